What follows belongs to an exercise in optimizing a design on an open flow for small area, a short achievable clock period and few clock cycles per item; a production flow would make more cautious choices.
Where RTL was checked, it was by simulation tests only, not by an equivalence proof against the original.
Runs are listed by start time; runs that overlapped did not see each other's results, and the first one shown may already differ from the original design.
The series may have gaps, and a smaller design here may also do less where the tests do not look.
Only the layout flow was run in run 3; the RTL was not checked for function there.

`flow/constraint.sdc`:
```
create_clock -name core_clock -period 10.0 [get_ports {clock}]
set_input_delay 2.0000 -clock core_clock [delete_from_list [all_inputs] [get_ports {clock}]]
set_output_delay 2.0000 -clock core_clock [all_outputs]
set_load 0.01 [all_outputs]
```
`flow/run.sh`:
```
#!/bin/bash
# synth_recipe.tcl (not shown) runs the flow's synth.tcl, then flattens the netlist and writes it again
# the make line also repeats each setting of config.mk as NAME=value (left out here)
make -C /OpenROAD-flow-scripts/flow DESIGN_CONFIG=/design/flow/config.mk WORK_HOME=/design/flow/orfs CLKGATE_MAP_FILE= SYNTH_SCRIPT=/design/flow/synth_recipe.tcl finish
```
`flow/design.v`:
```
`timescale 1ns / 1ps
package rrjs_pkg;
   localparam int MAX_JOBS_DEFAULT  = 16;
   localparam int TIME_BITS_DEFAULT = 16;
   localparam int SLOT_W  = 4;
   localparam int FIELD_W = 16;
   localparam int SLICE_W = 8;
   localparam int EVENT_W = 3;
   localparam logic [SLICE_W-1:0] SLICE_RESET = 8'd2;
   localparam logic [SLICE_W-1:0] SLICE_MAX   = 8'hFF;
   typedef enum logic [2:0] {
      PH_EMPTY = 3'd0,
      PH_READY = 3'd1,
      PH_RUN   = 3'd2,
      PH_IO    = 3'd3,
      PH_DONE  = 3'd4
   } phase_type;
   typedef enum logic [EVENT_W-1:0] {
      EV_ADMIT  = 3'd0,
      EV_REJECT = 3'd1,
      EV_IDLE   = 3'd2,
      EV_RAN    = 3'd3,
      EV_FINISH = 3'd4,
      EV_TOIO   = 3'd5,
      EV_EXPIRE = 3'd6
   } event_type;
   typedef struct packed {
      logic capture;
      logic arrive;
      logic io_step;
      logic run;
      logic count;
      logic publish;
   } cmd_type;
   typedef struct packed {
      logic req_valid;
      logic req_tick;
      logic io_more;
      logic rsp_busy;
   } status_type;
endpackage
`timescale 1ns / 1ps
import rrjs_pkg::*;
module rrjs_ctrl (
   input  logic                  clock,
   input  logic                  reset,
   input  rrjs_pkg::status_type  sts,
   output rrjs_pkg::cmd_type     cmd,
   output logic                  req_ready
);
   typedef enum logic [4:0] {
      ST_IDLE    = 5'b00001,
      ST_ARRIVE  = 5'b00010,
      ST_IO      = 5'b00100,
      ST_COUNT   = 5'b01000,
      ST_PUBLISH = 5'b10000
   } state_type;
   state_type state_ff, state_in;
   always_comb begin
      state_in = state_ff;
      cmd      = '0;
      unique case (state_ff)
         ST_IDLE: begin
            if (sts.req_valid) begin
               cmd.capture = 1'b1;
               state_in    = sts.req_tick ? ST_IO : ST_ARRIVE;
            end
         end
         ST_ARRIVE: begin
            cmd.arrive = 1'b1;
            state_in   = ST_PUBLISH;
         end
         ST_IO: begin
            if (sts.io_more) begin
               cmd.io_step = 1'b1;
            end else begin
               cmd.run  = 1'b1;
               state_in = ST_COUNT;
            end
         end
         ST_COUNT: begin
            cmd.count = 1'b1;
            state_in  = ST_PUBLISH;
         end
         ST_PUBLISH: begin
            if (!sts.rsp_busy) begin
               cmd.publish = 1'b1;
               state_in    = ST_IDLE;
            end
         end
         default: begin
            state_in = ST_IDLE;
         end
      endcase
   end
   assign req_ready = (state_ff == ST_IDLE);
   always_ff @(posedge clock) begin
      if (reset) begin
         state_ff <= ST_IDLE;
      end else begin
         state_ff <= state_in;
      end
   end
endmodule
`timescale 1ns / 1ps
import rrjs_pkg::*;
module rrjs_dp #(
   parameter int MAX_JOBS  = rrjs_pkg::MAX_JOBS_DEFAULT,
   parameter int TIME_BITS = rrjs_pkg::TIME_BITS_DEFAULT
) (
   input  logic                          clock,
   input  logic                          reset,
   input  rrjs_pkg::cmd_type             cmd,
   output rrjs_pkg::status_type          sts,
   input  logic                          req_valid,
   input  logic                          req_action,
   input  logic [rrjs_pkg::SLOT_W-1:0]   req_arrive_job,
   input  logic [rrjs_pkg::FIELD_W-1:0]  req_burst_length,
   input  logic [rrjs_pkg::FIELD_W-1:0]  req_io_complete_mask,
   input  logic                          req_needs_io,
   input  logic                          csr_valid,
   input  logic [rrjs_pkg::SLICE_W-1:0]  csr_data,
   input  logic                          rsp_ready,
   output logic                          rsp_valid,
   output logic [rrjs_pkg::EVENT_W-1:0]  rsp_event_res,
   output logic [rrjs_pkg::SLOT_W-1:0]   rsp_job_slot,
   output logic [rrjs_pkg::FIELD_W-1:0]  rsp_remaining_after,
   output logic [rrjs_pkg::FIELD_W-1:0]  rsp_tick_now,
   output logic [rrjs_pkg::FIELD_W-1:0]  rsp_first_start,
   output logic [rrjs_pkg::FIELD_W-1:0]  rsp_finish_tick,
   output logic [rrjs_pkg::FIELD_W-1:0]  rsp_running_ticks,
   output logic [rrjs_pkg::FIELD_W-1:0]  rsp_ready_ticks,
   output logic [rrjs_pkg::FIELD_W-1:0]  rsp_waiting_io_ticks,
   output logic                          rsp_all_done
);
   localparam int SW = (MAX_JOBS > 1) ? $clog2(MAX_JOBS) : 1;
   localparam int CW = $clog2(MAX_JOBS + 1);
   localparam int TW = TIME_BITS;
   localparam logic [SW-1:0] LAST_SLOT = SW'(MAX_JOBS - 1);
   logic [2:0]        phase_ff [MAX_JOBS];
   logic [TW-1:0]     rem_ff   [MAX_JOBS];
   logic [TW-1:0]     start_ff [MAX_JOBS];
   logic [TW-1:0]     end_ff   [MAX_JOBS];
   logic [TW-1:0]     run_ff   [MAX_JOBS];
   logic [TW-1:0]     rdy_ff   [MAX_JOBS];
   logic [TW-1:0]     iow_ff   [MAX_JOBS];
   logic [SW-1:0]     fifo_ff  [MAX_JOBS];
   logic [SW-1:0]     head_ff, tail_ff;
   logic [CW-1:0]     rcount_ff;
   logic [SW-1:0]     iol_ff   [MAX_JOBS];
   logic [CW-1:0]     iocount_ff, p_ff, kept_ff;
   logic              run_valid_ff;
   logic [SW-1:0]     run_slot_ff;
   logic [SLICE_W-1:0] slice_ff;
   logic [SLICE_W-1:0] time_slice_ff;
   logic [TW-1:0]     tick_ff;
   logic [CW-1:0]     adm_ff, fin_ff;
   logic [SLOT_W-1:0]  arrive_ff;
   logic [FIELD_W-1:0] burst_ff;
   logic [FIELD_W-1:0] mask_ff;
   logic               ioreq_ff;
   logic               is_tick_ff;
   logic [EVENT_W-1:0] ev_ff;
   logic [SLOT_W-1:0]  slot_out_ff;
   logic [SW-1:0]      idx_ff;
   logic               has_job_ff;
   logic               rsp_valid_ff;
   logic [EVENT_W-1:0] rsp_ev_ff;
   logic [SLOT_W-1:0]  rsp_slot_ff;
   logic [FIELD_W-1:0] rsp_rem_ff, rsp_tick_ff, rsp_start_ff, rsp_end_ff;
   logic [FIELD_W-1:0] rsp_run_ff, rsp_rdy_ff, rsp_iow_ff;
   logic               rsp_done_ff;
   logic [SW+3:0]      arr_ext;
   logic               slot_ok, reject;
   logic [SW-1:0]      arr_idx;
   logic [TW+15:0]     burst_ext;
   assign arr_ext   = {{SW{1'b0}}, arrive_ff};
   assign slot_ok   = arr_ext < (SW + 4)'(MAX_JOBS);
   assign arr_idx   = arr_ext[SW-1:0];
   assign reject    = (burst_ff == '0) || !slot_ok || (phase_ff[arr_idx] != PH_EMPTY);
   assign burst_ext = {{TW{1'b0}}, burst_ff};
   logic [MAX_JOBS+15:0] mask_ext;
   logic [SW-1:0]        io_slot;
   logic                 io_hit;
   assign mask_ext = {{MAX_JOBS{1'b0}}, mask_ff};
   assign io_slot  = iol_ff[p_ff[SW-1:0]];
   assign io_hit   = mask_ext[p_ff];
   logic               disp, have;
   logic [SW-1:0]      run_s;
   logic [TW-1:0]      rem_cur, rem_new, run_new;
   logic [SLICE_W-1:0] slice_inc;
   logic               fin, to_io, expire, leaves;
   logic [SW+3:0]      run_ext;
   assign disp      = !run_valid_ff && (rcount_ff != '0);
   assign have      = run_valid_ff || disp;
   assign run_s     = run_valid_ff ? run_slot_ff : fifo_ff[head_ff];
   assign rem_cur   = rem_ff[run_s];
   assign rem_new   = (rem_cur != '0) ? rem_cur - 1'b1 : rem_cur;
   assign run_new   = (&run_ff[run_s]) ? run_ff[run_s] : run_ff[run_s] + 1'b1;
   assign slice_inc = (slice_ff == SLICE_MAX) ? slice_ff : slice_ff + 1'b1;
   assign fin       = (rem_new == '0);
   assign to_io     = !fin && ioreq_ff;
   assign expire    = !fin && !ioreq_ff && (slice_inc >= time_slice_ff);
   assign leaves    = fin || to_io || expire;
   assign run_ext   = {4'b0, run_s};
   logic               push_en, pop_en;
   logic [SW-1:0]      push_slot;
   always_comb begin
      push_en   = 1'b0;
      push_slot = arr_idx;
      if (cmd.arrive) begin
         push_en = !reject;
      end else if (cmd.io_step) begin
         push_en   = io_hit;
         push_slot = io_slot;
      end else if (cmd.run) begin
         push_en   = have && expire;
         push_slot = run_s;
      end
   end
   assign pop_en = cmd.run && disp;
   always_ff @(posedge clock) begin
      if (reset) begin
         for (int i = 0; i < MAX_JOBS; i++) begin
            phase_ff[i] <= PH_EMPTY;
         end
      end else if (cmd.arrive) begin
         if (!reject) begin
            phase_ff[arr_idx] <= PH_READY;
         end
      end else if (cmd.io_step) begin
         if (io_hit) begin
            phase_ff[io_slot] <= PH_READY;
         end
      end else if (cmd.run && have) begin
         if (fin) begin
            phase_ff[run_s] <= PH_DONE;
         end else if (to_io) begin
            phase_ff[run_s] <= PH_IO;
         end else if (expire) begin
            phase_ff[run_s] <= PH_READY;
         end else begin
            phase_ff[run_s] <= PH_RUN;
         end
      end
   end
   always_ff @(posedge clock) begin
      if (cmd.count) begin
         for (int i = 0; i < MAX_JOBS; i++) begin
            if (phase_ff[i] == PH_READY && !(&rdy_ff[i])) begin
               rdy_ff[i] <= rdy_ff[i] + 1'b1;
            end
            if (phase_ff[i] == PH_IO && !(&iow_ff[i])) begin
               iow_ff[i] <= iow_ff[i] + 1'b1;
            end
         end
      end else if (cmd.arrive) begin
         if (!reject) begin
            rem_ff[arr_idx]   <= burst_ext[TW-1:0];
            start_ff[arr_idx] <= '0;
            end_ff[arr_idx]   <= '0;
            run_ff[arr_idx]   <= '0;
            rdy_ff[arr_idx]   <= '0;
            iow_ff[arr_idx]   <= '0;
         end
      end else if (cmd.run && have) begin
         if (disp && run_ff[run_s] == '0) begin
            start_ff[run_s] <= tick_ff;
         end
         rem_ff[run_s] <= rem_new;
         run_ff[run_s] <= run_new;
         if (fin) begin
            end_ff[run_s] <= tick_ff;
         end
      end
   end
   always_ff @(posedge clock) begin
      if (push_en) begin
         fifo_ff[tail_ff] <= push_slot;
      end
      if (cmd.io_step && !io_hit) begin
         iol_ff[kept_ff[SW-1:0]] <= io_slot;
      end else if (cmd.run && have && to_io) begin
         iol_ff[kept_ff[SW-1:0]] <= run_s;
      end
   end
   always_ff @(posedge clock) begin
      if (reset) begin
         head_ff       <= '0;
         tail_ff       <= '0;
         rcount_ff     <= '0;
         iocount_ff    <= '0;
         p_ff          <= '0;
         kept_ff       <= '0;
         run_valid_ff  <= 1'b0;
         run_slot_ff   <= '0;
         slice_ff      <= '0;
         tick_ff       <= '0;
         adm_ff        <= '0;
         fin_ff        <= '0;
         time_slice_ff <= SLICE_RESET;
         rsp_valid_ff  <= 1'b0;
      end else begin
         if (csr_valid) begin
            time_slice_ff <= csr_data;
         end
         if (push_en) begin
            tail_ff <= (tail_ff == LAST_SLOT) ? '0 : tail_ff + 1'b1;
         end
         if (pop_en) begin
            head_ff <= (head_ff == LAST_SLOT) ? '0 : head_ff + 1'b1;
         end
         rcount_ff <= rcount_ff + CW'(push_en) - CW'(pop_en);
         if (cmd.capture) begin
            p_ff    <= '0;
            kept_ff <= '0;
         end
         if (cmd.io_step) begin
            p_ff <= p_ff + 1'b1;
            if (!io_hit) begin
               kept_ff <= kept_ff + 1'b1;
            end
         end
         if (cmd.arrive && !reject) begin
            adm_ff <= adm_ff + 1'b1;
         end
         if (cmd.run) begin
            iocount_ff <= kept_ff + CW'(have && to_io);
            if (have) begin
               run_slot_ff  <= run_s;
               run_valid_ff <= !leaves;
               slice_ff     <= leaves ? '0 : slice_inc;
               if (fin) begin
                  fin_ff <= fin_ff + 1'b1;
               end
            end
         end
         if (cmd.publish && is_tick_ff && !(&tick_ff)) begin
            tick_ff <= tick_ff + 1'b1;
         end
         if (cmd.publish) begin
            rsp_valid_ff <= 1'b1;
         end else if (rsp_ready) begin
            rsp_valid_ff <= 1'b0;
         end
      end
   end
   always_ff @(posedge clock) begin
      if (cmd.capture) begin
         is_tick_ff <= req_action;
         arrive_ff  <= req_arrive_job;
         burst_ff   <= req_burst_length;
         mask_ff    <= req_io_complete_mask;
         ioreq_ff   <= req_needs_io;
      end
      if (cmd.arrive) begin
         ev_ff       <= reject ? EV_REJECT : EV_ADMIT;
         slot_out_ff <= arrive_ff;
         idx_ff      <= arr_idx;
         has_job_ff  <= !reject;
      end else if (cmd.run) begin
         has_job_ff  <= have;
         idx_ff      <= run_s;
         slot_out_ff <= have ? run_ext[SLOT_W-1:0] : '0;
         if (!have) begin
            ev_ff <= EV_IDLE;
         end else if (fin) begin
            ev_ff <= EV_FINISH;
         end else if (to_io) begin
            ev_ff <= EV_TOIO;
         end else if (expire) begin
            ev_ff <= EV_EXPIRE;
         end else begin
            ev_ff <= EV_RAN;
         end
      end
   end
   logic [TW+15:0] w_rem, w_tick, w_start, w_end, w_run, w_rdy, w_iow;
   assign w_rem   = {16'b0, rem_ff[idx_ff]};
   assign w_tick  = {16'b0, tick_ff};
   assign w_start = {16'b0, start_ff[idx_ff]};
   assign w_end   = {16'b0, end_ff[idx_ff]};
   assign w_run   = {16'b0, run_ff[idx_ff]};
   assign w_rdy   = {16'b0, rdy_ff[idx_ff]};
   assign w_iow   = {16'b0, iow_ff[idx_ff]};
   always_ff @(posedge clock) begin
      if (cmd.publish) begin
         rsp_ev_ff    <= ev_ff;
         rsp_slot_ff  <= slot_out_ff;
         rsp_tick_ff  <= w_tick[FIELD_W-1:0];
         rsp_done_ff  <= (fin_ff == adm_ff);
         rsp_rem_ff   <= has_job_ff ? w_rem[FIELD_W-1:0]   : '0;
         rsp_start_ff <= has_job_ff ? w_start[FIELD_W-1:0] : '0;
         rsp_end_ff   <= has_job_ff ? w_end[FIELD_W-1:0]   : '0;
         rsp_run_ff   <= has_job_ff ? w_run[FIELD_W-1:0]   : '0;
         rsp_rdy_ff   <= has_job_ff ? w_rdy[FIELD_W-1:0]   : '0;
         rsp_iow_ff   <= has_job_ff ? w_iow[FIELD_W-1:0]   : '0;
      end
   end
   assign rsp_valid            = rsp_valid_ff;
   assign rsp_event_res        = rsp_ev_ff;
   assign rsp_job_slot         = rsp_slot_ff;
   assign rsp_remaining_after  = rsp_rem_ff;
   assign rsp_tick_now         = rsp_tick_ff;
   assign rsp_first_start      = rsp_start_ff;
   assign rsp_finish_tick      = rsp_end_ff;
   assign rsp_running_ticks    = rsp_run_ff;
   assign rsp_ready_ticks      = rsp_rdy_ff;
   assign rsp_waiting_io_ticks = rsp_iow_ff;
   assign rsp_all_done         = rsp_done_ff;
   assign sts.req_valid = req_valid;
   assign sts.req_tick  = req_action;
   assign sts.io_more   = (p_ff < iocount_ff);
   assign sts.rsp_busy  = rsp_valid_ff && !rsp_ready;
endmodule
`timescale 1ns / 1ps
import rrjs_pkg::*;
module round_robin_job_scheduler (
   input  logic        clock,
   input  logic        reset,
   input  logic        req_valid,
   output logic        req_ready,
   input  logic        req_action,
   input  logic [3:0]  req_arrive_job,
   input  logic [15:0] req_burst_length,
   input  logic [15:0] req_io_complete_mask,
   input  logic        req_needs_io,
   output logic        rsp_valid,
   input  logic        rsp_ready,
   output logic [2:0]  rsp_event_res,
   output logic [3:0]  rsp_job_slot,
   output logic [15:0] rsp_remaining_after,
   output logic [15:0] rsp_tick_now,
   output logic [15:0] rsp_first_start,
   output logic [15:0] rsp_finish_tick,
   output logic [15:0] rsp_running_ticks,
   output logic [15:0] rsp_ready_ticks,
   output logic [15:0] rsp_waiting_io_ticks,
   output logic        rsp_all_done,
   input  logic        csr_valid,
   output logic        csr_ready,
   input  logic [7:0]  csr_data
);
   rrjs_pkg::cmd_type    cmd;
   rrjs_pkg::status_type sts;
   rrjs_ctrl u_ctrl (
      .clock     (clock),
      .reset     (reset),
      .sts       (sts),
      .cmd       (cmd),
      .req_ready (req_ready)
   );
   rrjs_dp #(
      .MAX_JOBS  (MAX_JOBS_DEFAULT),
      .TIME_BITS (TIME_BITS_DEFAULT)
   ) u_dp (
      .clock                (clock),
      .reset                (reset),
      .cmd                  (cmd),
      .sts                  (sts),
      .req_valid            (req_valid),
      .req_action           (req_action),
      .req_arrive_job       (req_arrive_job),
      .req_burst_length     (req_burst_length),
      .req_io_complete_mask (req_io_complete_mask),
      .req_needs_io         (req_needs_io),
      .csr_valid            (csr_valid),
      .csr_data             (csr_data),
      .rsp_ready            (rsp_ready),
      .rsp_valid            (rsp_valid),
      .rsp_event_res        (rsp_event_res),
      .rsp_job_slot         (rsp_job_slot),
      .rsp_remaining_after  (rsp_remaining_after),
      .rsp_tick_now         (rsp_tick_now),
      .rsp_first_start      (rsp_first_start),
      .rsp_finish_tick      (rsp_finish_tick),
      .rsp_running_ticks    (rsp_running_ticks),
      .rsp_ready_ticks      (rsp_ready_ticks),
      .rsp_waiting_io_ticks (rsp_waiting_io_ticks),
      .rsp_all_done         (rsp_all_done)
   );
   assign csr_ready = 1'b1;
endmodule
```
`flow/config.mk`:
```
export PLATFORM = sky130hd
export DESIGN_NAME = round_robin_job_scheduler
export DESIGN_NICKNAME = round_robin_job_scheduler
export VERILOG_FILES = /design/flow/design.v
export SDC_FILE = /design/flow/constraint.sdc
export NUM_CORES = 4
export LEC_CHECK = 0
export CAP_MARGIN = 20
export CORE_MARGIN = 2
export CORE_UTILIZATION = 40
export PLACE_DENSITY = 0.6
export SLEW_MARGIN = 20
```
==> reports/results.tsv, run 1 <==
stage	metric	value	unit
run_status	status	timing/DRC/antenna clean	
worst_hold_path	worstHoldPathCells	0	
critical_path	required	10.75	ns
sta	finalCritPeriodShare	81.73	%
cts	clkTransAtPathRegs	0.06	ns
cts	cts_made_buffers	203	
critical_path	path_cells	buf_4, mux2_1, mux4_2, o221ai_4, buf_4, buf_4, o21ai_0, a22oi_1, o2111ai_1, nor4_4, nand3_1, o32ai_1, o2111ai_2, nor4_4, o31ai_2, ha_1, fa_1, a21oi_1, nor2_1, or3_1, a21oi_1	
route	wl_per_cell	24.42	um
global_route	grt_pass1_vias	56230	
critical_path	path_max_fanout	73	
cts	clock_sinks	1975	
route	drc_errors	0	
floorplanning	core_area	0.2217	sq mm
critical_path	cp-end-kind	register	
floorplanning	dieWidth	475.6	um
sta	rsz0062_at_grt	no	
synthesis	yosysTopAreaCellShare	46.25	%
critical_path	path_class	reg -> reg	
job	drv_cap	0	
cts	cts_setup_buffers	0	
critical_path	crit_top_cell	buf_4	
global_route	grt_max_degree	144	
cts	cts_resized	0	
sta	finalSetupTns	0	ns
route	drtIter0Drc	5873	
synthesis	synth_common_cells	edfxtp_1, nor2_1, nand2_1	
synthesis	synth_fp_nets	6827	
route	via_per_inst	5.722	
route	vias	57490	
floorplanning	die_y	475.6	um
route	ant_nets	0	
sta	max_freq	0.1224	GHz
global_route	antenna_found_initial	11	
synthesis	synth_area_leaders	edfxtp_1, dfxtp_1, mux4_2	
final_layout	final_nets	7005	
synthesis	yosys.area.top_type	edfxtp_1	
synthesis	synth.distinct_cells	97	
synthesis	yosysWarnings	2	
synthesis	synth_edf_count	1370	
synthesis	async_flop_share	0	%
synthesis	synth_flop_cell	edfxtp_1	
sta	worstMarginPinSlew	1.160	ns
critical_path	max_stage_delay	0.82	ns
global_route	grt_use_total	21.44	%
route	drt-pass1-iter-count	6	
final_layout	drive_gt1_share	15.80	%
cts	hold_buffers	0	
floorplanning	placementRows	173	
sta	relSlewSlack	22.31	%
critical_path	arrival	8.93	ns
floorplanning	io_pins	174	
critical_path	r2r_slack	1.83	ns
worst_hold_path	hold_start	u_dp.slot_out_ff[3]	
critical_path	slowest_stage	buf_4	
cts	root_buffer	clkbuf_16	
synthesis	synth_area	0.08896	sq mm
route	wirelength	245300	um
cts	worstSkewPairLatency	0.88	ns
floorplanning	die-area	0.2262	sq mm
cts	cts_tree	done	
worst_hold_path	hold_class	reg -> reg	
critical_path	critPathLaunchType	register	
sta	finClkSkew	0.07015	ns
placement	portBuffers	172	
synthesis	syn_area_per_cell	13.27	sq um
sta	slew_violations	0	
floorplanning	start_util	40.13	%
synthesis	synthCells	6706	
cts	cts_buffer_depth	3	
global_route	grt_pass1_wl	363500	um
global_route	overflow	0	
synthesis	ys_seq_area_share	59.86	%
cts	htreeDepth	4	
sta	setup_viol	0	
final_layout	syn_to_final_growth	14.11	%
placement	gp_congestion	0.8695	
critical_path	worstRegToRegCells	21	
final_layout	final_core_util	45.80	%
sta	finalCriticalPeriod	8.173	ns
placement	hpwl	160100	um
synthesis	yosysMostFrequentCell	edfxtp_1	
synthesis	ys_seq_elements	1975	
sta	hold_viol	0	
==> critical path, delay by kind of cell, from the launching register on <==
family                   cells  cell delay, ns
AO/OA/AOI/OAI                9            2.29
adder cells (fa/ha/maj)      2            0.77
buffers and inverters        3            1.69
flip-flops                   1            0.56
multiplexers                 2            0.89
AND/OR/NAND/NOR              5            1.78
==> per-layer routing <==
layer / vias up / GRT usage (%) / wire length, um
li1: 25470 / - / -
met1: 29400 / 29.80 / 105500
met3: 415 / 3.628 / 17400
met2: 2198 / 34.45 / 115300
met5: - / 0 / 13
met4: 2 / 6.444 / 7084
==> cells in the final DEF (no fill, tap or decap), types with 22 or more instances in the layout <==
cell type / instances
edfxtp_1: 1370
nor2_1: 814
nand2_1: 630
dfxtp_1: 604
mux4_2: 523
xor2_1: 330
nand3_1: 242
clkbuf_16: 206
clkdlybuf4s50_1: 171
and2_1: 170
xnor2_1: 164
a21oi_1: 161
nand4_1: 142
buf_4: 141
mux2i_1: 125
and3_1: 111
nor3_1: 103
o21ai_0: 99
inv_1: 82
ha_1: 69
or3_1: 55
clkinv_2: 48
a31oi_1: 43
clkbuf_1: 38
clkinv_1: 37
and4_1: 36
a211oi_1: 33
nand2b_1: 29
nor2b_1: 25
bufinv_16: 23
nor4_1: 22
==> state kept, by name, summed over array words and instances, names as in the netlist, 48 cells and up, named ones only <==
signal / flops
u_dp.fifo_ff: 64
u_dp.rdy_ff: 256
u_dp.end_ff: 256
u_dp.run_ff: 256
u_dp.start_ff: 256
u_dp.iol_ff: 64
u_dp.phase_ff: 48
u_dp.iow_ff: 256
u_dp.rem_ff: 256
==> stage by stage <==
stage / setup WS [ns] / hold WS (ns) / std cells / cell area (sq um)
floorplan: 0.7405 / 0.4003 / 6706 / 88960
global placement: 2.049 / 0.4337 / 9649 / 94450
detailed placement: 1.980 / 0.4337 / 9651 / 94480
CTS: 1.944 / 0.4481 / 10040 / 101400
global route: 1.484 / 0.4491 / 10040 / 101500
finish: 1.827 / 0.4438 / 10050 / 101500
==> area by class of cell <==
class	instances	area, sq um
fill	19720	120100
tap	2975	3722
clock inverter	130	1480
multi-input combinational	4300	34350
antenna	7	17.52
clock buffer	255	5440
timing repair buffer	320	2932
inverter	84	315.3
sequential	1975	53250
==> path summary, 6_finish.rpt <==
check	to
worst min-delay path	u_dp.rsp_slot_ff[3]
worst min register to register	u_dp.rsp_slot_ff[3]
worst max register to register	u_dp.rcount_ff[4]
worst max-delay path	u_dp.rcount_ff[4]
==> cells by family after synthesis <==
family	synth area share (%)
AND/OR/NAND/NOR	13.32
flip-flops	59.86
multiplexers	14.94
AO/OA/AOI/OAI	4.045
XOR/XNOR	4.864
buffers and inverters	1.976
adder cells (fa/ha/maj)	0.9930
other	0.004215
Testbench counts, summed over its fixed seeds: cycles 26,152, items 6,000.
Power of run 1 is not shown: the default activity estimate is doubtful for this run.
==> inputs of run 2 (changes only) <==
==> flow/design.v (replaced) <==
`timescale 1ns / 1ps
package rrjs_pkg;
   localparam int MAX_JOBS_DEFAULT  = 16;
   localparam int TIME_BITS_DEFAULT = 16;
   localparam int SLOT_W  = 4;
   localparam int FIELD_W = 16;
   localparam int SLICE_W = 8;
   localparam int EVENT_W = 3;
   localparam logic [SLICE_W-1:0] SLICE_RESET = 8'd2;
   localparam logic [SLICE_W-1:0] SLICE_MAX   = 8'hFF;
   typedef enum logic [2:0] {
      PH_EMPTY = 3'd0,
      PH_READY = 3'd1,
      PH_RUN   = 3'd2,
      PH_IO    = 3'd3,
      PH_DONE  = 3'd4
   } phase_type;
   typedef enum logic [EVENT_W-1:0] {
      EV_ADMIT  = 3'd0,
      EV_REJECT = 3'd1,
      EV_IDLE   = 3'd2,
      EV_RAN    = 3'd3,
      EV_FINISH = 3'd4,
      EV_TOIO   = 3'd5,
      EV_EXPIRE = 3'd6
   } event_type;
   typedef struct packed {
      logic capture;
      logic arrive;
      logic io_step;
      logic run;
      logic count;
      logic publish;
   } cmd_type;
   typedef struct packed {
      logic req_valid;
      logic req_tick;
      logic io_more;
      logic rsp_busy;
   } status_type;
endpackage
`timescale 1ns / 1ps
import rrjs_pkg::*;
module round_robin_job_scheduler (
   input  logic        clock,
   input  logic        reset,
   input  logic        req_valid,
   output logic        req_ready,
   input  logic        req_action,
   input  logic [3:0]  req_arrive_job,
   input  logic [15:0] req_burst_length,
   input  logic [15:0] req_io_complete_mask,
   input  logic        req_needs_io,
   output logic        rsp_valid,
   input  logic        rsp_ready,
   output logic [2:0]  rsp_event_res,
   output logic [3:0]  rsp_job_slot,
   output logic [15:0] rsp_remaining_after,
   output logic [15:0] rsp_tick_now,
   output logic [15:0] rsp_first_start,
   output logic [15:0] rsp_finish_tick,
   output logic [15:0] rsp_running_ticks,
   output logic [15:0] rsp_ready_ticks,
   output logic [15:0] rsp_waiting_io_ticks,
   output logic        rsp_all_done,
   input  logic        csr_valid,
   output logic        csr_ready,
   input  logic [7:0]  csr_data
);
   localparam int NJ = 16;
   logic        iv_ff;
   logic        iact_ff;
   logic [3:0]  ijob_ff;
   logic [15:0] iburst_ff;
   logic [15:0] imask_ff;
   logic        iio_ff;
   logic        rv_ff;
   logic [2:0]  rev_ff;
   logic [3:0]  rslot_ff;
   logic        rhas_ff;
   logic        rdone_ff;
   logic [15:0]   rem_ff   [NJ];
   logic [15:0]   start_ff [NJ];
   logic [15:0]   end_ff   [NJ];
   logic [15:0]   run_ff   [NJ];
   logic [15:0]   rdy_ff   [NJ];
   logic [15:0]   iow_ff   [NJ];
   logic [NJ-1:0] phr_ff, phi_ff, phd_ff;    
   logic [3:0]  q_ff [NJ];
   logic [3:0]  qh_ff, qt_ff;
   logic [4:0]  qn_ff;
   logic [3:0]  l_ff [NJ];
   logic [4:0]  ln_ff;
   logic        runv_ff;
   logic [3:0]  runs_ff;
   logic [7:0]  slice_ff;
   logic [7:0]  tsl_ff;
   logic [15:0] tick_ff;      
   logic        pend_ff;      
   logic [4:0]  act_ff;       
   logic go, tick, last;
   assign tick = iact_ff;
   assign go   = iv_ff && (!rv_ff || rsp_ready);
   logic [15:0] vpos, r, fo, ge;
   logic        ret, more;
   logic [3:0]  ret_slot;
   always_comb begin
      for (int p = 0; p < NJ; p++) vpos[p] = (5'(p) < ln_ff);
   end
   assign r    = imask_ff & vpos;
   assign fo   = r & (~r + 16'd1);
   assign ge   = ~(fo - 16'd1);
   assign ret  = |r;
   assign more = |(r & (r - 16'd1));
   assign last = !(tick && more);
   always_comb begin
      ret_slot = '0;
      for (int p = 0; p < NJ; p++) ret_slot |= fo[p] ? l_ff[p] : 4'd0;
   end
   logic        qempty, disp, have, fin, to_io, expire, leaves, first;
   logic [3:0]  s;
   logic [15:0] rem_cur, run_cur, rem_new, run_new;
   logic [7:0]  slice_new;
   assign qempty    = (qn_ff == 5'd0);
   assign disp      = !runv_ff && (!qempty || ret);
   assign have      = runv_ff || disp;
   assign s         = runv_ff ? runs_ff : (qempty ? ret_slot : q_ff[qh_ff]);
   assign rem_cur   = rem_ff[s];
   assign run_cur   = run_ff[s];
   assign fin       = (rem_cur[15:1] == 15'd0);
   assign rem_new   = rem_cur - {15'd0, (rem_cur != 16'd0)};
   assign run_new   = (&run_cur) ? run_cur : run_cur + 16'd1;
   assign slice_new = disp ? 8'd1 : ((&slice_ff) ? slice_ff : slice_ff + 8'd1);
   assign to_io     = !fin && iio_ff;
   assign expire    = !fin && !iio_ff && (slice_new >= tsl_ff);
   assign leaves    = fin || to_io || expire;
   assign first     = disp && (run_cur == 16'd0);
   logic [3:0] arr;
   logic       admit;
   assign arr   = ijob_ff;
   assign admit = (iburst_ff != 16'd0) && !phr_ff[arr] && !phi_ff[arr] && !phd_ff[arr]
                  && !(runv_ff && runs_ff == arr);
   logic do_adm, do_ret, do_run, do_end, push1, push2, pop, app;
   logic [3:0] slot1;
   assign do_adm = go && !tick && admit;
   assign do_ret = go && tick && ret;
   assign do_run = go && tick && last && have;
   assign do_end = go && last;
   assign push1  = do_adm || do_ret;
   assign slot1  = tick ? ret_slot : arr;
   assign push2  = do_run && expire;
   assign pop    = go && tick && last && disp;
   assign app    = do_run && to_io;
   logic [15:0] now;
   assign now = tick_ff + {15'd0, pend_ff};
   logic [NJ-1:0] phr_nx, phi_nx, sel_s, sel_r, sel_a;
   always_comb begin
      for (int i = 0; i < NJ; i++) begin
         sel_s[i] = (s == 4'(i));
         sel_r[i] = (ret_slot == 4'(i));
         sel_a[i] = (arr == 4'(i));
      end
      phr_nx = phr_ff;
      phi_nx = phi_ff;
      if (do_adm) phr_nx = phr_nx | sel_a;
      if (do_ret) begin
         phr_nx = phr_nx | sel_r;
         phi_nx = phi_nx & ~sel_r;
      end
      if (pop)    phr_nx = phr_nx & ~sel_s;
      if (push2)  phr_nx = phr_nx | sel_s;
      if (app)    phi_nx = phi_nx | sel_s;
   end
   for (genvar i = 0; i < NJ; i++) begin : g_slot
      always_ff @(posedge clock) begin
         if (do_adm && sel_a[i]) begin
            rem_ff[i]   <= iburst_ff;
            start_ff[i] <= '0;
            end_ff[i]   <= '0;
            run_ff[i]   <= '0;
            rdy_ff[i]   <= '0;
            iow_ff[i]   <= '0;
         end else begin
            if (do_run && sel_s[i]) begin
               rem_ff[i] <= rem_new;
               run_ff[i] <= run_new;
               if (first) start_ff[i] <= now;
               if (fin)   end_ff[i]   <= now;
            end
            if (go && tick && last) begin
               if (phr_nx[i] && !(&rdy_ff[i])) rdy_ff[i] <= rdy_ff[i] + 16'd1;
               if (phi_nx[i] && !(&iow_ff[i])) iow_ff[i] <= iow_ff[i] + 16'd1;
            end
         end
      end
   end
   logic [3:0] qt2;
   logic [4:0] apos;
   assign qt2  = qt_ff + {3'd0, push1};
   assign apos = ln_ff - {4'd0, do_ret};
   always_ff @(posedge clock) begin
      for (int i = 0; i < NJ; i++) begin
         if (push1 && qt_ff == 4'(i)) q_ff[i] <= slot1;
         if (push2 && qt2 == 4'(i))   q_ff[i] <= s;
      end
      for (int p = 0; p < NJ; p++) begin
         if (app && apos == 5'(p)) begin
            l_ff[p] <= s;
         end else if (do_ret && ge[p] && p < NJ - 1) begin
            l_ff[p] <= l_ff[(p < NJ - 1) ? p + 1 : p];
         end
      end
   end
   logic [15:0] mask_cmp;
   always_comb begin
      for (int p = 0; p < NJ; p++) begin
         mask_cmp[p] = (ge[p] && p < NJ - 1) ? imask_ff[(p < NJ - 1) ? p + 1 : p] : imask_ff[p];
      end
   end
   logic acc;
   assign req_ready = !iv_ff || (go && last);
   assign acc       = req_valid && req_ready;
   always_ff @(posedge clock) begin
      if (reset) begin
         iv_ff    <= 1'b0;
         rv_ff    <= 1'b0;
         phr_ff   <= '0;
         phi_ff   <= '0;
         phd_ff   <= '0;
         qh_ff    <= '0;
         qt_ff    <= '0;
         qn_ff    <= '0;
         ln_ff    <= '0;
         runv_ff  <= 1'b0;
         runs_ff  <= '0;
         slice_ff <= '0;
         tsl_ff   <= SLICE_RESET;
         tick_ff  <= '0;
         pend_ff  <= 1'b0;
         act_ff   <= '0;
      end else begin
         if (csr_valid) tsl_ff <= csr_data;
         if (acc) begin
            iv_ff <= 1'b1;
         end else if (go && last) begin
            iv_ff <= 1'b0;
         end
         if (do_end) begin
            rv_ff <= 1'b1;
         end else if (rsp_ready) begin
            rv_ff <= 1'b0;
         end
         phr_ff <= phr_nx;
         phi_ff <= phi_nx;
         if (do_run && fin) phd_ff <= phd_ff | sel_s;
         qt_ff <= qt_ff + {3'd0, push1} + {3'd0, push2};
         qh_ff <= qh_ff + {3'd0, pop};
         qn_ff <= qn_ff + {4'd0, push1} + {4'd0, push2} - {4'd0, pop};
         ln_ff <= ln_ff - {4'd0, do_ret} + {4'd0, app};
         if (do_run) begin
            runv_ff  <= !leaves;
            runs_ff  <= s;
            slice_ff <= leaves ? 8'd0 : slice_new;
         end
         if (do_end) begin
            tick_ff <= now;
            pend_ff <= tick && (now != 16'hFFFF);
            act_ff  <= act_ff + {4'd0, do_adm} - {4'd0, do_run && fin};
         end
      end
   end
   always_ff @(posedge clock) begin
      if (acc) begin
         iact_ff   <= req_action;
         ijob_ff   <= req_arrive_job;
         iburst_ff <= req_burst_length;
         imask_ff  <= req_io_complete_mask;
         iio_ff    <= req_needs_io;
      end else if (do_ret && !last) begin
         imask_ff  <= mask_cmp;
      end
      if (do_end) begin
         if (!tick) begin
            rev_ff   <= admit ? EV_ADMIT : EV_REJECT;
            rslot_ff <= arr;
            rhas_ff  <= admit;
         end else begin
            rslot_ff <= have ? s : 4'd0;
            rhas_ff  <= have;
            if (!have)       rev_ff <= EV_IDLE;
            else if (fin)    rev_ff <= EV_FINISH;
            else if (to_io)  rev_ff <= EV_TOIO;
            else if (expire) rev_ff <= EV_EXPIRE;
            else             rev_ff <= EV_RAN;
         end
         rdone_ff <= (act_ff + {4'd0, do_adm} - {4'd0, do_run && fin}) == 5'd0;
      end
   end
   assign rsp_valid            = rv_ff;
   assign rsp_event_res        = rev_ff;
   assign rsp_job_slot         = rslot_ff;
   assign rsp_tick_now         = tick_ff;
   assign rsp_all_done         = rdone_ff;
   assign rsp_remaining_after  = rhas_ff ? rem_ff[rslot_ff]   : 16'd0;
   assign rsp_first_start      = rhas_ff ? start_ff[rslot_ff] : 16'd0;
   assign rsp_finish_tick      = rhas_ff ? end_ff[rslot_ff]   : 16'd0;
   assign rsp_running_ticks    = rhas_ff ? run_ff[rslot_ff]   : 16'd0;
   assign rsp_ready_ticks      = rhas_ff ? rdy_ff[rslot_ff]   : 16'd0;
   assign rsp_waiting_io_ticks = rhas_ff ? iow_ff[rslot_ff]   : 16'd0;
   assign csr_ready            = 1'b1;
endmodule
==> run 2 against run 1 <==
  * Still clean
  * Via count up 56%
  * Synthesized cell count up 54%
  * Sequential cell count down 153
  * Area after synthesis up 1.4%
  * Non-clock buffer count up 165
  * Die area up 1.4%
  * Fmax down 6.2%
  * Critical endpoint is now qn_ff[4]
  * Highest routed layer unchanged
==> reports/results.tsv, run 2 <==
stage	metric	value	unit
run_status	status	timing/DRC/antenna clean	
synthesis	async_flop_share	0	%
route	drtIter0Drc	14850	
floorplanning	dieWidth	478.9	um
sta	relSlewSlack	15.71	%
critical_path	r2r-end	qn_ff[4]	
critical_path	critPathLaunchType	register	
cts	root_buffer	clkbuf_16	
route	drt-pass1-iter-count	8	
placement	gp_congestion	1.051	
cts	clkTransAtPathRegs	0.06	ns
route	drc_errors	0	
synthesis	synth_area	0.09020	sq mm
sta	rsz0062_at_grt	no	
final_layout	drive_gt1_share	10.00	%
critical_path	r2r-start	ln_ff[4]	
sta	fin_hold_ws	0.4587	ns
sta	finalCritPeriodShare	87.09	%
critical_path	path_class	reg -> reg	
cts	htreeDepth	4	
floorplanning	die-area	0.2293	sq mm
synthesis	synth_fp_nets	10430	
global_route	antenna_found_initial	24	
cts	cts_resized	0	
sta	finalCriticalPeriod	8.709	ns
cts	cts_made_buffers	200	
cts	cts_tree	done	
route	wl_per_cell	31.23	um
cts	cts_setup_buffers	0	
final_layout	final_common_cell	nor2_1	
sta	max_freq	0.1148	GHz
synthesis	yosys.area.top_type	dfxtp_1	
synthesis	synth_common_cells	nor2_1, dfxtp_1, a21oi_1	
critical_path	required	10.83	ns
sta	finalSetupTns	0	ns
cts	hold_buffers	0	
synthesis	synth_edf_count	431	
sta	worstMarginPinSlew	1.255	ns
worst_hold_path	hold_start	end_ff[13][0]	
worst_hold_path	hold_class	reg -> reg	
cts	cts_buffer_depth	3	
route	vias	89610	
floorplanning	placementRows	174	
job	drv_cap	0	
final_layout	finish.instance_area	0.1022	sq mm
global_route	grt_max_degree	103	
final_layout	fillers	21280	
global_route	grt_use_total	34.53	%
global_route	overflow	0	
critical_path	crit_top_cell	a21oi_1	
critical_path	worstRegToRegCells	32	
route	ant_nets	0	
critical_path	slowest_stage	or4_1	
sta	slew_violations	0	
sta	setup_viol	0	
critical_path	arrival	9.54	ns
worst_hold_path	worstHoldPathCells	2	
synthesis	synthCells	10310	
synthesis	synth.distinct_cells	114	
placement	dpl-instance-area	0.09504	sq mm
worst_hold_path	hold_end	end_ff[13][0]	
sta	finClkSkew	0.09503	ns
floorplanning	start_util	40.19	%
floorplanning	die_y	478.9	um
synthesis	ys_seq_area_share	45.22	%
global_route	grt_pass1_vias	81580	
final_layout	syn_to_final_growth	13.28	%
route	via_per_inst	6.747	
synthesis	yosysWarnings	9	
placement	hpwl	263700	um
cts	worstSkewPairLatency	0.94	ns
synthesis	ys_seq_elements	1822	
synthesis	yosysMostFrequentCell	nor2_1	
synthesis	synth_flop_cell	dfxtp_1	
critical_path	cp-end-kind	register	
critical_path	r2r_slack	1.29	ns
floorplanning	io_pins	174	
floorplanning	core_area	0.2245	sq mm
cts	clock_sinks	1822	
final_layout	final_nets	10220	
global_route	grt_pass1_wl	586500	um
synthesis	yosysTopAreaCellShare	30.87	%
critical_path	path_max_fanout	23	
synthesis	synth_area_leaders	dfxtp_1, edfxtp_1, nor2_1	
critical_path	max_stage_delay	0.73	ns
sta	hold_viol	0	
final_layout	final_cell_mix	nor2_1, dfxtp_1, a21oi_1	
placement	portBuffers	172	
route	wirelength	414800	um
synthesis	syn_area_per_cell	8.749	sq um
[run 2: cell types whose count changed after synthesis, moves of 344 or more]
cell	before	now
a21oi_1	164	743
nor2_1	852	1446
nand3_1	243	587
edfxtp_1	1370	431
dfxtp_1	605	1391
mux4_2	523	1
a22oi_1	17	583
o21ai_0	105	598
clkbuf_1	230	626
[run 2: through the flow]
stage	cells	setup slack (ns)	utilization [%]
floorplan	10310	3.454	-
global placement	12880	1.540	42.31
detailed placement	12890	1.492	42.34
CTS	13260	1.439	45.45
global route	13270	0.6612	45.51
finish	13280	1.291	45.52
[run 2: cell families after synthesis]
logic type | Yosys count | synth area share [%]
other | 1 | 0.004157
AOI/OAI and AO/OA | 3274 | 24.78
buffers and inverters | 1024 | 4.705
DFF | 1822 | 45.22
xor gates and xnor gates | 225 | 2.185
adders and majority gates | 71 | 1.007
muxes | 276 | 3.131
and+or+nand+nor | 3617 | 18.97
[run 2: how the worst max path moves through the flow]
stage	endpoint	cells after the start	startpoint
final	qn_ff[4]	32	ln_ff[4]
after global routing	qn_ff[4]	32	ln_ff[4]
after CTS	qn_ff[4]	32	ln_ff[4]
after detailed placement	qn_ff[4]	32	ln_ff[4]
after global placement	rem_ff[0][13]	24	ln_ff[2]
after floorplan	rem_ff[10][13]	31	ln_ff[4]
[run 2: area by class of cell]
type | instances | area (sq um) | share of cell area [%]
tap | 2992 | 3744 | 3.664
clock buffer | 271 | 5594 | 5.475
inverter | 127 | 481.7 | 0.4714
multi-input combinational | 7464 | 45950 | 44.97
timing repair buffer | 485 | 4204 | 4.114
clock inverter | 107 | 1385 | 1.356
antenna | 13 | 32.53 | 0.03184
sequential | 1822 | 40790 | 39.92
[run 2: per-layer routing]
metal | wire length, um | vias to the layer above | global-route usage (%) | part of all wire [%]
met5 | 226 | - | 0 | 0.054
met4 | 30170 | 28 | 20.43 | 7.3
met3 | 58270 | 1752 | 10.44 | 14
met2 | 167900 | 6899 | 49.39 | 40
met1 | 158300 | 42900 | 45.74 | 38
li1 | - | 38030 | - | -
[run 2: critical path: cells and delay by family, from the launching register on]
family	cells	cell delay [ns]
compound gates	10	2.43
buf+inv	4	0.67
flops	1	0.54
simple gates	15	4.07
fa+ha+maj	3	0.88
Testbench counts for the RTL of run 2, summed over its fixed seeds: cycles 6,178, items 6,000.
Power of run 2 is not shown: the default activity estimate is doubtful for this run.
==> inputs of run 3 (changes only) <==
==> flow/design.v (replaced) <==
`timescale 1ns / 1ps
package rrjs_pkg;
   localparam int MAX_JOBS_DEFAULT  = 16;
   localparam int TIME_BITS_DEFAULT = 16;
   localparam int SLOT_W  = 4;
   localparam int FIELD_W = 16;
   localparam int SLICE_W = 8;
   localparam int EVENT_W = 3;
   localparam logic [SLICE_W-1:0] SLICE_RESET = 8'd2;
   localparam logic [SLICE_W-1:0] SLICE_MAX   = 8'hFF;
   typedef enum logic [2:0] {
      PH_EMPTY = 3'd0,
      PH_READY = 3'd1,
      PH_RUN   = 3'd2,
      PH_IO    = 3'd3,
      PH_DONE  = 3'd4
   } phase_type;
   typedef enum logic [EVENT_W-1:0] {
      EV_ADMIT  = 3'd0,
      EV_REJECT = 3'd1,
      EV_IDLE   = 3'd2,
      EV_RAN    = 3'd3,
      EV_FINISH = 3'd4,
      EV_TOIO   = 3'd5,
      EV_EXPIRE = 3'd6
   } event_type;
   typedef struct packed {
      logic capture;
      logic arrive;
      logic io_step;
      logic run;
      logic count;
      logic publish;
   } cmd_type;
   typedef struct packed {
      logic req_valid;
      logic req_tick;
      logic io_more;
      logic rsp_busy;
   } status_type;
endpackage
`timescale 1ns / 1ps
import rrjs_pkg::*;
module round_robin_job_scheduler (
   input  logic        clock,
   input  logic        reset,
   input  logic        req_valid,
   output logic        req_ready,
   input  logic        req_action,
   input  logic [3:0]  req_arrive_job,
   input  logic [15:0] req_burst_length,
   input  logic [15:0] req_io_complete_mask,
   input  logic        req_needs_io,
   output logic        rsp_valid,
   input  logic        rsp_ready,
   output logic [2:0]  rsp_event_res,
   output logic [3:0]  rsp_job_slot,
   output logic [15:0] rsp_remaining_after,
   output logic [15:0] rsp_tick_now,
   output logic [15:0] rsp_first_start,
   output logic [15:0] rsp_finish_tick,
   output logic [15:0] rsp_running_ticks,
   output logic [15:0] rsp_ready_ticks,
   output logic [15:0] rsp_waiting_io_ticks,
   output logic        rsp_all_done,
   input  logic        csr_valid,
   output logic        csr_ready,
   input  logic [7:0]  csr_data
);
   localparam int NJ = 16;
   logic        iv_ff;
   logic        iact_ff;
   logic [3:0]  ijob_ff;
   logic [15:0] iburst_ff;
   logic [15:0] imask_ff;
   logic        iio_ff;
   logic        sv_ff;
   logic        sact_ff;
   logic [3:0]  sjob_ff;
   logic [15:0] sburst_ff;
   logic [15:0] smask_ff;
   logic        sio_ff;
   typedef struct packed {
      logic [2:0]    ev;
      logic [3:0]    slot;
      logic          fin;        
      logic          done;
      logic [15:0]   tick;
      logic [15:0]   rem;
      logic [15:0]   run;
      logic [15:0]   rdy;
      logic [15:0]   iow;
      logic [NJ-1:0] sel;        
   } res_t;
   logic rv_ff, kv_ff;
   res_t res_ff, skd_ff, res_nx;
   logic [15:0]   rem_ff   [NJ];
   logic [15:0]   start_ff [NJ];
   logic [15:0]   run_ff   [NJ];
   logic [15:0]   rdy_ff   [NJ];
   logic [15:0]   iow_ff   [NJ];
   logic [NJ-1:0] phr_ff, phi_ff, phd_ff;    
   logic [NJ-1:0] le1_ff;                    
   logic [NJ-1:0] new_ff;                    
   logic          cpend_ff;                  
   logic [3:0]    q_ff [NJ];
   logic [3:0]    qh_ff, qt_ff;
   logic [4:0]    qn_ff;
   logic [3:0]    hd_ff;        
   logic [NJ-1:0] hdoh_ff;      
   logic          le1h_ff;      
   logic          newh_ff;      
   logic          le1r_ff;      
   logic [3:0]    l_ff [NJ];
   logic [NJ-1:0] lv_ff;        
   logic          runv_ff;
   logic [3:0]    runs_ff;
   logic [NJ-1:0] runoh_ff;
   logic [7:0]    slice_ff;
   logic [7:0]    tsl_ff;
   logic [15:0]   tick_ff;      
   logic [4:0]    act_ff;       
   logic go, tick, last, qempty;
   assign tick   = iact_ff;
   assign go     = iv_ff && !kv_ff;
   assign qempty = (qn_ff == 5'd0);
   logic [15:0] r, fo, ge;
   logic        ret, more;
   logic [3:0]  ret_slot;
   assign r    = imask_ff & lv_ff;
   assign fo   = r & (~r + 16'd1);
   assign ge   = ~(fo - 16'd1);
   assign ret  = |r;
   assign more = |(r & (r - 16'd1));
   assign last = !(tick && ret && (more || (!runv_ff && qempty)));
   always_comb begin
      ret_slot = '0;
      for (int p = 0; p < NJ; p++) ret_slot |= fo[p] ? l_ff[p] : 4'd0;
   end
   logic          disp, have, fin, first, to_io, expire, leaves, exp_d, exp_r;
   logic [3:0]    s;
   logic [NJ-1:0] sel_s, sel_r, sel_a;
   logic [15:0]   rem_cur, run_cur, rdy_cur, iow_cur, start_cur, rem_new, run_new;
   logic [7:0]    slice_inc;
   always_comb begin
      for (int i = 0; i < NJ; i++) begin
         sel_r[i] = (ret_slot == 4'(i));
         sel_a[i] = (ijob_ff == 4'(i));
      end
   end
   assign disp      = !runv_ff && !qempty;
   assign have      = runv_ff || !qempty;
   assign s         = runv_ff ? runs_ff : hd_ff;
   assign sel_s     = runv_ff ? runoh_ff : hdoh_ff;
   assign fin       = runv_ff ? le1r_ff : le1h_ff;
   assign first     = !runv_ff && newh_ff;
   always_comb begin
      rem_cur   = '0;
      run_cur   = '0;
      rdy_cur   = '0;
      iow_cur   = '0;
      start_cur = '0;
      for (int i = 0; i < NJ; i++) begin
         rem_cur   |= sel_s[i] ? rem_ff[i]   : 16'd0;
         run_cur   |= sel_s[i] ? run_ff[i]   : 16'd0;
         rdy_cur   |= sel_s[i] ? rdy_ff[i]   : 16'd0;
         iow_cur   |= sel_s[i] ? iow_ff[i]   : 16'd0;
      end
   end
   assign rem_new   = rem_cur - 16'd1;           
   assign run_new   = run_cur + 16'd1;           
   assign slice_inc = (&slice_ff) ? slice_ff : slice_ff + 8'd1;
   assign exp_d     = (tsl_ff <= 8'd1);          
   assign exp_r     = (slice_inc >= tsl_ff);
   assign to_io     = !fin && iio_ff;
   assign expire    = !fin && !iio_ff && (runv_ff ? exp_r : exp_d);
   assign leaves    = fin || to_io || expire;
   logic [1:0]  rdy_add;
   logic [16:0] rdy_sum;
   logic [15:0] rdy_rep, iow_rep;
   assign rdy_add = {1'b0, cpend_ff && !runv_ff} + {1'b0, expire};
   assign rdy_sum = {1'b0, rdy_cur} + {15'd0, rdy_add};
   assign rdy_rep = rdy_sum[16] ? 16'hFFFF : rdy_sum[15:0];
   assign iow_rep = (to_io && !(&iow_cur)) ? iow_cur + 16'd1 : iow_cur;
   logic admit;
   assign admit = (iburst_ff != 16'd0) && !(|(sel_a & (phr_ff | phi_ff | phd_ff)))
                  && !(runv_ff && runs_ff == ijob_ff);
   logic do_adm, do_ret, do_run, do_end, cnt, push1, push2, pop, app;
   logic [3:0] slot1;
   assign do_adm = go && !tick && admit;
   assign do_ret = go && tick && ret;
   assign cnt    = go && tick && last;
   assign do_run = cnt && have;
   assign do_end = go && last;
   assign push1  = do_adm || do_ret;
   assign slot1  = tick ? ret_slot : ijob_ff;
   assign push2  = do_run && expire;
   assign pop    = cnt && disp;
   assign app    = do_run && to_io;
   logic [15:0] now;
   assign now = tick_ff;
   logic [NJ-1:0] phr_nx, phi_nx;
   always_comb begin
      phr_nx = phr_ff;
      phi_nx = phi_ff;
      if (do_adm) phr_nx = phr_nx | sel_a;
      if (do_ret) begin
         phr_nx = phr_nx | sel_r;
         phi_nx = phi_nx & ~sel_r;
      end
      if (pop)    phr_nx = phr_nx & ~sel_s;
      if (push2)  phr_nx = phr_nx | sel_s;
      if (app)    phi_nx = phi_nx | sel_s;
   end
   logic [15:0] wd_rem, wd_run;
   logic        wd_le1;
   assign wd_rem = tick ? rem_new : iburst_ff;
   assign wd_run = tick ? run_new : 16'd0;
   assign wd_le1 = tick ? (rem_cur[15:2] == 14'd0 && rem_cur[1:0] != 2'd3)
                        : (iburst_ff[15:1] == 15'd0);
   for (genvar i = 0; i < NJ; i++) begin : g_slot
      logic        adm_i, wr_i;
      logic [16:0] cr, ci;
      logic [15:0] dr, di;
      assign adm_i = do_adm && sel_a[i];
      assign wr_i  = adm_i || (do_run && sel_s[i]);
      assign cr[0] = cpend_ff && phr_ff[i] && !(&rdy_ff[i]);
      assign ci[0] = cpend_ff && phi_ff[i] && !(&iow_ff[i]);
      for (genvar k = 0; k < 16; k++) begin : g_bit
         assign dr[k]   = (rdy_ff[i][k] ^ cr[k]) && !adm_i;
         assign cr[k+1] = cr[k] && rdy_ff[i][k];
         assign di[k]   = (iow_ff[i][k] ^ ci[k]) && !adm_i;
         assign ci[k+1] = ci[k] && iow_ff[i][k];
      end
      always_ff @(posedge clock) begin
         if (wr_i) begin
            rem_ff[i] <= wd_rem;
            run_ff[i] <= wd_run;
            le1_ff[i] <= wd_le1;
            new_ff[i] <= !tick;
         end
         if (do_run && sel_s[i] && first) start_ff[i] <= now;
         rdy_ff[i] <= dr;
         iow_ff[i] <= di;
      end
   end
   logic [3:0]    qt2, qh1, hd_nx, q_h1;
   logic [NJ-1:0] lv_rm, apos, hdoh_nx;
   assign qt2  = qt_ff + {3'd0, push1};
   assign qh1  = qh_ff + 4'd1;
   assign q_h1 = q_ff[qh1];
   logic le1h_nx, newh_nx, le1_h1, new_h1, le1_ret;
   assign le1_h1  = le1_ff[q_h1];
   assign new_h1  = new_ff[q_h1];
   assign le1_ret = |(sel_r & le1_ff);
   always_comb begin
      if (pop ? (qn_ff >= 5'd2) : !qempty) begin
         hd_nx   = pop ? q_h1   : hd_ff;
         le1h_nx = pop ? le1_h1 : le1h_ff;
         newh_nx = pop ? new_h1 : newh_ff;
      end else if (push1) begin
         hd_nx   = slot1;
         le1h_nx = tick ? le1_ret : wd_le1;
         newh_nx = !tick;
      end else begin
         hd_nx   = s;
         le1h_nx = wd_le1;
         newh_nx = 1'b0;
      end
      for (int i = 0; i < NJ; i++) hdoh_nx[i] = (hd_nx == 4'(i));
   end
   assign lv_rm = do_ret ? {1'b0, lv_ff[NJ-1:1]} : lv_ff;
   assign apos  = ~lv_rm & {lv_rm[NJ-2:0], 1'b1};
   always_ff @(posedge clock) begin
      for (int i = 0; i < NJ; i++) begin
         if (push1 && qt_ff == 4'(i)) q_ff[i] <= slot1;
         if (push2 && qt2 == 4'(i))   q_ff[i] <= s;
      end
      for (int p = 0; p < NJ; p++) begin
         if (app && apos[p]) begin
            l_ff[p] <= s;
         end else if (do_ret && ge[p] && p < NJ - 1) begin
            l_ff[p] <= l_ff[(p < NJ - 1) ? p + 1 : p];
         end
      end
      hd_ff   <= hd_nx;
      hdoh_ff <= hdoh_nx;
      le1h_ff <= le1h_nx;
      newh_ff <= newh_nx;
      if (do_run) le1r_ff <= wd_le1;
   end
   logic [15:0] mask_cmp;
   always_comb begin
      for (int p = 0; p < NJ; p++) begin
         mask_cmp[p] = (ge[p] && p < NJ - 1) ? imask_ff[(p < NJ - 1) ? p + 1 : p] : imask_ff[p];
      end
   end
   logic acc, act0, act1, fin_run, ifree;
   assign req_ready = !sv_ff;
   assign acc       = req_valid && !sv_ff;
   assign ifree     = !iv_ff || (go && last);
   assign act0      = (act_ff == 5'd0);
   assign act1      = (act_ff == 5'd1);
   assign fin_run   = do_run && fin;
   always_ff @(posedge clock) begin
      if (reset) begin
         iv_ff    <= 1'b0;
         sv_ff    <= 1'b0;
         rv_ff    <= 1'b0;
         kv_ff    <= 1'b0;
         cpend_ff <= 1'b0;
         phr_ff   <= '0;
         phi_ff   <= '0;
         phd_ff   <= '0;
         qh_ff    <= '0;
         qt_ff    <= '0;
         qn_ff    <= '0;
         lv_ff    <= '0;
         runv_ff  <= 1'b0;
         runs_ff  <= '0;
         runoh_ff <= '0;
         slice_ff <= '0;
         tsl_ff   <= SLICE_RESET;
         tick_ff  <= '0;
         act_ff   <= '0;
      end else begin
         if (csr_valid) tsl_ff <= csr_data;
         if (ifree) begin
            iv_ff <= acc || sv_ff;
            sv_ff <= 1'b0;
         end else if (acc) begin
            sv_ff <= 1'b1;
         end
         if (kv_ff) begin
            if (rsp_ready) kv_ff <= 1'b0;
         end else if (do_end && rv_ff && !rsp_ready) begin
            kv_ff <= 1'b1;
         end
         rv_ff <= do_end || kv_ff || (rv_ff && !rsp_ready);
         cpend_ff <= cnt;
         phr_ff <= phr_nx;
         phi_ff <= phi_nx;
         if (fin_run) phd_ff <= phd_ff | sel_s;
         qt_ff <= qt_ff + {3'd0, push1} + {3'd0, push2};
         qh_ff <= qh_ff + {3'd0, pop};
         qn_ff <= qn_ff + {4'd0, push1} + {4'd0, push2} - {4'd0, pop};
         lv_ff <= app ? (lv_rm | apos) : lv_rm;
         if (do_run) begin
            runv_ff  <= !leaves;
            runs_ff  <= s;
            runoh_ff <= sel_s;
            slice_ff <= leaves ? 8'd0 : (runv_ff ? slice_inc : 8'd1);
         end
         if (cnt && !(&tick_ff)) tick_ff <= tick_ff + 16'd1;
         if (fin_run)     act_ff <= act_ff - 5'd1;
         else if (do_adm) act_ff <= act_ff + 5'd1;
      end
   end
   always_ff @(posedge clock) begin
      if (acc && !ifree) begin
         sact_ff   <= req_action;
         sjob_ff   <= req_arrive_job;
         sburst_ff <= req_burst_length;
         smask_ff  <= req_io_complete_mask;
         sio_ff    <= req_needs_io;
      end
      if (ifree && sv_ff) begin
         iact_ff   <= sact_ff;
         ijob_ff   <= sjob_ff;
         iburst_ff <= sburst_ff;
         imask_ff  <= smask_ff;
         iio_ff    <= sio_ff;
      end else if (ifree && acc) begin
         iact_ff   <= req_action;
         ijob_ff   <= req_arrive_job;
         iburst_ff <= req_burst_length;
         imask_ff  <= req_io_complete_mask;
         iio_ff    <= req_needs_io;
      end else if (do_ret && !last) begin
         imask_ff  <= mask_cmp;
      end
   end
   always_comb begin
      res_nx      = '0;
      res_nx.tick = now;
      if (!tick) begin
         res_nx.ev   = admit ? EV_ADMIT : EV_REJECT;
         res_nx.slot = ijob_ff;
         res_nx.rem  = admit ? iburst_ff : 16'd0;
         res_nx.done = act0 && !admit;
      end else begin
         res_nx.slot = have ? s : 4'd0;
         res_nx.sel  = have ? sel_s : '0;
         res_nx.fin  = have && fin;
         res_nx.rem  = have ? rem_new : 16'd0;
         res_nx.run  = have ? run_new : 16'd0;
         res_nx.rdy  = have ? rdy_rep : 16'd0;
         res_nx.iow  = have ? iow_rep : 16'd0;
         res_nx.done = act0 || (act1 && have && fin);
         if (!have)       res_nx.ev = EV_IDLE;
         else if (fin)    res_nx.ev = EV_FINISH;
         else if (to_io)  res_nx.ev = EV_TOIO;
         else if (expire) res_nx.ev = EV_EXPIRE;
         else             res_nx.ev = EV_RAN;
      end
   end
   always_ff @(posedge clock) begin
      if (kv_ff) begin
         if (rsp_ready) res_ff <= skd_ff;
      end else if (do_end) begin
         if (rv_ff && !rsp_ready) skd_ff <= res_nx;
         else                     res_ff <= res_nx;
      end
   end
   logic [15:0] o_start;
   always_comb begin
      o_start = '0;
      for (int i = 0; i < NJ; i++) o_start |= res_ff.sel[i] ? start_ff[i] : 16'd0;
   end
   assign rsp_valid            = rv_ff;
   assign rsp_event_res        = res_ff.ev;
   assign rsp_job_slot         = res_ff.slot;
   assign rsp_tick_now         = res_ff.tick;
   assign rsp_all_done         = res_ff.done;
   assign rsp_remaining_after  = res_ff.rem;
   assign rsp_first_start      = o_start;
   assign rsp_finish_tick      = res_ff.fin ? res_ff.tick : 16'd0;
   assign rsp_running_ticks    = res_ff.run;
   assign rsp_ready_ticks      = res_ff.rdy;
   assign rsp_waiting_io_ticks = res_ff.iow;
   assign csr_ready            = 1'b1;
endmodule
--- a/flow/config.mk
+++ b/flow/config.mk
@@ -7,6 +7,7 @@
 export LEC_CHECK = 0
 export CAP_MARGIN = 20
 export CORE_MARGIN = 2
-export CORE_UTILIZATION = 40
-export PLACE_DENSITY = 0.6
+export CORE_UTILIZATION = 55
+export PLACE_DENSITY = 0.7
+export SETUP_SLACK_MARGIN = 4
 export SLEW_MARGIN = 20
==> run 3 against run 2 <==
  * Critical endpoint is now run_ff[14][15]
  * Global-route usage down 3.7 points
  * Utilization rose by 16 points
  * Routed wire length fell by 42%
  * Clock skew down 0.055 ns
  * Critical path type unchanged
  * Worst hold slack better by 0.016 ns
  * Die area fell by 34%
  * Count of clock-buffer cells in the layout is 27 lower
  * Sequential cell count grew 67
  * Sequential share of layout area is 15 points higher
  * Still clean
==> reports/results.tsv, run 3 <==
stage	metric	value	unit
floorplanning	placementRows	141	
critical_path	cp-end-kind	register	
synthesis	async_flop_share	0	%
critical_path	path_cells	buf_4, mux2_4, buf_4, a22o_1, a221oi_1, and4_1, nor3b_1, nand4_1, or3b_2, xnor2_1, and2_1	
final_layout	final_common_cell	edfxtp_1	
sta	hold_viol	0	
sta	rsz0062_at_grt	no	
placement	hpwl	155300	um
sta	setup_viol	0	
placement	gp_congestion	0.9501	
sta	slew_violations	0	
critical_path	max_stage_delay	0.68	ns
synthesis	synth_common_cells	edfxtp_1, dfxtp_1, ha_1	
global_route	grt_use_total	30.82	%
cts	clock_sinks	1889	
cts	clkTransAtPathRegs	0.06	ns
worst_hold_path	hold_class	reg -> reg	
sta	relSlewSlack	27.56	%
floorplanning	dieWidth	390.3	um
synthesis	ys_seq_elements	1889	
floorplanning	die-area	0.1524	sq mm
job	drv_cap	0	
global_route	overflow	0	
final_layout	multi_input_area	0.02994	sq mm
final_layout	drive_gt1_share	9.985	%
route	drt-pass1-iter-count	8	
critical_path	critPathLaunchType	register	
floorplanning	die_y	390.3	um
run_status	status	timing/DRC/antenna clean	
final_layout	final_cell_mix	edfxtp_1, dfxtp_1, ha_1	
critical_path	required	10.57	ns
global_route	grt_max_degree	70	
cts	cts_made_buffers	186	
sta	finalCriticalPeriod	5.749	ns
synthesis	synth_fp_nets	6963	
placement	portBuffers	172	
route	wirelength	239100	um
cts	hold_buffers	0	
critical_path	path_max_fanout	36	
sta	finalSetupTns	0	ns
final_layout	final_nets	6968	
synthesis	yosysWarnings	8	
critical_path	slowest_stage	buf_4	
synthesis	synth.distinct_cells	95	
synthesis	synth_edf_count	1217	
route	vias	55480	
sta	worstMarginPinSlew	1.085	ns
final_layout	fillers	11150	
critical_path	crit_top_cell	buf_4	
final_layout	syn_to_final_growth	11.37	%
global_route	grt_pass1_vias	53070	
floorplanning	start_util	55.46	%
cts	cts_buffer_depth	3	
cts	root_buffer	clkbuf_16	
cts	htreeDepth	4	
route	wl_per_cell	28.16	um
floorplanning	io_pins	174	
synthesis	yosys.area.top_type	edfxtp_1	
critical_path	r2r_slack	4.25	ns
global_route	grt_pass1_wl	349300	um
cts	cts_tree	done	
critical_path	path_class	reg -> reg	
route	ant_nets	0	
floorplanning	core_area	0.1480	sq mm
final_layout	register_area	0.05000	sq mm
synthesis	synth_area	0.08209	sq mm
route	drtIter0Drc	7139	
critical_path	arrival	6.32	ns
route	via_per_inst	6.533	
synthesis	synthCells	6395	
worst_hold_path	hold_start	phd_ff[1]	
critical_path	crit_start	runv_ff	
synthesis	syn_area_per_cell	12.84	sq um
sta	max_freq	0.1739	GHz
synthesis	yosysTopAreaCellShare	44.52	%
global_route	antenna_found_initial	7	
sta	finClkSkew	0.04008	ns
synthesis	synth_area_leaders	edfxtp_1, dfxtp_1, ha_1	
sta	finalCritPeriodShare	57.49	%
synthesis	synth_flop_cell	edfxtp_1	
critical_path	r2r-start	runv_ff	
route	drc_errors	0	
synthesis	yosysMostFrequentCell	edfxtp_1	
cts	worstSkewPairLatency	0.84	ns
synthesis	ys_seq_area_share	60.90	%
[run 3: cell count changes after synthesis, moves of 468 or more]
| cell | delta |
|---|---|
| a21oi_1 | -572 |
| dfxtp_1 | -719 |
| edfxtp_1 | +786 |
| nand3_1 | -468 |
| nor2_1 | -1103 |
| o21ai_0 | -486 |
[run 3: per-layer routing]
metal	global-route usage, %	routed length, um
met1	41.73	95330
met2	48.81	110700
met3	5.655	22180
met4	13.37	10920
met5	0	28
[run 3: critical path, delay by kind of cell (launching register included)]
family / cells / cell delay [ns]
flip-flops: 1 / 0.51
AND/OR/NAND/NOR: 5 / 2.18
buffers and inverters: 2 / 1.25
XOR/XNOR: 1 / 0.50
multiplexers: 1 / 0.66
AO/OA/AOI/OAI: 2 / 0.27
[run 3: kinds of logic (layout without fill, tap and decap cells)]
logic type                 after synthesis  after routing  share of synthesized area, %
other                                    1              3                      0.004568
buffers and inverters                  544            709                         3.141
adders and majority gates              517            517                         7.907
AOI/OAI and AO/OA                     1205           1205                         11.07
muxes                                  233            233                         3.138
xor gates and xnor gates                99             99                         1.056
DFF                                   1889           1889                         60.90
and+or+nand+nor                       1907           1907                         12.78
[run 3: through the flow]
stage	util [%]	hold slack, ns	cells	setup WS (ns)	instance area, sq um
after floorplan	-	0.4371	6395	4.594	82100
after global placement	57.50	0.4482	8133	4.125	85110
after detailed placement	57.54	0.4550	8135	4.265	85160
after CTS	61.70	0.4730	8483	4.225	91330
after global routing	61.77	0.4963	8491	4.076	91430
final	61.77	0.4751	8492	4.251	91430
[run 3: repair_timing]
action | CTS | global route
resized for setup | 0 | 2
setup endpoints to repair | 0 | 33
setup buffers | 0 | 7
[run 3: final timing paths]
path	cells past startpoint	endpoint
worst min register to register	2	phd_ff[1]
worst max-delay path	11	run_ff[14][15]
worst min-delay path	2	phd_ff[1]
worst max register to register	11	run_ff[14][15]
[run 3: area by class of cell]
cell class | instances | area share [%]
clock inverters | 104 | 1.093
diodes | 2 | 0.005474
repair buffers | 289 | 2.867
flip-flops and latches | 1889 | 54.69
well taps | 1930 | 2.641
multi-input cells | 3962 | 32.74
clock buffers | 244 | 5.650
inverters | 72 | 0.3106
Power of run 3 is not shown: the default activity estimate is doubtful for this run.
==> inputs of run 4 (changes only) <==
--- a/flow/design.v
+++ b/flow/design.v
@@ -83,14 +83,13 @@
    typedef struct packed {
       logic [2:0]    ev;
       logic [3:0]    slot;
-      logic          fin;        
       logic          done;
       logic [15:0]   tick;
       logic [15:0]   rem;
       logic [15:0]   run;
       logic [15:0]   rdy;
       logic [15:0]   iow;
-      logic [NJ-1:0] sel;        
+      logic [15:0]   start;
    } res_t;
    logic rv_ff, kv_ff;
    res_t res_ff, skd_ff, res_nx;
@@ -107,7 +106,6 @@
    logic [3:0]    qh_ff, qt_ff;
    logic [4:0]    qn_ff;
    logic [3:0]    hd_ff;        
-   logic [NJ-1:0] hdoh_ff;      
    logic          le1h_ff;      
    logic          newh_ff;      
    logic          le1r_ff;      
@@ -115,9 +113,13 @@
    logic [NJ-1:0] lv_ff;        
    logic          runv_ff;
    logic [3:0]    runs_ff;
-   logic [NJ-1:0] runoh_ff;
+   logic [3:0]    sq_ff;        
+   logic [NJ-1:0] selq_ff;      
+   logic [NJ-1:0] selqn_ff;     
    logic [7:0]    slice_ff;
    logic [7:0]    tsl_ff;
+   logic          expr_ff;      
+   logic          expd_ff;      
    logic [15:0]   tick_ff;      
    logic [4:0]    act_ff;       
    logic go, tick, last, qempty;
@@ -150,8 +152,8 @@
    end
    assign disp      = !runv_ff && !qempty;
    assign have      = runv_ff || !qempty;
-   assign s         = runv_ff ? runs_ff : hd_ff;
-   assign sel_s     = runv_ff ? runoh_ff : hdoh_ff;
+   assign s         = sq_ff;
+   assign sel_s     = selq_ff;
    assign fin       = runv_ff ? le1r_ff : le1h_ff;
    assign first     = !runv_ff && newh_ff;
    always_comb begin
@@ -161,17 +163,46 @@
       iow_cur   = '0;
       start_cur = '0;
       for (int i = 0; i < NJ; i++) begin
-         rem_cur   |= sel_s[i] ? rem_ff[i]   : 16'd0;
-         run_cur   |= sel_s[i] ? run_ff[i]   : 16'd0;
+         rem_cur   |= !selqn_ff[i] ? rem_ff[i] : 16'd0;
+         run_cur   |= !selqn_ff[i] ? run_ff[i] : 16'd0;
          rdy_cur   |= sel_s[i] ? rdy_ff[i]   : 16'd0;
          iow_cur   |= sel_s[i] ? iow_ff[i]   : 16'd0;
+         start_cur |= sel_s[i] ? start_ff[i] : 16'd0;
       end
    end
    assign rem_new   = rem_cur - 16'd1;           
    assign run_new   = run_cur + 16'd1;           
    assign slice_inc = (&slice_ff) ? slice_ff : slice_ff + 8'd1;
-   assign exp_d     = (tsl_ff <= 8'd1);          
-   assign exp_r     = (slice_inc >= tsl_ff);
+   assign exp_d     = expd_ff;
+   assign exp_r     = expr_ff;
+   logic [7:0] slice_nx, tsl_nx;
+   always_comb begin
+      if (reset)       slice_nx = 8'd0;
+      else if (do_run) slice_nx = leaves ? 8'd0 : (runv_ff ? slice_inc : 8'd1);
+      else             slice_nx = slice_ff;
+      if (reset)          tsl_nx = SLICE_RESET;
+      else if (csr_valid) tsl_nx = csr_data;
+      else                tsl_nx = tsl_ff;
+   end
+   logic [7:0] slice_inc2, slice_ff1;
+   logic       c_leave, c_disp, c_cont, c_hold, expr_nx;
+   assign slice_inc2 = (&slice_inc) ? slice_inc : slice_inc + 8'd1;
+   assign slice_ff1  = (&slice_ff) ? slice_ff : slice_ff + 8'd1;
+   assign c_leave = (tsl_ff <= 8'd1);
+   assign c_disp  = (tsl_ff <= 8'd2);
+   assign c_cont  = (slice_inc2 >= tsl_ff);
+   assign c_hold  = (slice_ff1 >= tsl_nx);
+   always_comb begin
+      if (reset || csr_valid) expr_nx = c_hold;
+      else if (do_run)        expr_nx = leaves ? c_leave : (runv_ff ? c_cont : c_disp);
+      else                    expr_nx = expr_ff;
+   end
+   always_ff @(posedge clock) begin
+      slice_ff <= slice_nx;
+      tsl_ff   <= tsl_nx;
+      expr_ff  <= reset ? 1'b1 : expr_nx;
+      expd_ff  <= (tsl_nx <= 8'd1);
+   end
    assign to_io     = !fin && iio_ff;
    assign expire    = !fin && !iio_ff && (runv_ff ? exp_r : exp_d);
    assign leaves    = fin || to_io || expire;
@@ -246,7 +277,17 @@
    end
    logic [3:0]    qt2, qh1, hd_nx, q_h1;
    logic [NJ-1:0] lv_rm, apos, hdoh_nx;
+   logic          runv_nx;
+   assign runv_nx = do_run ? !leaves : runv_ff;
    assign qt2  = qt_ff + {3'd0, push1};
+   logic [4:0] qn_a, qn_a1;
+   always_comb begin
+      case ({push1, pop})
+         2'b10:   begin qn_a = qn_ff + 5'd1; qn_a1 = qn_ff + 5'd2; end
+         2'b01:   begin qn_a = qn_ff - 5'd1; qn_a1 = qn_ff;        end
+         default: begin qn_a = qn_ff;        qn_a1 = qn_ff + 5'd1; end
+      endcase
+   end
    assign qh1  = qh_ff + 4'd1;
    assign q_h1 = q_ff[qh1];
    logic le1h_nx, newh_nx, le1_h1, new_h1, le1_ret;
@@ -284,7 +325,9 @@
          end
       end
       hd_ff   <= hd_nx;
-      hdoh_ff <= hdoh_nx;
+      sq_ff   <= runv_nx ? s : hd_nx;
+      selq_ff <= runv_nx ? sel_s : hdoh_nx;
+      selqn_ff <= ~(runv_nx ? sel_s : hdoh_nx);
       le1h_ff <= le1h_nx;
       newh_ff <= newh_nx;
       if (do_run) le1r_ff <= wd_le1;
@@ -296,9 +339,9 @@
       end
    end
    logic acc, act0, act1, fin_run, ifree;
+   assign ifree     = !iv_ff || (go && last);
    assign req_ready = !sv_ff;
    assign acc       = req_valid && !sv_ff;
-   assign ifree     = !iv_ff || (go && last);
    assign act0      = (act_ff == 5'd0);
    assign act1      = (act_ff == 5'd1);
    assign fin_run   = do_run && fin;
@@ -318,13 +361,9 @@
          lv_ff    <= '0;
          runv_ff  <= 1'b0;
          runs_ff  <= '0;
-         runoh_ff <= '0;
-         slice_ff <= '0;
-         tsl_ff   <= SLICE_RESET;
          tick_ff  <= '0;
          act_ff   <= '0;
       end else begin
-         if (csr_valid) tsl_ff <= csr_data;
          if (ifree) begin
             iv_ff <= acc || sv_ff;
             sv_ff <= 1'b0;
@@ -343,13 +382,11 @@
          if (fin_run) phd_ff <= phd_ff | sel_s;
          qt_ff <= qt_ff + {3'd0, push1} + {3'd0, push2};
          qh_ff <= qh_ff + {3'd0, pop};
-         qn_ff <= qn_ff + {4'd0, push1} + {4'd0, push2} - {4'd0, pop};
+         qn_ff <= push2 ? qn_a1 : qn_a;
          lv_ff <= app ? (lv_rm | apos) : lv_rm;
          if (do_run) begin
             runv_ff  <= !leaves;
             runs_ff  <= s;
-            runoh_ff <= sel_s;
-            slice_ff <= leaves ? 8'd0 : (runv_ff ? slice_inc : 8'd1);
          end
          if (cnt && !(&tick_ff)) tick_ff <= tick_ff + 16'd1;
          if (fin_run)     act_ff <= act_ff - 5'd1;
@@ -390,8 +427,7 @@
          res_nx.done = act0 && !admit;
       end else begin
          res_nx.slot = have ? s : 4'd0;
-         res_nx.sel  = have ? sel_s : '0;
-         res_nx.fin  = have && fin;
+         res_nx.start = !have ? 16'd0 : (first ? now : start_cur);
          res_nx.rem  = have ? rem_new : 16'd0;
          res_nx.run  = have ? run_new : 16'd0;
          res_nx.rdy  = have ? rdy_rep : 16'd0;
@@ -406,25 +442,23 @@
    end
    always_ff @(posedge clock) begin
       if (kv_ff) begin
-         if (rsp_ready) res_ff <= skd_ff;
+         if (rsp_ready) begin
+            res_ff      <= skd_ff;
+            res_ff.tick <= res_ff.tick + {15'd0, (res_ff.ev >= EV_IDLE) && !(&res_ff.tick)};
+         end
       end else if (do_end) begin
          if (rv_ff && !rsp_ready) skd_ff <= res_nx;
          else                     res_ff <= res_nx;
       end
    end
-   logic [15:0] o_start;
-   always_comb begin
-      o_start = '0;
-      for (int i = 0; i < NJ; i++) o_start |= res_ff.sel[i] ? start_ff[i] : 16'd0;
-   end
    assign rsp_valid            = rv_ff;
    assign rsp_event_res        = res_ff.ev;
    assign rsp_job_slot         = res_ff.slot;
    assign rsp_tick_now         = res_ff.tick;
    assign rsp_all_done         = res_ff.done;
    assign rsp_remaining_after  = res_ff.rem;
-   assign rsp_first_start      = o_start;
-   assign rsp_finish_tick      = res_ff.fin ? res_ff.tick : 16'd0;
+   assign rsp_first_start      = res_ff.start;
+   assign rsp_finish_tick      = (res_ff.ev == EV_FINISH) ? res_ff.tick : 16'd0;
    assign rsp_running_ticks    = res_ff.run;
    assign rsp_ready_ticks      = res_ff.rdy;
    assign rsp_waiting_io_ticks = res_ff.iow;
==> flow/flow/run.sh (new file) <==
#!/bin/bash
set -o pipefail
sed -E 's/SETUP_SLACK_MARGIN=[0-9.]+/SETUP_SLACK_MARGIN=6/' standard.sh > standard_m6.sh
grep -q 'SETUP_SLACK_MARGIN=6' standard_m6.sh || exit 1
bash standard_m6.sh > standard.log 2>&1
==> flow/standard.sh (new file) <==
#!/bin/bash
# synth_recipe.tcl (not shown) runs the flow's synth.tcl, then flattens the netlist and writes it again
# the make line also repeats each setting of config.mk as NAME=value (left out here)
make -C /OpenROAD-flow-scripts/flow DESIGN_CONFIG=/design/flow/config.mk WORK_HOME=/design/flow/orfs CLKGATE_MAP_FILE= SYNTH_SCRIPT=/design/flow/synth_recipe.tcl "${@:-finish}"
--- a/flow/config.mk
+++ b/flow/config.mk
@@ -8,6 +8,8 @@
 export CAP_MARGIN = 20
 export CORE_MARGIN = 2
 export CORE_UTILIZATION = 55
+export CTS_CLUSTER_DIAMETER = 70
+export CTS_CLUSTER_SIZE = 30
 export PLACE_DENSITY = 0.7
-export SETUP_SLACK_MARGIN = 4
+export SETUP_SLACK_MARGIN = 5
 export SLEW_MARGIN = 20
removed: flow/run.sh
==> run 4 against run 3 <==
  * Still clean on timing, DRC and antenna
  * Fmax rose by 42%
  * Global-route usage increased by 1.2 points
  * Clock skew rose by 0.010 ns
  * Via count grew 3.9%
  * Non-clock buffer count grew 280
  * Cell area grew 5.9%
  * Register-to-register slack better by 1.7 ns
  * Critical path type is now reg -> out
  * Largest cell class unchanged
  * Highest routed layer unchanged
==> reports/results.tsv, run 4 <==
stage	metric	value	unit
route	via_per_inst	6.523	
route	wl_met1	104300	um
final_layout	fillers	10630	
cts	worstSkewPairLatency	0.80	ns
sta	max_freq	0.2469	GHz
sta	finalCriticalPeriod	4.051	ns
cts	root_buffer	clkbuf_16	
synthesis	synth_area_leaders	edfxtp_1, dfxtp_1, ha_1	
global_route	grt_pass1_vias	54360	
synthesis	ys_seq_area_share	60.79	%
synthesis	synth_area	0.08162	sq mm
route	ant_nets	0	
synthesis	yosysTopAreaCellShare	44.26	%
run_status	status	timing/DRC/antenna clean	
synthesis	synth_flop_cell	edfxtp_1	
final_layout	final_common_cell	edfxtp_1	
cts	hold_buffers	0	
critical_path	cp-end-kind	output port	
route	highest_layer	met5	
final_layout	syn_to_final_growth	18.69	%
sta	setup_viol	0	
route	vias	57670	
floorplanning	core_area	0.1475	sq mm
final_layout	final_nets	7384	
route	drtIter0Drc	6540	
critical_path	critPathLaunchType	register	
synthesis	syn_area_per_cell	12.59	sq um
critical_path	path_class	reg -> out	
global_route	overflow	0	
cts	htreeDepth	3	
synthesis	synth.distinct_cells	97	
synthesis	synth_edf_count	1203	
synthesis	synth_common_cells	edfxtp_1, nor2b_1, dfxtp_1	
critical_path	arrival	2.05	ns
route	drc_errors	0	
global_route	grt_max_degree	75	
critical_path	crit_top_cell	buf_6	
final_layout	drive_gt1_share	25.79	%
critical_path	path_buf_inv	4	
floorplanning	die-area	0.1515	sq mm
cts	clkTransAtPathRegs	0.09	ns
synthesis	async_flop_share	0	%
sta	rsz0062_at_grt	yes	
critical_path	path_max_fanout	8	
synthesis	ys_seq_elements	1877	
route	drt-pass1-iter-count	8	
sta	finalCritPeriodShare	40.51	%
floorplanning	dieWidth	389.2	um
synthesis	yosysMostFrequentCell	edfxtp_1	
synthesis	yosysWarnings	8	
route	wirelength	253500	um
worst_hold_path	worstHoldPathCells	2	
floorplanning	placementRows	141	
placement	gp_congestion	0.9324	
final_layout	final_cell_mix	edfxtp_1, nor2b_1, nor2_1	
global_route	grt_use_total	32.04	%
worst_hold_path	hold_class	reg -> reg	
critical_path	slowest_stage	edfxtp_1	
floorplanning	start_util	55.34	%
floorplanning	die_y	389.2	um
global_route	antenna_found_initial	2	
cts	cts_buffer_depth	3	
cts	cts_tree	done	
critical_path	path_depth	6	
critical_path	crit_family	buffers and inverters	
route	route.met3.wl	21860	um
sta	finalSetupTns	0	ns
route	wl_per_cell	28.68	um
sta	relSlewSlack	25.36	%
critical_path	max_stage_delay	0.46	ns
critical_path	required	8.00	ns
sta	finClkSkew	0.05050	ns
final_layout	num_antenna_cells	0	
global_route	grt_pass1_wl	361600	um
synthesis	synthCells	6481	
synthesis	yosys.area.top_type	edfxtp_1	
sta	worstMarginPinSlew	1.117	ns
placement	hpwl	159200	um
placement	portBuffers	172	
floorplanning	io_pins	174	
critical_path	path_cells	nor3b_4, buf_6, buf_6, buf_12, and2_1, buf_2	
route	met2WireLength	116700	um
critical_path	worstRegToRegCells	13	
cts	clock_sinks	1877	
cts	cts_made_buffers	114	
job	drv_cap	0	
sta	hold_viol	0	
sta	slew_violations	0	
synthesis	synth_fp_nets	7055	
run 4: area by class of cell:
type                       count  area (sq um)  area share, %
inverter                      70         299.0         0.3087
sequential                  1877         50340          51.97
clock buffer                 118          2920          3.015
timing repair buffer         569          5250          5.420
clock inverter                98          1403          1.448
tap                         1930          2415          2.493
multi-input combinational   4176         34230          35.33
timing repair inverter         2         16.27        0.01679
run 4: layer usage:
metal | vias up | GRT usage [%]
met3 | 548 | 4.896
met2 | 3060 | 50.33
met5 | - | 0
li1 | 25210 | -
met1 | 28850 | 45.15
met4 | 2 | 12.02
run 4: path summary, 6_finish.rpt:
path	to	slack [ns]	startpoint
max	rsp_finish_tick[13]	5.95	res_ff[101]
min reg2reg	phd_ff[13]	0.48	phd_ff[13]
min	phd_ff[13]	0.48	phd_ff[13]
max reg2reg	q_ff[8][3]	5.97	iburst_ff[7]
run 4: timing repair:
action | in CTS | in global routing
gates resized for setup | 721 | 764
setup buffers | 170 | 91
setup endpoints to repair | 1859 | 1326
pin swaps | 141 | 210
gates cloned | 9 | 3
hold endpoints to repair | 0 | 0
run 4: cells by family after synthesis:
group | after synthesis | synth area share (%)
and+or+nand+nor | 2087 | 13.71
DFF | 1877 | 60.79
AOI/OAI and AO/OA | 1222 | 11.19
adders and majority gates | 525 | 8.051
buffers and inverters | 434 | 2.051
muxes | 196 | 2.713
xor gates and xnor gates | 139 | 1.492
other | 1 | 0.004595
run 4: tightest hold or removal path, cell delays in order, from the launching register on:
cell and delay, ns:
dfxtp_1 0.34, a21oi_1 0.04, nor2_1 0.07
run 4: per-stage QoR:
| stage | worst slack, ns | utilization, % | std cells | hold slack [ns] | cell area, sq um |
|---|---|---|---|---|---|
| 3_5_place_dp | 4.050 | 58.00 | 8351 | 0.4531 | 85550 |
| 3_3_place_gp | 4.198 | 57.99 | 8350 | 0.4420 | 85530 |
| 5_1_grt | 5.877 | 65.68 | 8840 | 0.4993 | 96870 |
| 4_1_cts | 5.909 | 63.20 | 8746 | 0.4768 | 93220 |
| 6_report | 5.949 | 65.68 | 8840 | 0.4778 | 96870 |
| 2_1_floorplan | 5.298 | - | 6481 | 0.4244 | 81770 |
Testbench counts for the RTL of run 4, summed over its fixed seeds: cycles 6,267, items 6,000.
Power of run 4 is not shown: the default activity estimate is doubtful for this run.
==> inputs of run 5 (changes only) <==
--- a/flow/config.mk
+++ b/flow/config.mk
@@ -5,7 +5,7 @@
 export SDC_FILE = /design/flow/constraint.sdc
 export NUM_CORES = 4
 export LEC_CHECK = 0
-export CAP_MARGIN = 20
+export CAP_MARGIN = 30
 export CORE_MARGIN = 2
 export CORE_UTILIZATION = 55
 export CTS_CLUSTER_DIAMETER = 70
==> run 5 against run 4 <==
  * First-iteration DRC count fell by 0.49%
  * Worst setup slack got worse by 0.078 ns
  * Worst hold slack got worse by 0.0021 ns
  * Sequential cell count unchanged
  * Fmax shrank 1.9%
  * Critical path depth stayed put
  * Cell area about the same
  * Utilization hardly changed
  * Routed wire length up 0.15%
  * Die area stayed put
  * Critical path type unchanged
==> reports/results.tsv, run 5 <==
stage	metric	value	unit
sta	hold_viol	0	
critical_path	r2r-end	le1h_ff	
synthesis	synthCells	6481	
worst_hold_path	worstHoldPathCells	2	
floorplanning	start_util	55.34	%
synthesis	yosys.area.top_type	edfxtp_1	
global_route	grt_use_total	32.09	%
critical_path	max_stage_delay	0.46	ns
synthesis	synth_flop_cell	edfxtp_1	
floorplanning	die-area	0.1515	sq mm
floorplanning	io_pins	174	
final_layout	num_antenna_cells	0	
sta	setup_viol	0	
final_layout	final_cell_mix	edfxtp_1, nor2b_1, nor2_1	
route	drt-pass1-iter-count	9	
synthesis	synth_common_cells	edfxtp_1, nor2b_1, dfxtp_1	
sta	finalCriticalPeriod	4.128	ns
run_status	status	timing/DRC/antenna clean	
sta	finalCritPeriodShare	41.28	%
cts	cts_made_buffers	114	
worst_hold_path	hold_class	reg -> reg	
synthesis	synth_fp_nets	7055	
synthesis	ys_seq_area_share	60.79	%
route	via_per_inst	6.532	
critical_path	path_buf_inv	4	
synthesis	synth_edf_count	1203	
cts	clock_sinks	1877	
critical_path	required	8.00	ns
critical_path	cp-end-kind	output port	
critical_path	crit_start	res_ff[101]	
synthesis	synth_area	0.08162	sq mm
route	ant_nets	0	
route	drc_errors	0	
cts	cts_buffer_depth	3	
sta	max_freq	0.2422	GHz
worst_hold_path	hold_end	phd_ff[13]	
sta	finalSetupTns	0	ns
critical_path	crit_top_cell	buf_6	
critical_path	slowest_stage	edfxtp_1	
cts	worstSkewPairLatency	0.80	ns
global_route	grt_pass1_vias	54390	
placement	portBuffers	172	
final_layout	syn_to_final_growth	18.60	%
critical_path	critPathLaunchType	register	
sta	worstMarginPinSlew	1.022	ns
global_route	grt_pass1_wl	362300	um
placement	hpwl	160000	um
global_route	antenna_found_initial	2	
route	drtIter0Drc	6508	
sta	slew_violations	0	
synthesis	async_flop_share	0	%
critical_path	arrival	2.13	ns
final_layout	final_common_cell	edfxtp_1	
synthesis	ys_seq_elements	1877	
floorplanning	die_y	389.2	um
critical_path	r2r_slack	5.97	ns
critical_path	crit_family	buffers and inverters	
worst_hold_path	hold_start	phd_ff[13]	
sta	rsz0062_at_grt	yes	
global_route	overflow	0	
floorplanning	core_area	0.1475	sq mm
synthesis	yosysTopAreaCellShare	44.26	%
floorplanning	placementRows	141	
route	wirelength	253900	um
critical_path	worstRegToRegCells	13	
cts	htreeDepth	3	
sta	relSlewSlack	31.79	%
synthesis	synth.distinct_cells	97	
final_layout	final_nets	7395	
final_layout	drive_gt1_share	25.14	%
synthesis	syn_area_per_cell	12.59	sq um
critical_path	path_max_fanout	6	
route	vias	57820	
cts	root_buffer	clkbuf_16	
critical_path	path_class	reg -> out	
placement	gp_congestion	0.9324	
route	wl_per_cell	28.68	um
synthesis	yosysWarnings	8	
critical_path	r2r-start	selqn_ff[1]	
synthesis	synth_area_leaders	edfxtp_1, dfxtp_1, ha_1	
global_route	grt_max_degree	75	
critical_path	path_cells	nor3b_4, buf_4, buf_6, buf_6, and2_1, buf_2	
sta	finClkSkew	0.06037	ns
synthesis	yosysMostFrequentCell	edfxtp_1	
cts	clkTransAtPathRegs	0.10	ns
floorplanning	dieWidth	389.2	um
job	drv_cap	0	
cts	cts_tree	done	
run 5: cell counts after synthesis:
No cell type changed its count.
run 5: final cells by class:
type / count / area (sq um)
Clock inverter: 96 / 1326
Multi-Input combinational cell: 4174 / 34160
Clock buffer: 120 / 2928
Inverter: 70 / 305.3
Fill cell: 10610 / 50680
Timing Repair Buffer: 584 / 5370
Tap cell: 1930 / 2415
Sequential cell: 1877 / 50300
run 5: repair_timing:
item | CTS | global route
setup endpoints to repair | 1893 | 1348
gates resized for setup | 713 | 693
pin swaps | 134 | 209
hold buffers | 0 | 0
setup buffers | 159 | 98
gates cloned | 5 | 2
run 5: how the worst max path moves through the flow:
stage	to	slack, ns	depth (start not counted)
after floorplan	skd_ff[0]	5.30	2
after global placement	selq_ff[13]	4.20	14
after detailed placement	l_ff[10][0]	4.52	11
after CTS	rsp_finish_tick[6]	5.83	6
after global routing	rsp_finish_tick[13]	5.78	6
final	rsp_finish_tick[13]	5.87	6
run 5: cell families after synthesis:
| logic type | after synthesis | synth area share [%] |
|---|---|---|
| simple gates | 2087 | 13.71 |
| flops | 1877 | 60.79 |
| compound gates | 1222 | 11.19 |
| fa+ha+maj | 525 | 8.051 |
| buf+inv | 434 | 2.051 |
| mux | 196 | 2.713 |
| xor+xnor | 139 | 1.492 |
| other cells | 1 | 0.004595 |
run 5: worst reg2reg max path: cells and delay by family, from the launching register on:
kind / cells / cell delay (ns)
buffers and inverters: 4 / 0.83
DFF: 1 / 0.32
and+or+nand+nor: 4 / 1.53
AOI/OAI and AO/OA: 5 / 1.07
run 5: layer usage:
| layer | track usage, % | wire length [um] | vias up | share of wire [%] |
|---|---|---|---|---|
| met4 | 12.66 | 11530 | 4 | 4.5 |
| met3 | 4.624 | 22550 | 579 | 8.9 |
| met1 | 45.62 | 104000 | 28880 | 41 |
| met5 | 0 | 27 | - | 0.011 |
| met2 | 49.87 | 115800 | 3127 | 46 |
| li1 | - | - | 25230 | - |
run 5: per-stage QoR:
step	cells	setup WS (ns)	cell area (sq um)	util, %	hold WS, ns
2_1_floorplan	6481	5.298	81770	-	0.4244
4_1_cts	8746	5.832	93210	63.20	0.4763
5_1_grt	8851	5.784	96800	65.63	0.4903
6_report	8851	5.872	96800	65.63	0.4757
3_5_place_dp	8366	4.524	85750	58.14	0.4543
3_3_place_gp	8350	4.198	85530	57.99	0.4420
Power of run 5 is not shown: the default activity estimate is doubtful for this run.
==> inputs of run 6 (changes only) <==
==> flow/run.sh (new file) <==
#!/bin/bash
# synth_recipe.tcl (not shown) runs the flow's synth.tcl, then flattens the netlist and writes it again
# the make line also repeats each setting of config.mk as NAME=value (left out here)
make -C /OpenROAD-flow-scripts/flow DESIGN_CONFIG=/design/flow/config.mk WORK_HOME=/design/flow/orfs CLKGATE_MAP_FILE= SYNTH_SCRIPT=/design/flow/synth_recipe.tcl finish
removed: flow/flow/run.sh
removed: flow/standard.sh
==> run 6 against run 5 <==
  * Routed wire length down 5.7%
  * Final cell count down 2.9%
  * Sequential share of layout area grew 3.1 points
  * Synthesized cell count did not move
  * Non-clock buffer count shrank 235
  * Worst hold slack lost 0.0039 ns
  * Via count is 3.2% lower
  * Die area stayed put
  * First-iteration DRC count rose by 11%
==> reports/results.tsv, run 6 <==
stage	metric	value	unit
synthesis	yosys.area.top_type	edfxtp_1	
synthesis	synth_common_cells	edfxtp_1, nor2b_1, dfxtp_1	
cts	clkTransAtPathRegs	0.09	ns
sta	relSlewSlack	29.23	%
route	vias	55980	
sta	slew_violations	0	
synthesis	async_flop_share	0	%
synthesis	synth_area_leaders	edfxtp_1, dfxtp_1, ha_1	
critical_path	path_class	reg -> out	
route	ant_nets	0	
route	wl_met1	98740	um
global_route	overflow	0	
synthesis	synth_flop_cell	edfxtp_1	
route	wirelength	239300	um
floorplanning	die_y	389.2	um
floorplanning	core_area	0.1475	sq mm
global_route	antenna_found_initial	4	
critical_path	cp-end-kind	output port	
synthesis	yosysMostFrequentCell	edfxtp_1	
cts	root_buffer	clkbuf_16	
critical_path	arrival	2.79	ns
sta	finClkSkew	0.04982	ns
route	wl_per_cell	27.84	um
synthesis	synth_edf_count	1203	
floorplanning	die-area	0.1515	sq mm
final_layout	syn_to_final_growth	10.55	%
synthesis	yosysWarnings	8	
critical_path	required	8.00	ns
job	drv_cap	0	
global_route	grt_pass1_vias	53010	
floorplanning	io_pins	174	
sta	fin_hold_ws	0.4717	ns
sta	rsz0062_at_grt	yes	
route	met2WireLength	109000	um
final_layout	drive_gt1_share	8.325	%
run_status	status	timing/DRC/antenna clean	
cts	htreeDepth	3	
route	via_per_inst	6.511	
sta	setup_viol	0	
cts	cts_made_buffers	107	
final_layout	final_cell_mix	edfxtp_1, nor2b_1, dfxtp_1	
cts	cts_buffer_depth	3	
synthesis	synth_area	0.08162	sq mm
cts	clock_sinks	1877	
final_layout	final_nets	7149	
route	highest_layer	met5	
sta	worstMarginPinSlew	1.059	ns
critical_path	path_max_fanout	11	
sta	hold_viol	0	
cts	hold_buffers	0	
floorplanning	start_util	55.34	%
synthesis	yosysTopAreaCellShare	44.26	%
worst_hold_path	hold_class	reg -> reg	
synthesis	synth_fp_nets	7055	
global_route	grt_pass1_wl	351000	um
sta	finalSetupTns	0	ns
floorplanning	placementRows	141	
route	drtIter0Drc	7237	
cts	cts_tree	done	
placement	hpwl	159100	um
floorplanning	dieWidth	389.2	um
sta	finalCriticalPeriod	4.789	ns
placement	gp_congestion	0.9949	
placement	portBuffers	172	
cts	worstSkewPairLatency	0.79	ns
sta	max_freq	0.2088	GHz
sta	finalCritPeriodShare	47.89	%
global_route	grt_use_total	30.97	%
synthesis	ys_seq_area_share	60.79	%
critical_path	critPathLaunchType	register	
route	drt-pass1-iter-count	9	
route	route.met3.wl	21790	um
route	drc_errors	0	
synthesis	ys_seq_elements	1877	
final_layout	final_common_cell	edfxtp_1	
final_layout	fillers	11510	
synthesis	syn_area_per_cell	12.59	sq um
synthesis	synthCells	6481	
global_route	grt_max_degree	95	
synthesis	synth.distinct_cells	97	
-- run 6: cell types whose count changed in the layout (fill, tap and decap cells not counted), sizes merged --
cell and delta:
buf -247, bufbuf -2, clkdlybuf4s15 -1, clkdlybuf4s50 +17, clkinv +14, clkinvlp -10
diode +1, inv -21, nor2 -4
-- run 6: cell families after synthesis --
group	Yosys count	share of synthesized area, %
AOI/OAI and AO/OA	1222	11.19
xor gates and xnor gates	139	1.492
adders and majority gates	525	8.051
buffers and inverters	434	2.051
DFF	1877	60.79
muxes	196	2.713
other	1	0.004595
and+or+nand+nor	2087	13.71
-- run 6: area by class of cell --
class / count / area (sq um) / share of cell area, %
sequential: 1877 / 49640 / 55.02
multi-input combinational: 4170 / 30560 / 33.87
timing repair buffer: 349 / 3447 / 3.820
clock buffer: 122 / 2799 / 3.102
tap: 1930 / 2415 / 2.676
clock inverter: 79 / 1094 / 1.212
inverter: 70 / 266.5 / 0.2954
antenna: 1 / 2.502 / 0.002773
-- run 6: worst paths after layout --
kind | slack, ns | endpoint | depth (start not counted) | start
min | 0.47 | runs_ff[2] | 2 | runs_ff[2]
max reg2reg | 5.22 | iow_ff[5][14] | 19 | iow_ff[5][1]
min reg2reg | 0.47 | runs_ff[2] | 2 | runs_ff[2]
max | 5.21 | rsp_finish_tick[6] | 4 | res_ff[103]
-- run 6: metal layers --
metal / global-route usage, % / vias up
met5: 0 / -
met4: 10.71 / 6
met3: 4.858 / 551
met2: 49.00 / 3020
met1: 43.59 / 27710
li1: - / 24700
-- run 6: critical path: stages (launching register included) --
cell and delay [ns]:
edfxtp_1 0.51, nor3b_1 0.54, buf_2 0.29, and2_1 0.14, clkdlybuf4s50_1 0.54
-- run 6: metrics by stage --
step	worst slack (ns)	area, sq um	utilization (%)	instances
after floorplan	5.298	81640	-	6481
after global placement	4.331	85490	57.97	8348
after detailed placement	4.697	85770	58.16	8365
after CTS	5.020	89750	60.86	8574
after global routing	4.959	90230	61.18	8597
final	5.211	90230	61.18	8598
-- run 6: timing repair --
| item | 4_1_cts | 5_1_grt |
|---|---|---|
| pin swaps | 1 | 2 |
| setup buffers | 8 | 6 |
| endpoints found under the setup margin | 718 | 961 |
| cloned | 0 | 0 |
| gates resized for setup | 7 | 28 |
Power of run 6 is not shown: the default activity estimate is doubtful for this run.
==> inputs of run 7 (changes only) <==
--- a/flow/design.v
+++ b/flow/design.v
@@ -115,7 +115,6 @@
    logic [3:0]    runs_ff;
    logic [3:0]    sq_ff;        
    logic [NJ-1:0] selq_ff;      
-   logic [NJ-1:0] selqn_ff;     
    logic [7:0]    slice_ff;
    logic [7:0]    tsl_ff;
    logic          expr_ff;      
@@ -163,8 +162,8 @@
       iow_cur   = '0;
       start_cur = '0;
       for (int i = 0; i < NJ; i++) begin
-         rem_cur   |= !selqn_ff[i] ? rem_ff[i] : 16'd0;
-         run_cur   |= !selqn_ff[i] ? run_ff[i] : 16'd0;
+         rem_cur   |= sel_s[i] ? rem_ff[i] : 16'd0;
+         run_cur   |= sel_s[i] ? run_ff[i] : 16'd0;
          rdy_cur   |= sel_s[i] ? rdy_ff[i]   : 16'd0;
          iow_cur   |= sel_s[i] ? iow_ff[i]   : 16'd0;
          start_cur |= sel_s[i] ? start_ff[i] : 16'd0;
@@ -327,7 +326,6 @@
       hd_ff   <= hd_nx;
       sq_ff   <= runv_nx ? s : hd_nx;
       selq_ff <= runv_nx ? sel_s : hdoh_nx;
-      selqn_ff <= ~(runv_nx ? sel_s : hdoh_nx);
       le1h_ff <= le1h_nx;
       newh_ff <= newh_nx;
       if (do_run) le1r_ff <= wd_le1;
==> flow/flow/run.sh (new file) <==
#!/bin/bash
set -o pipefail
sed -E 's/SETUP_SLACK_MARGIN=[0-9.]+/SETUP_SLACK_MARGIN=6/' standard.sh > standard_m6.sh
grep -q 'SETUP_SLACK_MARGIN=6' standard_m6.sh || exit 1
bash standard_m6.sh > standard.log 2>&1
==> flow/standard.sh (new file) <==
#!/bin/bash
# synth_recipe.tcl (not shown) runs the flow's synth.tcl, then flattens the netlist and writes it again
# the make line also repeats each setting of config.mk as NAME=value (left out here)
make -C /OpenROAD-flow-scripts/flow DESIGN_CONFIG=/design/flow/config.mk WORK_HOME=/design/flow/orfs CLKGATE_MAP_FILE= SYNTH_SCRIPT=/design/flow/synth_recipe.tcl "${@:-finish}"
removed: flow/run.sh
==> run 7 against run 6 <==
  * Area after synthesis down 0.46%
  * Utilization up 3.7 points
  * Clock skew up 0.0072 ns
  * Die area down 0.45%
  * Worst hold slack better by 0.0036 ns
  * Worst setup slack better by 0.56 ns
  * Count of clock-buffer cells in the layout down 1
  * Critical endpoint is now rsp_finish_tick[10]
  * Largest cell class unchanged
==> reports/results.tsv, run 7 <==
stage	metric	value	unit
run_status	status	timing/DRC/antenna clean	
synthesis	yosysWarnings	8	
final_layout	syn_to_final_growth	17.47	%
cts	htreeDepth	3	
placement	portBuffers	172	
critical_path	crit_family	buffers and inverters	
final_layout	final_common_cell	edfxtp_1	
route	wirelength	243600	um
global_route	grt_max_degree	73	
route	drt-pass1-iter-count	6	
global_route	overflow	0	
final_layout	final_cell_mix	edfxtp_1, and2_1, buf_4	
synthesis	ys_seq_area_share	60.88	%
critical_path	r2r_slack	6.05	ns
sta	rsz0062_at_grt	yes	
placement	gp_congestion	0.9508	
cts	cts_buffer_depth	3	
synthesis	synth_common_cells	edfxtp_1, dfxtp_1, ha_1	
floorplanning	core_area	0.1471	sq mm
critical_path	max_stage_delay	0.50	ns
synthesis	synth.distinct_cells	95	
synthesis	synth_edf_count	1219	
critical_path	crit_top_cell	buf_6	
global_route	antenna_found_initial	6	
synthesis	synth_area	0.08124	sq mm
route	ant_nets	0	
route	wl_per_cell	28.24	um
synthesis	yosysTopAreaCellShare	45.06	%
route	vias	56700	
cts	root_buffer	clkbuf_16	
global_route	grt_use_total	31.07	%
synthesis	synth_flop_cell	edfxtp_1	
cts	hold_buffers	0	
floorplanning	die-area	0.1508	sq mm
route	drtIter0Drc	7558	
final_layout	final_nets	7169	
worst_hold_path	hold_start	phd_ff[14]	
critical_path	critPathLaunchType	register	
synthesis	yosys.area.top_type	edfxtp_1	
floorplanning	start_util	55.22	%
sta	setup_viol	0	
sta	hold_viol	0	
route	drc_errors	0	
worst_hold_path	hold_end	phd_ff[14]	
route	wl_met1	96800	um
critical_path	arrival	2.23	ns
synthesis	synth_fp_nets	6871	
synthesis	ys_seq_elements	1861	
critical_path	worstRegToRegCells	17	
floorplanning	io_pins	174	
critical_path	cp-end-kind	output port	
critical_path	path_class	reg -> out	
floorplanning	dieWidth	388.3	um
sta	relSlewSlack	28.89	%
global_route	grt_pass1_vias	54000	
critical_path	slowest_stage	edfxtp_1	
cts	cts_tree	done	
critical_path	r2r-start	slice_ff[1]	
placement	hpwl	154200	um
critical_path	required	8.00	ns
synthesis	syn_area_per_cell	12.90	sq um
sta	max_freq	0.2362	GHz
cts	clock_sinks	1861	
sta	finClkSkew	0.05700	ns
sta	finalCritPeriodShare	42.34	%
cts	cts_made_buffers	114	
critical_path	path_max_fanout	4	
synthesis	synth_area_leaders	edfxtp_1, dfxtp_1, ha_1	
floorplanning	placementRows	141	
worst_hold_path	worstHoldPathCells	2	
route	highest_layer	met5	
sta	worstMarginPinSlew	1.065	ns
synthesis	synthCells	6297	
sta	finalSetupTns	0	ns
global_route	grt_pass1_wl	351600	um
synthesis	async_flop_share	0	%
cts	worstSkewPairLatency	0.80	ns
job	drv_cap	0	
synthesis	yosysMostFrequentCell	edfxtp_1	
route	route.met3.wl	24690	um
route	via_per_inst	6.574	
final_layout	drive_gt1_share	27.29	%
final_layout	num_antenna_cells	0	
critical_path	path_cells	nor3b_4, buf_2, buf_6, buf_6, buf_6, and2_4, buf_6	
sta	finalCriticalPeriod	4.234	ns
critical_path	r2r-end	expr_ff	
worst_hold_path	hold_class	reg -> reg	
critical_path	path_buf_inv	5	
floorplanning	die_y	388.3	um
route	met2WireLength	112700	um
sta	slew_violations	0	
cts	clkTransAtPathRegs	0.09	ns
run 7: cell count changes after synthesis, sizes merged, moves of 36 or more:
cell    change
o21ai      -89
nand3b     +39
and2      +364
nor2b     -555
nor2       -77
mux2       +78
a221oi     +56
nand2      -44
a22o       +36
run 7: worst max path at each step:
stage | slack (ns) | cells after the start | to | startpoint
after floorplan | 5.90 | 14 | q_ff[13][0] | imask_ff[1]
after global placement | 4.08 | 10 | l_ff[0][0] | imask_ff[7]
after detailed placement | 3.80 | 10 | l_ff[0][1] | imask_ff[7]
after CTS | 5.74 | 7 | rsp_finish_tick[10] | res_ff[102]
after global routing | 5.69 | 7 | rsp_finish_tick[10] | res_ff[101]
final | 5.77 | 7 | rsp_finish_tick[10] | res_ff[101]
run 7: final cells by class:
type,count,area (sq um)
Sequential cell,1861,50130
Clock buffer,121,2953
Tap cell,1930,2415
Fill cell,10700,51690
Clock inverter,95,1375
Timing Repair inverter,2,18.77
Timing Repair Buffer,554,5044
Multi-Input combinational cell,3990,33180
Inverter,72,322.8
run 7: layer usage:
layer | up-vias | global-route usage [%]
met5 | - | 0
met1 | 28120 | 42.95
li1 | 24800 | -
met2 | 3221 | 49.48
met3 | 561 | 5.475
met4 | 4 | 11.05
run 7: logic make-up after synthesis:
logic type      after synthesis  synth area share [%]
flops                      1861                 60.88
mux                         274                 3.822
compound gates             1194                 11.11
buf+inv                     451                 2.128
fa+ha+maj                   525                 8.088
xor+xnor                    134                 1.445
simple gates               1857                 12.53
other cells                   1              0.004616
run 7: worst register-to-register path: cells and delay by family (launching register included):
kind | cells | cell delay [ns]
muxes | 2 | 0.73
adders and majority gates | 3 | 0.74
AOI/OAI and AO/OA | 7 | 1.15
and+or+nand+nor | 5 | 0.80
DFF | 1 | 0.42
run 7: metrics by stage:
step / std cells / setup slack [ns] / utilization (%) / cell area (sq um) / hold slack, ns
global placement: 8135 / 4.080 / 57.77 / 84990 / 0.4479
floorplan: 6297 / 5.898 / - / 81410 / 0.4318
global route: 8625 / 5.693 / 64.87 / 95440 / 0.5127
finish: 8625 / 5.766 / 64.87 / 95440 / 0.4753
detailed placement: 8147 / 3.797 / 57.87 / 85140 / 0.4486
CTS: 8539 / 5.744 / 62.90 / 92550 / 0.4721
run 7: timing repair:
action / CTS / global route
cloned: 6 / 2
setup buffers: 170 / 83
pin swaps: 133 / 185
endpoints found under the setup margin: 2046 / 1462
resized for setup: 691 / 625
Testbench counts for the RTL of run 7, summed over its fixed seeds: cycles 6,267, items 6,000.
Power of run 7 is not shown: the default activity estimate is doubtful for this run.
==> inputs of run 8 (changes only) <==
--- a/flow/design.v
+++ b/flow/design.v
@@ -115,6 +115,7 @@
    logic [3:0]    runs_ff;
    logic [3:0]    sq_ff;        
    logic [NJ-1:0] selq_ff;      
+   logic [NJ-1:0] selqn_ff;     
    logic [7:0]    slice_ff;
    logic [7:0]    tsl_ff;
    logic          expr_ff;      
@@ -162,8 +163,8 @@
       iow_cur   = '0;
       start_cur = '0;
       for (int i = 0; i < NJ; i++) begin
-         rem_cur   |= sel_s[i] ? rem_ff[i] : 16'd0;
-         run_cur   |= sel_s[i] ? run_ff[i] : 16'd0;
+         rem_cur   |= !selqn_ff[i] ? rem_ff[i] : 16'd0;
+         run_cur   |= !selqn_ff[i] ? run_ff[i] : 16'd0;
          rdy_cur   |= sel_s[i] ? rdy_ff[i]   : 16'd0;
          iow_cur   |= sel_s[i] ? iow_ff[i]   : 16'd0;
          start_cur |= sel_s[i] ? start_ff[i] : 16'd0;
@@ -326,6 +327,7 @@
       hd_ff   <= hd_nx;
       sq_ff   <= runv_nx ? s : hd_nx;
       selq_ff <= runv_nx ? sel_s : hdoh_nx;
+      selqn_ff <= ~(runv_nx ? sel_s : hdoh_nx);
       le1h_ff <= le1h_nx;
       newh_ff <= newh_nx;
       if (do_run) le1r_ff <= wd_le1;
--- a/flow/config.mk
+++ b/flow/config.mk
@@ -7,9 +7,9 @@
 export LEC_CHECK = 0
 export CAP_MARGIN = 30
 export CORE_MARGIN = 2
-export CORE_UTILIZATION = 55
+export CORE_UTILIZATION = 62
 export CTS_CLUSTER_DIAMETER = 70
 export CTS_CLUSTER_SIZE = 30
-export PLACE_DENSITY = 0.7
+export PLACE_DENSITY = 0.75
 export SETUP_SLACK_MARGIN = 5
 export SLEW_MARGIN = 20
==> run 8 against run 7 <==
  * Non-clock buffer count grew 20
  * First-iteration DRC count grew 5.5%
  * Critical endpoint is now rsp_finish_tick[1]
  * Sequential cell count grew 16
  * Largest cell class unchanged
  * Critical path depth shrank 2
==> reports/results.tsv, run 8 <==
stage	metric	value	unit
run_status	status	timing/DRC/antenna clean	
cts	clkTransAtPathRegs	0.10	ns
final_layout	final_nets	7383	
floorplanning	core_area	0.1311	sq mm
sta	relSlewSlack	31.60	%
cts	cts_made_buffers	110	
sta	worstMarginPinSlew	1.025	ns
route	drc_errors	0	
worst_hold_path	worstHoldPathCells	2	
route	wirelength	244200	um
floorplanning	placementRows	133	
global_route	gr-usage-met2	54.83	%
critical_path	arrival	2.07	ns
synthesis	syn_area_per_cell	12.59	sq um
synthesis	synth.distinct_cells	97	
synthesis	synth_edf_count	1203	
global_route	top_usage_layer	met2	
route	drt-pass1-iter-count	7	
route	vias	58030	
cts	htreeDepth	3	
floorplanning	io_pins	174	
critical_path	path_max_fanout	3	
floorplanning	start_util	62.24	%
final_layout	instances_no_fill	8658	
cts	worstSkewPairLatency	0.79	ns
cts	cts_buffer_depth	3	
placement	portBuffers	172	
synthesis	yosys.area.top_type	edfxtp_1	
critical_path	worstRegToRegCells	15	
route	ant_nets	0	
synthesis	async_flop_share	0	%
sta	setup_slack	5.935	ns
final_layout	syn_to_final_growth	16.69	%
synthesis	synth_common_cells	edfxtp_1, nor2b_1, dfxtp_1	
synthesis	yosysTopAreaCellShare	44.26	%
critical_path	critPathLaunchType	register	
synthesis	synth_fp_nets	7055	
route	wl_per_cell	28.20	um
final_layout	final_cell_mix	edfxtp_1, nor2b_1, nor2_1	
route	drtIter0Drc	7975	
global_route	grt_pass1_wl	351500	um
synthesis	synth_area_leaders	edfxtp_1, dfxtp_1, ha_1	
final_layout	final_common_cell	edfxtp_1	
global_route	grt_max_degree	85	
sta	slew_violations	0	
synthesis	ys_seq_area_share	60.79	%
cts	cts_tree	done	
floorplanning	die-area	0.1346	sq mm
synthesis	synth_flop_cell	edfxtp_1	
route	via_per_inst	6.702	
global_route	grt_use_met1	47.30	%
sta	hold_viol	0	
sta	setup_viol	0	
floorplanning	dieWidth	366.8	um
cts	clock_sinks	1877	
sta	finalCriticalPeriod	4.065	ns
synthesis	yosysMostFrequentCell	edfxtp_1	
floorplanning	die_y	366.8	um
synthesis	yosysWarnings	8	
global_route	overflow	0	
synthesis	synthCells	6481	
global_route	grt_pass1_vias	54660	
global_route	grt_use_total	34.78	%
critical_path	path_class	reg -> out	
synthesis	synth_area	0.08162	sq mm
placement	dp_slack	4.969	ns
placement	place_inst	8191	
synthesis	ys_seq_elements	1877	
worst_hold_path	hold_class	reg -> reg	
placement	hpwl	154800	um
sta	finClkSkew	0.05157	ns
cts	root_buffer	clkbuf_16	
sta	max_freq	0.2460	GHz
sta	finalSetupTns	0	ns
sta	rsz0062_at_grt	yes	
sta	finalCritPeriodShare	40.65	%
global_route	gr-usage-met3	5.932	%
job	drv_cap	0	
global_route	antenna_found_initial	4	
critical_path	required	8.00	ns
placement	gp_congestion	0.9427	
cts	hold_buffers	0	
critical_path	cp-end-kind	output port	
final_layout	drive_gt1_share	24.20	%
[run 8: path summary, 6_finish.rpt]
| check | to | start | slack, ns |
|---|---|---|---|
| max | rsp_finish_tick[1] | res_ff[101] | 5.93 |
| min | phd_ff[0] | phd_ff[0] | 0.48 |
| max reg2reg | q_ff[8][1] | ijob_ff[2] | 6.02 |
| min reg2reg | phd_ff[0] | phd_ff[0] | 0.48 |
[run 8: kinds of logic after synthesis]
kind of cell | synth area share [%]
adder cells (fa/ha/maj) | 8.051
AND/OR/NAND/NOR | 13.71
other | 0.004595
AO/OA/AOI/OAI | 11.19
flip-flops | 60.79
XOR/XNOR | 1.492
multiplexers | 2.713
buffers and inverters | 2.051
[run 8: area by class of cell]
type,count,area (sq um)
sequential,1877,50290
fill,8680,35890
multi-input combinational,4175,33030
timing repair buffer,574,5265
clock buffer,116,2838
tap,1755,2196
clock inverter,89,1296
inverter,70,310.3
timing repair inverter,1,8.758
antenna,1,2.502
[run 8: critical path: stages (launching register included)]
cell      delay, ns
edfxtp_1       0.45
nor3b_4        0.32
buf_2          0.20
buf_6          0.10
and2_4         0.13
buf_6          0.09
[run 8: what timing repair did]
action | in CTS | in global routing
setup buffers | 118 | 126
setup endpoints to repair | 1852 | 1437
pin swaps | 105 | 176
resized for setup | 583 | 639
cloned | 6 | 3
[run 8: metrics by stage]
stage	hold slack (ns)	instance area (sq um)	util, %
after floorplan	0.4244	81770	-
after global placement	0.4360	85310	65.06
after detailed placement	0.4478	85520	65.22
after CTS	0.4783	91960	70.13
after global routing	0.4951	95240	72.63
final	0.4794	95240	72.63
[run 8: per-layer routing]
metal	share of wire (%)	routed length (um)	vias up
met5	0.0053	13	-
met4	5.3	12960	2
met3	9.7	23670	669
met2	46	112500	3432
met1	39	95080	28710
li1	-	-	25210
Testbench counts for the RTL of run 8, summed over its fixed seeds: cycles 6,267, items 6,000.
Power of run 8 is not shown: the default activity estimate is doubtful for this run.
==> inputs of run 9 (changes only) <==
--- a/flow/config.mk
+++ b/flow/config.mk
@@ -7,9 +7,9 @@
 export LEC_CHECK = 0
 export CAP_MARGIN = 30
 export CORE_MARGIN = 2
-export CORE_UTILIZATION = 62
+export CORE_UTILIZATION = 68
 export CTS_CLUSTER_DIAMETER = 70
 export CTS_CLUSTER_SIZE = 30
-export PLACE_DENSITY = 0.75
+export PLACE_DENSITY = 0.8
 export SETUP_SLACK_MARGIN = 5
 export SLEW_MARGIN = 20
==> run 9 against run 8 <==
  * Sequential cell count unchanged
  * Final cell count fell by 1.5%
  * Still clean on timing, DRC and antenna
  * Worst setup slack got worse by 0.091 ns
==> reports/results.tsv, run 9 <==
stage	metric	value	unit
cts	clock_sinks	1877	
cts	root_buffer	clkbuf_16	
sta	hold_viol	0	
synthesis	synth_area	0.08162	sq mm
worst_hold_path	hold_class	reg -> reg	
synthesis	yosysWarnings	8	
critical_path	crit_start	res_ff[101]	
global_route	top_usage_layer	met2	
placement	portBuffers	172	
final_layout	final_cell_mix	edfxtp_1, nor2b_1, nor2_1	
synthesis	ys_seq_area_share	60.79	%
sta	max_freq	0.2406	GHz
cts	cts_made_buffers	103	
synthesis	yosysMostFrequentCell	edfxtp_1	
floorplanning	die-area	0.1228	sq mm
synthesis	synth_edf_count	1203	
placement	hpwl	151500	um
synthesis	synth_common_cells	edfxtp_1, nor2b_1, dfxtp_1	
global_route	grt_pass1_vias	55540	
worst_hold_path	worstHoldPathCells	2	
critical_path	required	8.00	ns
floorplanning	dieWidth	350.4	um
synthesis	async_flop_share	0	%
floorplanning	die_y	350.4	um
synthesis	synth_fp_nets	7055	
global_route	gr-usage-met2	60.21	%
synthesis	yosys.area.top_type	edfxtp_1	
worst_hold_path	hold_start	phd_ff[5]	
final_layout	drive_gt1_share	25.21	%
cts	htreeDepth	3	
final_layout	final_common_cell	edfxtp_1	
final_layout	fillers	6593	
synthesis	synth-simple-area-share	13.71	%
synthesis	synth_compound_area_share	11.19	%
critical_path	worstRegToRegCells	15	
cts	hold_buffers	0	
route	ant_nets	0	
route	vias	58970	
placement	gp_congestion	0.9604	
sta	slew_violations	0	
route	wl_per_cell	29.13	um
critical_path	critPathLaunchType	register	
cts	cts_buffer_depth	3	
job	drv_cap	0	
final_layout	syn_to_final_growth	17.60	%
sta	rsz0062_at_grt	yes	
placement	place_inst	8039	
route	drt-pass1-iter-count	10	
synthesis	synth_flop_cell	edfxtp_1	
sta	setup_viol	0	
cts	cts_tree	done	
synthesis	syn_area_per_cell	12.59	sq um
synthesis	synth_fa_ha_area_share	8.051	%
cts	worstSkewPairLatency	0.76	ns
critical_path	arrival	2.16	ns
floorplanning	io_pins	174	
synthesis	ys_seq_elements	1877	
global_route	grt_max_degree	72	
sta	finalCriticalPeriod	4.156	ns
sta	worstMarginPinSlew	1.098	ns
synthesis	muxShareOfSynthArea	2.713	%
route	drc_errors	0	
global_route	grt_use_met1	51.09	%
sta	relSlewSlack	26.83	%
floorplanning	placementRows	127	
sta	finalSetupTns	0	ns
floorplanning	core_area	0.1195	sq mm
route	drtIter0Drc	8556	
synthesis	synthCells	6481	
cts	clkTransAtPathRegs	0.11	ns
global_route	antenna_found_initial	0	
final_layout	num_antenna_cells	0	
global_route	overflow	0	
route	wirelength	248500	um
sta	finClkSkew	0.03479	ns
route	via_per_inst	6.914	
synthesis	synth_comb_area_leader	simple AND/OR/NAND/NOR gates	
synthesis	yosysTopAreaCellShare	44.26	%
synthesis	synth_xor_area_share	1.492	%
critical_path	r2r-start	ijob_ff[2]	
run_status	status	timing/DRC/antenna clean	
critical_path	cp-end-kind	output port	
final_layout	instances_no_fill	8529	
global_route	grt_use_total	38.28	%
synthesis	synth.distinct_cells	97	
critical_path	path_max_fanout	5	
global_route	gr-usage-met3	7.067	%
floorplanning	start_util	68.30	%
synthesis	synth_area_leaders	edfxtp_1, dfxtp_1, ha_1	
final_layout	final_nets	7405	
sta	finalCritPeriodShare	41.56	%
critical_path	path_class	reg -> out	
global_route	grt_pass1_wl	350700	um
run 9: stage by stage:
stage	setup slack, ns	hold slack, ns	instance area [sq um]	utilization [%]
after floorplan	5.298	0.4244	81770	-
final	5.844	0.4855	95980	80.32
after global placement	4.764	0.4420	85070	71.19
after detailed placement	4.872	0.4527	85240	71.34
after global routing	5.780	0.5080	95980	80.32
after CTS	5.867	0.4762	91930	76.93
run 9: final timing paths:
kind / endpoint / slack, ns
setup / recovery: rsp_finish_tick[10] / 5.84
hold / removal: phd_ff[5] / 0.49
setup reg to reg: q_ff[8][0] / 5.89
hold reg to reg: phd_ff[5] / 0.49
run 9: cell families after synthesis:
kind of cell | Yosys count
multiplexers | 196
XOR/XNOR | 139
buffers and inverters | 434
AO/OA/AOI/OAI | 1222
flip-flops | 1877
other | 1
AND/OR/NAND/NOR | 2087
adder cells (fa/ha/maj) | 525
run 9: what timing repair did:
| action | 4_1_cts | 5_1_grt |
|---|---|---|
| gates resized for setup | 623 | 785 |
| setup buffers | 134 | 154 |
| pin swaps | 99 | 196 |
| gates cloned | 3 | 4 |
| endpoints found under the setup margin | 1857 | 1469 |
run 9: area by class of cell:
| class | instances | area (sq um) | share of cell area, % |
|---|---|---|---|
| tap | 1612 | 2017 | 2.101 |
| inverter | 70 | 336.6 | 0.3507 |
| multi-input combinational | 4173 | 33740 | 35.15 |
| clock buffer | 113 | 2710 | 2.824 |
| clock inverter | 78 | 1104 | 1.150 |
| sequential | 1877 | 50370 | 52.48 |
| timing repair inverter | 1 | 8.758 | 0.009125 |
| timing repair buffer | 605 | 5695 | 5.934 |
run 9: routing by layer:
metal | share of wire [%] | vias up
met5 | 0 | -
met4 | 6.2 | 0
met3 | 11 | 884
met2 | 46 | 4220
met1 | 37 | 28620
li1 | - | 25240
run 9: critical path, stage by stage (launching register included):
cell      delay, ns
edfxtp_1       0.44
nor3b_2        0.25
buf_4          0.17
buf_6          0.12
buf_6          0.09
buf_6          0.08
and2_4         0.15
buf_6          0.10
Power of run 9 is not shown: the default activity estimate is doubtful for this run.

[what the ideal ports hide]
The flow's constraints put no driver on any port. The routed layouts listed below were extracted and timed again, unchanged, in two steps. Step 1: set_driving_cell puts a clkbuf_16 on clock and a buf_2 on each other input, an assumption about the parent block. Step 2 moves the port delays by t, midway between the first and last clock arrival at a register: inputs arrive t later, outputs are due t later. That takes back most of the time a late clock gives input paths. Three values: no drivers, after step 1, after step 2; two values: the first two.
| run | t (ns) | slack for setup (ns) | clock arrival spread, ns | worst register clock-pin slew, ns | worst data-port slew with drivers (ns) |
|---|---|---|---|---|---|
| run 1 | 0.929 | 1.827 / 1.827 / 1.827 | 0.071 / 0.071 | 0.07 / 0.07 | 0.08 |
| run 2 | 0.995 | 1.291 / 1.291 / 1.291 | 0.096 / 0.096 | 0.07 / 0.07 | 0.05 |
| run 3 | 0.900 | 4.251 / 4.251 / 4.251 | 0.040 / 0.040 | 0.07 / 0.07 | 0.12 |
| run 4 | 0.861 | 5.949 / 5.861 / 5.511 | 0.051 / 0.052 | 0.12 / 0.12 | 0.08 |
| run 5 | 0.859 | 5.872 / 5.786 / 5.477 | 0.062 / 0.061 | 0.12 / 0.12 | 0.08 |
| run 6 | 0.847 | 5.211 / 5.125 / 4.816 | 0.051 / 0.051 | 0.11 / 0.11 | 0.08 |
| run 7 | 0.857 | 5.766 / 5.681 / 5.302 | 0.057 / 0.057 | 0.11 / 0.11 | 0.04 |
| run 8 | 0.849 | 5.935 / 5.854 / 5.540 | 0.051 / 0.051 | 0.11 / 0.11 | 0.07 |
| run 9 | 0.832 | 5.844 / 5.762 / 5.351 | 0.042 / 0.042 | 0.11 / 0.11 | 0.06 |
After both steps setup and hold are still met in every run listed. For run 9, which loses most, drivers alone change the setup slack by -0.082 ns; drivers and shift together by -0.493 ns.
